Background: an optimization exercise with open tools, aiming at small area, a short achievable clock period and few clock cycles per item. Do not read the settings as production practice. Where RTL was checked, it was by simulation tests only, not by an equivalence proof against the original. Order is by start time. A run may have started before the one above it ended, and the first run may already hold edits. The series may have gaps, and a smaller design here may also do less where the tests do not look. Function not checked in run 3: the RTL went through the layout flow alone. No activity file was given, so power comes from the tool's default toggle rates.

===== run.sh =====
#!/bin/bash
# synth_recipe.tcl (not shown) runs the flow's synth.tcl, then flattens the netlist and writes it again
# the make line also repeats each setting of config.mk as NAME=value (left out here)
make -C /OpenROAD-flow-scripts/flow DESIGN_CONFIG=/design/flow/config.mk WORK_HOME=/design/flow/orfs CLKGATE_MAP_FILE= SYNTH_SCRIPT=/design/flow/synth_recipe.tcl finish

===== config.mk =====
export PLATFORM = sky130hd
export DESIGN_NAME = arp_cache_aging_retry
export DESIGN_NICKNAME = arp_cache_aging_retry
export VERILOG_FILES = /design/flow/design.v
export SDC_FILE = /design/flow/constraint.sdc
export NUM_CORES = 4
export LEC_CHECK = 0
export CAP_MARGIN = 20
export CORE_MARGIN = 2
export CORE_UTILIZATION = 40
export SLEW_MARGIN = 20

===== constraint.sdc =====
create_clock -name core_clock -period 8.0 [get_ports {clk}]
set_input_delay 1.6000 -clock core_clock [delete_from_list [all_inputs] [get_ports {clk}]]
set_output_delay 1.6000 -clock core_clock [all_outputs]
set_load 0.01 [all_outputs]

===== design.v =====
package acar_pkg;
  localparam int ENTRIES_DEF  = 16;
  localparam int REQUESTS_DEF = 16;
  localparam logic [2:0] OP_LOOKUP  = 3'd0;
  localparam logic [2:0] OP_INSERT  = 3'd1;
  localparam logic [2:0] OP_QUEUE   = 3'd2;
  localparam logic [2:0] OP_REMREQ  = 3'd3;
  localparam logic [2:0] OP_REMENT  = 3'd4;
  localparam logic [2:0] OP_CLEAR   = 3'd5;
  localparam logic [2:0] OP_TICK    = 3'd6;
  localparam logic [1:0] KIND_ANSWER = 2'd0;
  localparam logic [1:0] KIND_SEND   = 2'd1;
  localparam logic [1:0] KIND_GIVEUP = 2'd2;
  localparam logic CFG_TIMEOUT = 1'b0;
  localparam logic CFG_SENDS   = 1'b1;
  localparam logic [7:0] TIMEOUT_RST = 8'd30;
  localparam logic [3:0] SENDS_RST   = 4'd5;
  typedef struct packed {
    logic [1:0]  kind;
    logic        found;
    logic [31:0] ip;
    logic [47:0] mac;
    logic        full;
    logic        last;
  } result_t;
endpackage
module acar_ram #(
  parameter int WIDTH = 8,
  parameter int DEPTH = 16
) (
  input  logic                     clk,
  input  logic                     we,
  input  logic [$clog2(DEPTH)-1:0] waddr,
  input  logic [WIDTH-1:0]         wdata,
  input  logic [$clog2(DEPTH)-1:0] raddr,
  output logic [WIDTH-1:0]         rdata
);
  logic [WIDTH-1:0] mem [DEPTH];
  always_ff @(posedge clk) begin
    if (we) begin
      mem[waddr] <= wdata;
    end
    rdata <= mem[raddr];
  end
endmodule
module acar_outreg (
  input  logic             clk,
  input  logic             rst,
  input  logic             load,
  input  acar_pkg::result_t din,
  output logic             busy,
  output logic             valid,
  input  logic             ready,
  output acar_pkg::result_t dout
);
  always_ff @(posedge clk) begin
    if (rst) begin
      valid <= 1'b0;
    end else if (load) begin
      valid <= 1'b1;
    end else if (ready) begin
      valid <= 1'b0;
    end
    if (load) begin
      dout <= din;
    end
  end
  assign busy = valid && !ready;
endmodule
module arp_cache_aging_retry #(
  parameter int ENTRIES  = acar_pkg::ENTRIES_DEF,
  parameter int REQUESTS = acar_pkg::REQUESTS_DEF
) (
  input  logic        clk,
  input  logic        rst,
  input  logic        valid,
  output logic        ready,
  input  logic [2:0]  opcode,
  input  logic [31:0] ip_address,
  input  logic [47:0] mac_address,
  output logic        out_valid,
  input  logic        out_ready,
  output logic [1:0]  kind,
  output logic        found,
  output logic [31:0] ip_out,
  output logic [47:0] mac_out,
  output logic        full_res,
  output logic        last,
  input  logic        cfg_valid,
  output logic        cfg_ready,
  input  logic        cfg_index,
  input  logic [7:0]  cfg_data
);
  localparam int EAW = $clog2(ENTRIES);
  localparam int RAW = $clog2(REQUESTS);
  localparam int ECW = $clog2(ENTRIES + 1);
  localparam int RCW = $clog2(REQUESTS + 1);
  localparam logic [3:0] S_IDLE  = 4'd0;
  localparam logic [3:0] S_ERD   = 4'd1;
  localparam logic [3:0] S_EEV   = 4'd2;
  localparam logic [3:0] S_RRD   = 4'd3;
  localparam logic [3:0] S_REV   = 4'd4;
  localparam logic [3:0] S_FIN   = 4'd5;
  logic [3:0]  state;
  logic [2:0]  op;
  logic [31:0] ip;
  logic [47:0] mac;
  logic [7:0]  entry_timeout;
  logic [3:0]  max_sends;
  logic [ECW-1:0] entry_count, e_rd, e_wr;
  logic [RCW-1:0] request_count, r_rd, r_wr;
  logic        hit;
  logic [47:0] hit_mac;
  logic           e_we;
  logic [EAW-1:0] e_waddr;
  logic [31:0]    e_wip, e_rip;
  logic [47:0]    e_wmac, e_rmac;
  logic [7:0]     e_wage, e_rage;
  logic           r_we;
  logic [RAW-1:0] r_waddr;
  logic [31:0]    r_wip, r_rip;
  logic [3:0]     r_wsends, r_rsends;
  logic [7:0]     r_wage, r_rage;
  acar_ram #(.WIDTH(32), .DEPTH(ENTRIES)) u_eip (.clk, .we(e_we), .waddr(e_waddr),
    .wdata(e_wip), .raddr(e_rd[EAW-1:0]), .rdata(e_rip));
  acar_ram #(.WIDTH(48), .DEPTH(ENTRIES)) u_emac (.clk, .we(e_we), .waddr(e_waddr),
    .wdata(e_wmac), .raddr(e_rd[EAW-1:0]), .rdata(e_rmac));
  acar_ram #(.WIDTH(8), .DEPTH(ENTRIES)) u_eage (.clk, .we(e_we), .waddr(e_waddr),
    .wdata(e_wage), .raddr(e_rd[EAW-1:0]), .rdata(e_rage));
  acar_ram #(.WIDTH(32), .DEPTH(REQUESTS)) u_rip (.clk, .we(r_we), .waddr(r_waddr),
    .wdata(r_wip), .raddr(r_rd[RAW-1:0]), .rdata(r_rip));
  acar_ram #(.WIDTH(4), .DEPTH(REQUESTS)) u_rsends (.clk, .we(r_we), .waddr(r_waddr),
    .wdata(r_wsends), .raddr(r_rd[RAW-1:0]), .rdata(r_rsends));
  acar_ram #(.WIDTH(8), .DEPTH(REQUESTS)) u_rage (.clk, .we(r_we), .waddr(r_waddr),
    .wdata(r_wage), .raddr(r_rd[RAW-1:0]), .rdata(r_rage));
  logic    ob_busy, ob_load;
  acar_pkg::result_t ob_din, ob_dout;
  acar_outreg u_out (.clk, .rst, .load(ob_load), .din(ob_din), .busy(ob_busy),
    .valid(out_valid), .ready(out_ready), .dout(ob_dout));
  assign kind     = ob_dout.kind;
  assign found    = ob_dout.found;
  assign ip_out   = ob_dout.ip;
  assign mac_out  = ob_dout.mac;
  assign full_res = ob_dout.full;
  assign last     = ob_dout.last;
  assign ready     = (state == S_IDLE);
  assign cfg_ready = (state == S_IDLE);
  logic [7:0] e_age_inc, r_age_inc;
  logic       e_keep, e_match, r_match, r_skip, r_give, r_keep;
  logic       e_walk, r_walk;
  assign e_age_inc = (e_rage == 8'hFF) ? e_rage : e_rage + 8'd1;
  assign r_age_inc = (r_rage == 8'hFF) ? r_rage : r_rage + 8'd1;
  assign e_match   = (e_rip == ip);
  assign r_match   = (r_rip == ip);
  assign r_skip    = (r_age_inc <= 8'd1);
  assign r_give    = !r_skip && (r_rsends >= max_sends);
  assign e_keep    = (op == acar_pkg::OP_TICK) ? (e_age_inc <= entry_timeout) : !e_match;
  assign r_keep    = (op == acar_pkg::OP_TICK) ? !r_give : !r_match;
  assign e_walk    = (e_rd < entry_count);
  assign r_walk    = (r_rd < request_count);
  always_comb begin
    e_we    = 1'b0;
    e_waddr = e_wr[EAW-1:0];
    e_wip   = e_rip;
    e_wmac  = e_rmac;
    e_wage  = (op == acar_pkg::OP_TICK) ? e_age_inc : e_rage;
    r_we    = 1'b0;
    r_waddr = r_wr[RAW-1:0];
    r_wip   = r_rip;
    r_wsends = r_rsends;
    r_wage  = (op == acar_pkg::OP_TICK) ? r_age_inc : r_rage;
    ob_load = 1'b0;
    ob_din.kind  = acar_pkg::KIND_ANSWER;
    ob_din.found = 1'b0;
    ob_din.ip    = ip;
    ob_din.mac   = 48'd0;
    ob_din.full  = 1'b0;
    ob_din.last  = 1'b1;
    case (state)
      S_EEV: begin
        if (op != acar_pkg::OP_LOOKUP && e_keep) begin
          e_we = 1'b1;
        end
      end
      S_REV: begin
        if (op == acar_pkg::OP_TICK && !r_skip && !ob_busy) begin
          ob_load     = 1'b1;
          ob_din.kind = r_give ? acar_pkg::KIND_GIVEUP : acar_pkg::KIND_SEND;
          ob_din.ip   = r_rip;
          ob_din.last = 1'b0;
        end
        if (op == acar_pkg::OP_TICK && !r_skip && !r_give) begin
          r_wsends = (r_rsends == 4'hF) ? r_rsends : r_rsends + 4'd1;
          r_wage   = 8'd0;
        end
        if ((op == acar_pkg::OP_TICK && !(ob_busy && !r_skip)) || op == acar_pkg::OP_REMREQ) begin
          r_we = r_keep;
        end
      end
      S_FIN: begin
        if (!ob_busy) begin
          ob_load = 1'b1;
          case (op)
            acar_pkg::OP_LOOKUP: begin
              ob_din.found = hit;
              ob_din.mac   = hit ? hit_mac : 48'd0;
            end
            acar_pkg::OP_INSERT: begin
              ob_din.found = hit;
              ob_din.full  = (entry_count == ECW'(ENTRIES));
              e_we         = (entry_count != ECW'(ENTRIES));
              e_waddr      = entry_count[EAW-1:0];
              e_wip        = ip;
              e_wmac       = mac;
              e_wage       = 8'd0;
            end
            acar_pkg::OP_QUEUE: begin
              ob_din.found = hit;
              ob_din.full  = !hit && (request_count == RCW'(REQUESTS));
              r_we         = !hit && (request_count != RCW'(REQUESTS));
              r_waddr      = request_count[RAW-1:0];
              r_wip        = ip;
              r_wsends     = 4'd0;
              r_wage       = 8'd0;
            end
            default: begin
            end
          endcase
        end
      end
      default: begin
      end
    endcase
  end
  always_ff @(posedge clk) begin
    if (rst) begin
      state         <= S_IDLE;
      entry_count   <= '0;
      request_count <= '0;
      entry_timeout <= acar_pkg::TIMEOUT_RST;
      max_sends     <= acar_pkg::SENDS_RST;
      e_rd          <= '0;
      e_wr          <= '0;
      r_rd          <= '0;
      r_wr          <= '0;
    end else begin
      case (state)
        S_IDLE: begin
          if (cfg_valid) begin
            if (cfg_index == acar_pkg::CFG_TIMEOUT) begin
              entry_timeout <= cfg_data;
            end else begin
              max_sends <= cfg_data[3:0];
            end
          end
          if (valid) begin
            op   <= opcode;
            ip   <= ip_address;
            mac  <= mac_address;
            hit  <= 1'b0;
            e_rd <= '0;
            e_wr <= '0;
            r_rd <= '0;
            r_wr <= '0;
            case (opcode)
              acar_pkg::OP_LOOKUP, acar_pkg::OP_REMENT, acar_pkg::OP_TICK: state <= S_ERD;
              acar_pkg::OP_INSERT, acar_pkg::OP_QUEUE, acar_pkg::OP_REMREQ: state <= S_RRD;
              acar_pkg::OP_CLEAR: begin
                entry_count   <= '0;
                request_count <= '0;
                state         <= S_FIN;
              end
              default: state <= S_FIN;
            endcase
          end
        end
        S_ERD: begin
          if (e_walk && !(op == acar_pkg::OP_LOOKUP && hit)) begin
            state <= S_EEV;
          end else begin
            if (op != acar_pkg::OP_LOOKUP) begin
              entry_count <= e_wr;
            end
            state <= (op == acar_pkg::OP_TICK) ? S_RRD : S_FIN;
          end
        end
        S_EEV: begin
          e_rd <= e_rd + 1'b1;
          if (op == acar_pkg::OP_LOOKUP) begin
            if (e_match) begin
              hit     <= 1'b1;
              hit_mac <= e_rmac;
            end
          end else if (e_keep) begin
            e_wr <= e_wr + 1'b1;
          end
          state <= S_ERD;
        end
        S_RRD: begin
          if (r_walk && !((op == acar_pkg::OP_INSERT || op == acar_pkg::OP_QUEUE) && hit)) begin
            state <= S_REV;
          end else begin
            if (op == acar_pkg::OP_TICK || op == acar_pkg::OP_REMREQ) begin
              request_count <= r_wr;
            end
            state <= S_FIN;
          end
        end
        S_REV: begin
          if (!(op == acar_pkg::OP_TICK && ob_busy && !r_skip)) begin
            r_rd <= r_rd + 1'b1;
            if (op == acar_pkg::OP_INSERT || op == acar_pkg::OP_QUEUE) begin
              if (r_match) begin
                hit <= 1'b1;
              end
            end else if (r_keep) begin
              r_wr <= r_wr + 1'b1;
            end
            state <= S_RRD;
          end
        end
        S_FIN: begin
          if (!ob_busy) begin
            if (op == acar_pkg::OP_INSERT && entry_count != ECW'(ENTRIES)) begin
              entry_count <= entry_count + 1'b1;
            end
            if (op == acar_pkg::OP_QUEUE && !hit && request_count != RCW'(REQUESTS)) begin
              request_count <= request_count + 1'b1;
            end
            state <= S_IDLE;
          end
        end
        default: state <= S_IDLE;
      endcase
    end
  end
endmodule

==> run notes, run 1 <==
----------------------------------------------------
[Clock tree]
  Clock latency on the worst-skew pair ... just over 900 ps
  Maximum clock path buffer count ... 4
  Cells resized by post-CTS repair ... 0
  # clock sinks ... around 2500
  Clock edge transition at the registers on the reported setup and hold paths ... 60 ps
  Clock root buffer ... sky130_fd_sc_hd__clkbuf_16
  H-tree levels ... 5
  CTS tree ... built
  Post-CTS Hold Fix Bufs ... 0
  Number of setup buffers added after CTS ... 0
  CTS buffer count ... approximately 270

[Worst setup path]
  Worst reg2reg setup slack ... around 2300 ps
  Element type at the critical path start ... flip-flop
  Setup CP Type ... flip-flop to flip-flop
  R2R Path Start ... u_eage.rdata[0]
  Critical path data arrival time ... slightly above 6000 ps
  Crit. End Element ... flip-flop
  Biggest fanout along the worst timing path ... 28
  Endpoint required time on the critical path ... about 8500 ps
  Crit Reg-Reg Endpoint ... u_emac.mem[10][21]
  Path depth of the worst reg2reg path ... 15

[Yosys]
  Compound-cell area share of the yosys netlist ... 0.0101
  Synthesized cell area ... around 0.095 sq mm
  Register bit total from synthesis ... around 2500
  Mux contribution to synthesized area ... 0.166
  Warnings from Yosys ... 6
  Most area-consuming cells after synthesis ... sky130_fd_sc_hd__edfxtp_1 74%, sky130_fd_sc_hd__mux4_2 16%, sky130_fd_sc_hd__dfxtp_1 3.8%, sky130_fd_sc_hd__nand2_1 1.1%, sky130_fd_sc_hd__mux2_2 0.78%
  Share of synthesized cell area in full adder, half adder and majority cells ... 0.00408
  Number of standard cells after synthesis ... approximately 4300
  Most repeated cell in the gate-level netlist after synthesis ... sky130_fd_sc_hd__edfxtp_1
  Area fraction of the dominant cell type after synthesis ... 0.737
  Net count of the mapped netlist ... around 4400
  Area fraction in and, or, nand and nor cells after synthesis ... 0.0273
  Share of flip-flops with an asynchronous set or reset ... 0
  Largest family of logic cells by synthesized area ... multiplexers
  Top cell type by total area after synthesis ... sky130_fd_sc_hd__edfxtp_1
  Number of different library cells in the post-synthesis netlist ... 70
  Number of synthesized flops with an enable pin ... approximately 2300
  Mean post-synth cell area ... roughly 22 sq um
  Share of the yosys chip area belonging to registers ... 0.774
  Fraction of synthesized cell area in xor and xnor cells ... 0.00793
  Post-synth top flop ... sky130_fd_sc_hd__edfxtp_1
  Commonest cells in the synthesized netlist ... 2329 x sky130_fd_sc_hd__edfxtp_1, 660 x sky130_fd_sc_hd__mux4_2, 284 x sky130_fd_sc_hd__nand2_1

[Outcome]
  Run status ... no timing/DRC/antenna violations

[Worst hold path]
  Hold path depth ... 0
  Hold-critical path endpoint ... hit_mac[10]
  Type of the most critical hold path ... flip-flop to flip-flop
  Hold Startpoint ... u_emac.rdata[10]

[Route]
  Number of detailed-route iterations in the first pass ... 5
  ANT nets after route ... 0
  Routed via count divided by cell count ... 5.51
  Aggregate routed wire length ... roughly 220000 um
  DR vias ... 44200
  Routed wire length per instance ... 27.5 um
  Number of DRC violations after detailed routing ... 0
  Violation count after the first detailed-route iteration ... between 4000 and 5000

[Die]
  Number of rows created at floorplan ... 178
  I/O Pins ... approximately 190
  Die Span Y ... a little under 500 um
  Area of the die ... about 0.24 sq mm
  Chip width ... between 400 and 500 um
  Core footprint ... approximately 0.24 sq mm
  Starting density of the core ... 0.403

[STA]
  RSZ-0062 raised after global routing ... false
  Clock period minus worst slack ... 5690 ps
  Max Fclk ... roughly 0.18 GHz
  Worst rel slew slack ... 0.204
  Hold Worst Slack ... between 400 and 500 ps
  Final worst-path cycle share ... 0.712
  Sum of negative setup slack ... 0 ps
  Setup skew after layout ... 80.4 ps
  Count of final hold-check violations ... 0
  Actual slew at the worst max-slew pin ... roughly 1200 ps
  Finish-stage setup viols ... 0
  Fin. max-slew vios ... 0

[Place]
  GPL Wtd Cong ... between 0.7 and 0.8
  Sum of net half-perimeters after detailed placement ... between 100000 and 150000 um
  Count of input and output buffers ... between 150 and 200
  Cell count after placement ... between 7000 and 8000

[Finish]
  Synthesis-to-layout area growth ... 15.7%
  Total number of nets in the final design ... roughly 4800
  Core occupancy in the finished layout ... 0.466
  Final std cells w/o fill ... ~8000
  Share of layout cells above drive strength 1 ... 0.264

[Run]
  Maximum capacitance violations ... 0

[Power and ir drop]
  Total design power ... 0.0310 W
  Pwr dens ... roughly 280 mW/mm^2
  Leakage power ... 33.8 nW
  Max VDD drop ... 0.154 mV

[GRT]
  Pin count of the biggest net entering global routing ... about 130
  Initial antenna violation count ... 13
  Grt ovf ... 0
  Number of global-route vias before repair ... 45600
  Total global-route track usage ... 0.182
  First-pass GRT wire length ... roughly 320000 um

----------------------------------------------------
## final cells by class
class / instances / area (sq um)
Sequential cell: 2507 / 73500
Fill cell: 19500 / 126000
Timing Repair Buffer: 282 / 2840
Antenna cell: 4 / 10.0
Inverter: 38 / 143
Clock inverter: 107 / 968
Clock buffer: 374 / 7720
Multi-Input combinational cell: 1563 / 20700
Tap cell: 3150 / 3940
## worst max path at each step
stage | start | end | slack (ps) | cells after the start
2_1_floorplan | u_eage.rdata[0] | u_eage.mem[2][0] | -1540 | 13
3_3_place_gp | out_ready | u_rip.mem[8][15] | 1870 | 8
3_5_place_dp | out_ready | u_rip.mem[12][23] | 1710 | 8
4_1_cts | u_eage.rdata[0] | u_emac.mem[10][21] | 2290 | 15
5_1_grt | u_eage.rdata[0] | u_emac.mem[10][21] | 1870 | 16
6_report | u_eage.rdata[0] | u_emac.mem[10][21] | 2310 | 15
## critical path: stages, from the launching register on
cell                       delay [ps]
sky130_fd_sc_hd__dfxtp_1          420
sky130_fd_sc_hd__ha_1             260
sky130_fd_sc_hd__nand2_1          100
sky130_fd_sc_hd__nor2_1           190
sky130_fd_sc_hd__nand3_1          250
sky130_fd_sc_hd__mux2_2           360
sky130_fd_sc_hd__ha_1             290
sky130_fd_sc_hd__nor2b_1          140
sky130_fd_sc_hd__o211ai_1         160
sky130_fd_sc_hd__a21oi_1           80
sky130_fd_sc_hd__o21ba_2          220
sky130_fd_sc_hd__a211oi_1         700
sky130_fd_sc_hd__nand2_1          290
sky130_fd_sc_hd__o22a_1           400
sky130_fd_sc_hd__nor2_4           770
sky130_fd_sc_hd__buf_4            600
## per-stage QoR
stage / instance area [sq um] / worst slack [ps]
4_1_cts: 110000 / 2290
2_1_floorplan: 95000 / -1540
3_3_place_gp: 101000 / 1870
6_report: 110000 / 2310
5_1_grt: 110000 / 1870
3_5_place_dp: 101000 / 1710
## layer usage
layer  vias up  track usage  routed length (um)  part of all wire
met1     23900        0.252               93300              0.42
met5         -            0                   0                 0
met4         0       0.0554                6290             0.028
met2      1423        0.297              109000              0.49
li1      18600            -                   -                 -
met3       351       0.0283               12500             0.057
## cells in the final DEF, fill, tap and decap left out, drive strengths merged, types with 31 or more instances in the layout
cell type         n
clkbuf          374
nand2           284
buf              99
a21oi            35
nor3             47
clkdlybuf4s50   183
mux4            660
inv              43
xor2             41
edfxtp         2329
ha               31
and2             50
clkinv           79
dfxtp           178
mux2             66
xnor2            45
nor2             84
## power by group
group / internal [W] / leakage [nW] / switching, W
clock network: 0.00729 / 4.27 / 0.00491
registers: 0.0154 / 22.5 / 0.000348
logic: 0.00125 / 7.05 / 0.00182
## flip-flops by register name (all words and copies together) (netlist names), 8 cells and up
register and flops:
u_emac.mem 768, u_rsends.mem 64, entry_timeout 8, u_rage.mem 128
u_eip.mem 512, u_eage.mem 128, u_rip.mem 512, u_eage.rdata 8
ip 32, mac 48, u_eip.rdata 32, u_rip.rdata 32
u_rage.rdata 8, hit_mac 48, u_out.dout 85, u_emac.rdata 48
## kinds of logic after synthesis
| family | Yosys count |
|---|---|
| multiplexers | 744 |
| adder cells (fa/ha/maj) | 31 |
| AO/OA/AOI/OAI | 134 |
| buffers and inverters | 246 |
| flip-flops | 2507 |
| XOR/XNOR | 86 |
| AND/OR/NAND/NOR | 568 |
Testbench counts, summed over its fixed seeds: cycles 105,835, items 4,800.
==> run 2, diff against run 1 <==
==> design.v (replaced) <==
package acar_pkg;
  localparam int ENTRIES_DEF  = 16;
  localparam int REQUESTS_DEF = 16;
  localparam logic [2:0] OP_LOOKUP  = 3'd0;
  localparam logic [2:0] OP_INSERT  = 3'd1;
  localparam logic [2:0] OP_QUEUE   = 3'd2;
  localparam logic [2:0] OP_REMREQ  = 3'd3;
  localparam logic [2:0] OP_REMENT  = 3'd4;
  localparam logic [2:0] OP_CLEAR   = 3'd5;
  localparam logic [2:0] OP_TICK    = 3'd6;
  localparam logic [1:0] KIND_ANSWER = 2'd0;
  localparam logic [1:0] KIND_SEND   = 2'd1;
  localparam logic [1:0] KIND_GIVEUP = 2'd2;
  localparam logic CFG_TIMEOUT = 1'b0;
  localparam logic CFG_SENDS   = 1'b1;
  localparam logic [7:0] TIMEOUT_RST = 8'd30;
  localparam logic [3:0] SENDS_RST   = 4'd5;
  typedef struct packed {
    logic [1:0]  kind;
    logic        found;
    logic [31:0] ip;
    logic [47:0] mac;
    logic        full;
    logic        last;
  } result_t;
endpackage
module acar_ram #(
  parameter int WIDTH = 8,
  parameter int DEPTH = 16
) (
  input  logic                     clk,
  input  logic                     we,
  input  logic [$clog2(DEPTH)-1:0] waddr,
  input  logic [WIDTH-1:0]         wdata,
  input  logic [$clog2(DEPTH)-1:0] raddr,
  output logic [WIDTH-1:0]         rdata
);
  logic [WIDTH-1:0] mem [DEPTH];
  always_ff @(posedge clk) begin
    if (we) begin
      mem[waddr] <= wdata;
    end
    rdata <= mem[raddr];
  end
endmodule
module acar_outreg (
  input  logic             clk,
  input  logic             rst,
  input  logic             load,
  input  acar_pkg::result_t din,
  output logic             busy,
  output logic             valid,
  input  logic             ready,
  output acar_pkg::result_t dout
);
  always_ff @(posedge clk) begin
    if (rst) begin
      valid <= 1'b0;
    end else if (load) begin
      valid <= 1'b1;
    end else if (ready) begin
      valid <= 1'b0;
    end
    if (load) begin
      dout <= din;
    end
  end
  assign busy = valid && !ready;
endmodule
module arp_cache_aging_retry #(
  parameter int ENTRIES  = acar_pkg::ENTRIES_DEF,
  parameter int REQUESTS = acar_pkg::REQUESTS_DEF
) (
  input  logic        clk,
  input  logic        rst,
  input  logic        valid,
  output logic        ready,
  input  logic [2:0]  opcode,
  input  logic [31:0] ip_address,
  input  logic [47:0] mac_address,
  output logic        out_valid,
  input  logic        out_ready,
  output logic [1:0]  kind,
  output logic        found,
  output logic [31:0] ip_out,
  output logic [47:0] mac_out,
  output logic        full_res,
  output logic        last,
  input  logic        cfg_valid,
  output logic        cfg_ready,
  input  logic        cfg_index,
  input  logic [7:0]  cfg_data
);
  localparam int NE = ENTRIES;
  localparam int NR = REQUESTS;
  logic [7:0]  entry_timeout;
  logic [3:0]  max_sends;
  logic        s1_v;
  logic        is_lk, is_ins, is_q, is_rr, is_re, is_clr, is_tk;   
  logic [31:0] s1_ip;
  logic [47:0] s1_mac;
  logic [NE-1:0] s1_eqc;    
  logic [NR-1:0] s1_eqr;    
  logic [NE-1:0]       c_v;
  logic [NE-1:0][31:0] c_ip;
  logic [NE-1:0][47:0] c_mac;
  logic [NE-1:0][7:0]  c_age;
  logic [NE-1:0][NE-1:0] c_ord;   
  logic [NE-1:0]       c_free;    
  logic                c_full;
  logic [NR-1:0]       r_v;
  logic [NR-1:0][31:0] r_ip;
  logic [NR-1:0][3:0]  r_snd;
  logic [NR-1:0]       r_age;
  logic [NR-1:0][NR-1:0] r_ord;
  logic [NR-1:0]       r_free;
  logic                r_full;
  logic          tk;
  logic [NR-1:0] pend;
  logic [NR-1:0] nf;
  logic        ov, tv;
  logic [1:0]  h_kind, t_kind;
  logic        h_found, t_found, h_full, t_full, h_last, t_last;
  logic [31:0] h_ip, t_ip;
  logic [47:0] h_mac;
  logic [NE-1:0] t_sel;
  logic        rdy_q, cfg_rdy_q;
  assign ready     = rdy_q;
  assign cfg_ready = cfg_rdy_q;
  assign out_valid = ov;
  assign kind      = h_kind;
  assign found     = h_found;
  assign ip_out    = h_ip;
  assign mac_out   = h_mac;
  assign full_res  = h_full;
  assign last      = h_last;
  logic space, go;
  assign space = !tv;
  assign go    = s1_v && space;
  function automatic logic [NE-1:0] first_in_order(input logic [NE-1:0] m,
                                                   input logic [NE*NE-1:0] ord);
    logic [NE-1:0] f;
    for (int i = 0; i < NE; i++) begin
      f[i] = m[i];
      for (int j = 0; j < NE; j++) begin
        if (j < i && m[j] && ord[j*NE+i]) f[i] = 1'b0;
        if (j > i && m[j] && !ord[i*NE+j]) f[i] = 1'b0;
      end
    end
    first_in_order = f;
  endfunction
  function automatic logic [NE-1:0] first_zero(input logic [NE-1:0] v);
    logic [NE-1:0] f;
    f = '0;
    for (int i = NE - 1; i >= 0; i--) begin
      if (!v[i]) f = NE'(1) << i;
    end
    first_zero = f;
  endfunction
  logic [NE-1:0] c_m, c_first, c_ins;
  logic          c_hit;
  assign c_m     = s1_eqc & c_v;
  assign c_hit   = |c_m;
  assign c_first = first_in_order(c_m, c_ord);
  logic [NR-1:0] r_m, r_notify, r_ins, r_give;
  logic          r_hit, r_any;
  logic [31:0]   r_nip;
  logic          r_ngive;
  assign r_m      = s1_eqr & r_v;
  assign r_hit    = |r_m;
  assign r_notify = r_v & r_age;
  assign r_any    = |nf;
  always_comb begin
    for (int i = 0; i < NR; i++) begin
      r_give[i] = (r_snd[i] >= max_sends);
    end
    r_nip = '0;
    for (int i = 0; i < NR; i++) begin
      r_nip = r_nip | ({32{nf[i]}} & r_ip[i]);
    end
    r_ngive = |(nf & (tk ? ~r_v : r_give));
  end
  logic notice, vacate, tick_start;
  assign notice     = is_tk && r_any;
  assign vacate     = go && !notice;
  assign tick_start = go && is_tk && !tk;
  assign c_ins = (go && is_ins && !c_full) ? c_free : '0;
  assign r_ins = (go && is_q && !r_hit && !r_full) ? r_free : '0;
  logic [1:0]    x_kind;
  logic          x_found, x_full, x_last;
  logic [31:0]   x_ip;
  logic [NE-1:0] x_sel;
  always_comb begin
    x_kind  = acar_pkg::KIND_ANSWER;
    x_found = 1'b0;
    x_ip    = s1_ip;
    x_sel   = '0;
    x_full  = 1'b0;
    x_last  = 1'b1;
    if (notice) begin
      x_kind = r_ngive ? acar_pkg::KIND_GIVEUP : acar_pkg::KIND_SEND;
      x_ip   = r_nip;
      x_last = 1'b0;
    end
    if (is_lk) begin
      x_found = c_hit;
      x_sel   = c_first;
    end
    if (is_ins) begin
      x_found = r_hit;
      x_full  = c_full;
    end
    if (is_q) begin
      x_found = r_hit;
      x_full  = !r_hit && r_full;
    end
  end
  logic [NE-1:0] c_v_d;
  logic [NR-1:0] r_v_d, r_age_d, pend_d, cand_d;
  logic          tk_d;
  always_comb begin
    for (int i = 0; i < NE; i++) begin
      c_v_d[i] = c_v[i];
      if (go && is_re && s1_eqc[i]) c_v_d[i] = 1'b0;
      if (tick_start && !(((c_age[i] == 8'hFF) ? c_age[i] : c_age[i] + 8'd1) <= entry_timeout))
        c_v_d[i] = 1'b0;
      if (go && is_clr) c_v_d[i] = 1'b0;
      if (c_ins[i]) c_v_d[i] = 1'b1;
    end
    for (int i = 0; i < NR; i++) begin
      r_v_d[i]   = r_v[i];
      r_age_d[i] = r_age[i];
      if (go && is_rr && s1_eqr[i]) r_v_d[i] = 1'b0;
      if (tick_start) begin
        r_age_d[i] = !r_age[i];
        if (r_notify[i] && r_give[i]) r_v_d[i] = 1'b0;
      end
      if (go && is_clr) r_v_d[i] = 1'b0;
      if (r_ins[i]) begin
        r_v_d[i]   = 1'b1;
        r_age_d[i] = 1'b0;
      end
    end
    pend_d = pend;
    tk_d   = tk;
    if (go && is_tk) begin
      pend_d = (tk ? pend : r_notify) & ~nf;
      tk_d   = r_any;
    end
    cand_d = tk_d ? pend_d : (r_v_d & r_age_d);
  end
  logic          accept, pop, push, s1_v_d, ov_d, tv_d, rdy_d, same_ip, tk1_d;
  assign accept  = valid && rdy_q;
  assign pop     = ov && out_ready;
  assign push    = go;
  assign s1_v_d  = accept || (s1_v && !vacate);
  assign tk1_d   = accept ? (opcode == acar_pkg::OP_TICK) : is_tk;
  assign tv_d    = (tv && !pop) || (push && ov && !pop);
  assign ov_d    = push || tv || (ov && !pop);
  assign rdy_d   = !s1_v_d || (!tv_d && !(tk1_d && |cand_d));
  assign same_ip = (ip_address == s1_ip);
  always_ff @(posedge clk) begin
    if (rst) begin
      s1_v          <= 1'b0;
      c_v           <= '0;
      r_v           <= '0;
      c_free        <= NE'(1);
      c_full        <= 1'b0;
      r_free        <= NR'(1);
      r_full        <= 1'b0;
      tk            <= 1'b0;
      ov            <= 1'b0;
      tv            <= 1'b0;
      rdy_q         <= 1'b1;
      cfg_rdy_q     <= 1'b1;
      entry_timeout <= acar_pkg::TIMEOUT_RST;
      max_sends     <= acar_pkg::SENDS_RST;
    end else begin
      s1_v      <= s1_v_d;
      c_v       <= c_v_d;
      r_v       <= r_v_d;
      c_free    <= first_zero(c_v_d);
      c_full    <= &c_v_d;
      r_free    <= first_zero(r_v_d);
      r_full    <= &r_v_d;
      tk        <= tk_d;
      ov        <= ov_d;
      tv        <= tv_d;
      rdy_q     <= rdy_d;
      cfg_rdy_q <= !s1_v_d;
      if (cfg_valid && cfg_rdy_q) begin
        if (cfg_index == acar_pkg::CFG_TIMEOUT) begin
          entry_timeout <= cfg_data;
        end else begin
          max_sends <= cfg_data[3:0];
        end
      end
    end
  end
  always_ff @(posedge clk) begin
    if (rdy_q) begin
      is_lk  <= (opcode == acar_pkg::OP_LOOKUP);
      is_ins <= (opcode == acar_pkg::OP_INSERT);
      is_q   <= (opcode == acar_pkg::OP_QUEUE);
      is_rr  <= (opcode == acar_pkg::OP_REMREQ);
      is_re  <= (opcode == acar_pkg::OP_REMENT);
      is_clr <= (opcode == acar_pkg::OP_CLEAR);
      is_tk  <= (opcode == acar_pkg::OP_TICK);
      s1_ip  <= ip_address;
      s1_mac <= mac_address;
      for (int i = 0; i < NE; i++) s1_eqc[i] <= c_ins[i] ? same_ip : (c_ip[i] == ip_address);
      for (int i = 0; i < NR; i++) s1_eqr[i] <= r_ins[i] ? same_ip : (r_ip[i] == ip_address);
    end
    pend <= pend_d;
    nf   <= first_in_order(cand_d, r_ord);
    for (int i = 0; i < NE; i++) begin
      if (c_ins[i]) begin
        c_ip[i]  <= s1_ip;
        c_mac[i] <= s1_mac;
        c_age[i] <= 8'd0;
      end else if (tick_start) begin
        c_age[i] <= (c_age[i] == 8'hFF) ? c_age[i] : c_age[i] + 8'd1;
      end
      for (int j = i + 1; j < NE; j++) begin
        if (c_ins[j]) c_ord[i][j] <= 1'b1;
        else if (c_ins[i]) c_ord[i][j] <= 1'b0;
      end
    end
    for (int i = 0; i < NR; i++) begin
      r_age[i] <= r_age_d[i];
      if (r_ins[i]) begin
        r_ip[i]  <= s1_ip;
        r_snd[i] <= 4'd0;
      end else if (tick_start && r_notify[i] && !r_give[i]) begin
        r_snd[i] <= (r_snd[i] == 4'hF) ? r_snd[i] : r_snd[i] + 4'd1;
      end
      for (int j = i + 1; j < NR; j++) begin
        if (r_ins[j]) r_ord[i][j] <= 1'b1;
        else if (r_ins[i]) r_ord[i][j] <= 1'b0;
      end
    end
  end
  logic [NE-1:0] h_sel;
  logic [47:0]   h_mac_d;
  always_comb begin
    h_sel   = tv ? t_sel : x_sel;
    h_mac_d = '0;
    for (int i = 0; i < NE; i++) begin
      h_mac_d = h_mac_d | ({48{h_sel[i]}} & c_mac[i]);
    end
  end
  always_ff @(posedge clk) begin
    if (rst) begin
      h_kind  <= '0;
      h_found <= 1'b0;
      h_ip    <= '0;
      h_mac   <= '0;
      h_full  <= 1'b0;
      h_last  <= 1'b0;
    end else if (tv ? pop : (push && (!ov || pop))) begin
      h_kind  <= tv ? t_kind  : x_kind;
      h_found <= tv ? t_found : x_found;
      h_ip    <= tv ? t_ip    : x_ip;
      h_mac   <= h_mac_d;
      h_full  <= tv ? t_full  : x_full;
      h_last  <= tv ? t_last  : x_last;
    end
    if (push && ov && !pop) begin
      t_kind  <= x_kind;
      t_found <= x_found;
      t_ip    <= x_ip;
      t_sel   <= x_sel;
      t_full  <= x_full;
      t_last  <= x_last;
    end
  end
endmodule
--- a/config.mk
+++ b/config.mk
@@ -10,2 +10,3 @@
 export CORE_UTILIZATION = 40
+export SETUP_SLACK_MARGIN = 4.5
 export SLEW_MARGIN = 20
==> run 2 against run 1 <==
Compared with the run above:
- die area up 17%
- synthesized cell count is 99% higher
- combinational power shrank 17%
- via count up 83%
- maximum frequency increased by 60%
==> run notes, run 2 <==
----------------------------------------------------
[Outcome]
  Run status ... no timing/DRC/antenna violations

[Worst setup path]
  Library cell contributing the largest single delay on the critical path ... sky130_fd_sc_hd__nor4_4
  Element type at the critical path start ... flip-flop
  Endpoint required time on the critical path ... around 8700 ps
  Path depth of the worst reg2reg path ... 10
  Logic depth of the worst setup path including buffers ... 10
  Crit. End Element ... flip-flop
  Critical path data arrival time ... between 4000 and 5000 ps
  Buf/Inv on CP ... 2
  List of cells traversed by the critical path ... buf_4 > nand3_1 > nand4_1 > nor4_4 > mux2_4 > buf_6 > a22o_1 > a221oi_1 > and3_1 > a311oi_1
  Largest stage delay on the critical path ... approximately 590 ps
  Setup CP Type ... flip-flop to flip-flop
  Biggest fanout along the worst timing path ... 26
  Crit-path leading delay family ... simple AND/OR/NAND/NOR gates

[Die]
  Number of rows created at floorplan ... between 150 and 200
  Core footprint ... between 0.2 and 0.3 sq mm
  Chip width ... between 500 and 600 um
  I/O Pins ... ~190
  Area of the die ... ~0.28 sq mm
  Starting density of the core ... 0.402
  Die Span Y ... between 500 and 600 um

[Yosys]
  Share of the yosys chip area belonging to registers ... 0.647
  Top cell type by total area after synthesis ... sky130_fd_sc_hd__edfxtp_1
  Most area-consuming cells after synthesis ... sky130_fd_sc_hd__edfxtp_1 53%, sky130_fd_sc_hd__dfxtp_1 12%, sky130_fd_sc_hd__xnor2_1 9.0%, sky130_fd_sc_hd__nand2_1 2.8%, sky130_fd_sc_hd__ha_1 2.5%
  Net count of the mapped netlist ... approximately 8900
  Most repeated cell in the gate-level netlist after synthesis ... sky130_fd_sc_hd__edfxtp_1
  Post-synth top flop ... sky130_fd_sc_hd__edfxtp_1
  Area fraction of the dominant cell type after synthesis ... 0.530
  Warnings from Yosys ... 1
  Synthesized cell area ... 0.111 sq mm
  Share of flip-flops with an asynchronous set or reset ... 0
  Number of standard cells after synthesis ... 8597
  Number of different library cells in the post-synthesis netlist ... 86
  Mean post-synth cell area ... 12.9 sq um
  Register bit total from synthesis ... around 2600
  Number of synthesized flops with an enable pin ... around 2000
  Commonest cells in the synthesized netlist ... 1964 x sky130_fd_sc_hd__edfxtp_1, 1139 x sky130_fd_sc_hd__xnor2_1, 818 x sky130_fd_sc_hd__nand2_1

[Clock tree]
  Maximum clock path buffer count ... 4
  Clock root buffer ... sky130_fd_sc_hd__clkbuf_16
  H-tree levels ... 5
  Clock latency on the worst-skew pair ... 890 ps
  # clock sinks ... roughly 2600
  CTS tree ... built
  Post-CTS Hold Fix Bufs ... 0
  CTS buffer count ... around 300
  Clock edge transition at the registers on the reported setup and hold paths ... 60 ps

[Power and ir drop]
  Part of the power in combinational logic ... 0.081
  Net switching power figure ... ~0.0075 W
  Max VDD drop ... 0.161 mV
  Pwr dens ... approximately 240 mW/mm^2
  Share of power burned in the clock network ... 0.430
  Internal power consumption ... between 0.02 and 0.025 W
  Sequential share of power ... 0.489
  Switching share of power ... 0.241
  Leakage power ... about 44 nW

[Route]
  Routed via count divided by cell count ... around 6.3
  Aggregate routed wire length ... around 430000 um
  Violation count after the first detailed-route iteration ... roughly 13000
  Routed wire length per instance ... about 34 um
  DR vias ... approximately 81000
  Number of detailed-route iterations in the first pass ... 6
  ANT nets after route ... 0
  Number of DRC violations after detailed routing ... 0

[Finish]
  Largest registers ... c_mac (768), c_ip (512), r_ip (512)
  Post-route cell area ... approximately 0.13 sq mm
  Commonest non-fill, non-tap cell in the layout ... sky130_fd_sc_hd__edfxtp_1
  Share of layout cells above drive strength 1 ... 0.124
  Commonest cells after routing, fill and taps aside ... 1964 x sky130_fd_sc_hd__edfxtp_1, 1138 x sky130_fd_sc_hd__xnor2_1, 793 x sky130_fd_sc_hd__nand2_1
  Core occupancy in the finished layout ... 0.469
  Largest register FFs ... between 700 and 800
  Number of fill cells ... between 20000 and 25000
  Total number of nets in the final design ... just over 9000
  Register with the most flip-flops ... c_mac
  Synthesis-to-layout area growth ... 16.7%

[GRT]
  First-pass GRT wire length ... 599000 um
  Number of global-route vias before repair ... around 77000
  Grt ovf ... 0
  Pin count of the biggest net entering global routing ... 83
  Total global-route track usage ... 0.295
  Initial antenna violation count ... 29

[STA]
  Finish-stage setup viols ... 0
  Setup skew after layout ... 80.0 ps
  Final worst-path cycle share ... 0.444
  Sum of negative setup slack ... 0 ps
  Actual slew at the worst max-slew pin ... 1240 ps
  Worst rel slew slack ... 0.174
  RSZ-0062 raised after global routing ... true
  Count of final hold-check violations ... 0
  Max Fclk ... 0.282 GHz
  Clock period minus worst slack ... about 3500 ps
  Fin. max-slew vios ... 0

[Run]
  Maximum capacitance violations ... 0

[Place]
  GPL Wtd Cong ... around 1.1
  Sum of net half-perimeters after detailed placement ... around 260000 um
  Area of placed instances ... between 0.1 and 0.15 sq mm
  Count of input and output buffers ... about 180

[Worst hold path]
  Hold path depth ... 2
  Type of the most critical hold path ... flip-flop to flip-flop

----------------------------------------------------
-- run 2: cell count changes in the layout (fill, tap and decap cells not counted), sizes merged, moves of 225 or more --
cell	previous run	this run
xnor2	45	1139
mux4	660	0
nand2	284	818
dfxtp	178	649
nor2	84	458
nand4	23	393
edfxtp	2329	1964
buf	99	388
a22oi	5	237
nand3	26	251
-- run 2: path summary, 6_finish.rpt --
check / startpoint / endpoint / slack, ps
max: s1_eqc[7] / h_mac[40] / 4450
min reg2reg: c_ord[120] / c_ord[120] / 450
min: c_ord[120] / c_ord[120] / 450
max reg2reg: s1_eqc[7] / h_mac[40] / 4450
-- run 2: cells by family (layout without fill, tap and decap cells) --
kind of cell / Yosys count / count (layout) / synth area share
mux: 80 / 83 / 0.00750
xor+xnor: 1223 / 1223 / 0.0963
other cells: 0 / 4 / 0
compound gates: 1477 / 1479 / 0.0993
simple gates: 2411 / 2414 / 0.105
fa+ha+maj: 224 / 224 / 0.0252
buf+inv: 569 / 1169 / 0.0200
flops: 2613 / 2613 / 0.647
-- run 2: area by class of cell --
type / instances / area, sq um / area share
diodes: 4 / 10.0 / 0.0000771
multi-input cells: 5423 / 38300 / 0.295
repair buffers: 551 / 4960 / 0.0382
inverters: 96 / 469 / 0.00361
well taps: 3705 / 4640 / 0.0357
clock buffers: 393 / 8050 / 0.0620
flip-flops and latches: 2613 / 72100 / 0.555
clock inverters: 129 / 1350 / 0.0104
-- run 2: repair_timing --
item | in CTS | in global routing
setup buffers | 66 | 58
setup endpoints to repair | 1060 | 758
cloned | 6 | 5
pin swaps | 21 | 40
gates resized for setup | 209 | 180
-- run 2: worst reg2reg max path, cell delays in order (launching register included) --
cell and delay [ps]:
sky130_fd_sc_hd__edfxtp_1 500, sky130_fd_sc_hd__buf_4 280, sky130_fd_sc_hd__nand3_1 130, sky130_fd_sc_hd__nand4_1 230, sky130_fd_sc_hd__nor4_4 590, sky130_fd_sc_hd__mux2_4 500, sky130_fd_sc_hd__buf_6 380, sky130_fd_sc_hd__a22o_1 210
sky130_fd_sc_hd__a221oi_1 40, sky130_fd_sc_hd__and3_1 210, sky130_fd_sc_hd__a311oi_1 290
-- run 2: power groups by stage --
stage / logic, W / registers [W] / clock network [W]
global route: 0.00272 / 0.0153 / 0.0141
floorplan: 0.00145 / 0.0154 / 0
global placement: 0.00227 / 0.0155 / 0
finish: 0.00254 / 0.0153 / 0.0134
CTS: 0.00240 / 0.0152 / 0.0135
detailed placement: 0.00234 / 0.0155 / 0
-- run 2: per-layer routing --
metal	wire, um	share of wire	vias up	global-route usage
met3	53100	0.12	972	0.0746
met1	173000	0.40	41100	0.411
met5	149	0.00034	-	0
met2	189000	0.43	5536	0.442
met4	19300	0.044	18	0.110
li1	-	-	33300	-
-- run 2: metrics by stage --
step	power (W)	setup slack [ps]	cells	hold slack, ps
floorplan	0.0169	4500	8597	430
global placement	0.0178	3150	12300	442
detailed placement	0.0178	3140	12300	445
CTS	0.0311	4450	12800	454
global route	0.0321	4460	12900	473
finish	0.0312	4450	12900	453
Testbench counts for the RTL of run 2, summed over its fixed seeds: cycles 6,898, items 4,800.
==> run 3, diff against run 2 <==
--- a/design.v
+++ b/design.v
@@ -107,2 +107,3 @@
   logic [NE-1:0][7:0]  c_age;
+  logic [NE-1:0]       c_exp;     
   logic [NE-1:0][NE-1:0] c_ord;   
@@ -120,2 +121,3 @@
   logic [NR-1:0] nf;
+  logic          r_any;   
   logic        ov, tv;
@@ -153,5 +155,5 @@
     logic [NE-1:0] f;
-    f = '0;
-    for (int i = NE - 1; i >= 0; i--) begin
-      if (!v[i]) f = NE'(1) << i;
+    for (int i = 0; i < NE; i++) begin
+      f[i] = !v[i];
+      for (int j = 0; j < i; j++) f[i] = f[i] & v[j];
     end
@@ -161,7 +163,8 @@
   logic          c_hit;
-  assign c_m     = s1_eqc & c_v;
+  assign c_m     = s1_eqc & c_v & {NE{is_lk && !tv}};   
   assign c_hit   = |c_m;
   assign c_first = first_in_order(c_m, c_ord);
-  logic [NR-1:0] r_m, r_notify, r_ins, r_give;
-  logic          r_hit, r_any;
+  logic [NR-1:0] r_m, r_notify, r_ins;
+  logic [NR-1:0] r_give;   
+  logic          r_hit;
   logic [31:0]   r_nip;
@@ -171,7 +174,3 @@
   assign r_notify = r_v & r_age;
-  assign r_any    = |nf;
   always_comb begin
-    for (int i = 0; i < NR; i++) begin
-      r_give[i] = (r_snd[i] >= max_sends);
-    end
     r_nip = '0;
@@ -186,4 +185,4 @@
   assign tick_start = go && is_tk && !tk;
-  assign c_ins = (go && is_ins && !c_full) ? c_free : '0;
-  assign r_ins = (go && is_q && !r_hit && !r_full) ? r_free : '0;
+  assign c_ins = c_ins_any ? c_free : '0;
+  assign r_ins = r_ins_any ? r_free : '0;
   logic [1:0]    x_kind;
@@ -217,3 +216,5 @@
   end
-  logic [NE-1:0] c_v_d;
+  logic [NE-1:0] c_v_d, c_vb, c_free_n;
+  logic [NR-1:0] r_vb, r_free_n;
+  logic          c_full_n, r_full_n, c_ins_any, r_ins_any;
   logic [NR-1:0] r_v_d, r_age_d, pend_d, cand_d;
@@ -224,5 +225,5 @@
       if (go && is_re && s1_eqc[i]) c_v_d[i] = 1'b0;
-      if (tick_start && !(((c_age[i] == 8'hFF) ? c_age[i] : c_age[i] + 8'd1) <= entry_timeout))
-        c_v_d[i] = 1'b0;
+      if (tick_start && c_exp[i]) c_v_d[i] = 1'b0;
       if (go && is_clr) c_v_d[i] = 1'b0;
+      c_vb[i] = c_v_d[i];
       if (c_ins[i]) c_v_d[i] = 1'b1;
@@ -238,2 +239,3 @@
       if (go && is_clr) r_v_d[i] = 1'b0;
+      r_vb[i] = r_v_d[i];
       if (r_ins[i]) begin
@@ -243,2 +245,8 @@
     end
+    c_ins_any = go && is_ins && !c_full;
+    r_ins_any = go && is_q && !r_hit && !r_full;
+    c_free_n  = c_ins_any ? first_zero(c_v | c_free) : first_zero(c_vb);
+    c_full_n  = c_ins_any ? &(c_v | c_free) : &c_vb;
+    r_free_n  = r_ins_any ? first_zero(r_v | r_free) : first_zero(r_vb);
+    r_full_n  = r_ins_any ? &(r_v | r_free) : &r_vb;
     pend_d = pend;
@@ -281,6 +289,6 @@
       r_v       <= r_v_d;
-      c_free    <= first_zero(c_v_d);
-      c_full    <= &c_v_d;
-      r_free    <= first_zero(r_v_d);
-      r_full    <= &r_v_d;
+      c_free    <= c_free_n;
+      c_full    <= c_full_n;
+      r_free    <= r_free_n;
+      r_full    <= r_full_n;
       tk        <= tk_d;
@@ -290,9 +298,30 @@
       cfg_rdy_q <= !s1_v_d;
-      if (cfg_valid && cfg_rdy_q) begin
-        if (cfg_index == acar_pkg::CFG_TIMEOUT) begin
-          entry_timeout <= cfg_data;
-        end else begin
-          max_sends <= cfg_data[3:0];
-        end
-      end
+      entry_timeout <= to_d;
+      max_sends <= ms_d;
+    end
+  end
+  logic [7:0]          to_d;
+  logic [3:0]          ms_d;
+  logic [NE-1:0][7:0]  c_age_d;
+  logic [NR-1:0][3:0]  r_snd_d;
+  always_comb begin
+    to_d = entry_timeout;
+    ms_d = max_sends;
+    if (rst) begin
+      to_d = acar_pkg::TIMEOUT_RST;
+      ms_d = acar_pkg::SENDS_RST;
+    end else if (cfg_valid && cfg_rdy_q) begin
+      if (cfg_index == acar_pkg::CFG_TIMEOUT) to_d = cfg_data;
+      else ms_d = cfg_data[3:0];
+    end
+    for (int i = 0; i < NE; i++) begin
+      c_age_d[i] = c_age[i];
+      if (c_ins[i]) c_age_d[i] = 8'd0;
+      else if (tick_start && c_age[i] != 8'hFF) c_age_d[i] = c_age[i] + 8'd1;
+    end
+    for (int i = 0; i < NR; i++) begin
+      r_snd_d[i] = r_snd[i];
+      if (r_ins[i]) r_snd_d[i] = 4'd0;
+      else if (tick_start && r_notify[i] && !r_give[i] && r_snd[i] != 4'hF)
+        r_snd_d[i] = r_snd[i] + 4'd1;
     end
@@ -300,2 +329,10 @@
   always_ff @(posedge clk) begin
+    for (int i = 0; i < NE; i++) begin
+      c_age[i] <= c_age_d[i];
+      c_exp[i] <= (c_age_d[i] >= to_d) && !(&c_age_d[i] && &to_d);
+    end
+    for (int i = 0; i < NR; i++) begin
+      r_snd[i]  <= r_snd_d[i];
+      r_give[i] <= (r_snd_d[i] >= ms_d);
+    end
     if (rdy_q) begin
@@ -314,3 +351,4 @@
     pend <= pend_d;
-    nf   <= first_in_order(cand_d, r_ord);
+    nf    <= first_in_order(cand_d, r_ord);
+    r_any <= |cand_d;
     for (int i = 0; i < NE; i++) begin
@@ -319,5 +357,2 @@
         c_mac[i] <= s1_mac;
-        c_age[i] <= 8'd0;
-      end else if (tick_start) begin
-        c_age[i] <= (c_age[i] == 8'hFF) ? c_age[i] : c_age[i] + 8'd1;
       end
@@ -332,5 +367,2 @@
         r_ip[i]  <= s1_ip;
-        r_snd[i] <= 4'd0;
-      end else if (tick_start && r_notify[i] && !r_give[i]) begin
-        r_snd[i] <= (r_snd[i] == 4'hF) ? r_snd[i] : r_snd[i] + 4'd1;
       end
@@ -345,3 +377,3 @@
   always_comb begin
-    h_sel   = tv ? t_sel : x_sel;
+    h_sel   = x_sel | ({NE{tv}} & t_sel);   
     h_mac_d = '0;
--- a/config.mk
+++ b/config.mk
@@ -9,4 +9,6 @@
 export CORE_MARGIN = 2
-export CORE_UTILIZATION = 40
-export SETUP_SLACK_MARGIN = 4.5
+export CORE_UTILIZATION = 50
+export CTS_CLUSTER_DIAMETER = 100
+export CTS_CLUSTER_SIZE = 25
+export SETUP_SLACK_MARGIN = 4.7
 export SLEW_MARGIN = 20
==> run 3 against run 2 <==
Compared with the run above:
- sequential power about the same
- worst hold slack gained 17 ps
- maximum frequency grew 1.4%
- routed wire length shrank 1.4%
- clock skew is 33 ps lower
- first-iteration DRC count up 3.6%
- total power fell by 20%
- critical path type is now input pin to flip-flop
- critical endpoint is now s1_eqr[8]
==> run notes, run 3 <==
----------------------------------------------------
[Worst setup path]
  Biggest fanout along the worst timing path ... 23
  Element type at the critical path start ... input pin
  Crit-path leading delay family ... simple AND/OR/NAND/NOR gates
  Largest stage delay on the critical path ... approximately 760 ps
  Crit. End Element ... flip-flop
  Library cell contributing the largest single delay on the critical path ... sky130_fd_sc_hd__nor4_2
  List of cells traversed by the critical path ... buf_4 > buf_6 > xnor2_1 > nand4_1 > nor4_2 > nand3_1 > o21ai_0
  Setup CP Type ... input pin to flip-flop
  Buf/Inv on CP ... 2
  Endpoint required time on the critical path ... a little under 9000 ps
  Critical path data arrival time ... about 4200 ps

[Yosys]
  Share of synthesized cell area in full adder, half adder and majority cells ... 0.0252
  Most area-consuming cells after synthesis ... sky130_fd_sc_hd__edfxtp_1 53%, sky130_fd_sc_hd__dfxtp_1 12%, sky130_fd_sc_hd__xnor2_1 8.8%, sky130_fd_sc_hd__ha_1 2.5%, sky130_fd_sc_hd__nand2_1 2.5%
  Register bit total from synthesis ... 2646
  Share of the yosys chip area belonging to registers ... 0.654
  Net count of the mapped netlist ... roughly 8700
  Most repeated cell in the gate-level netlist after synthesis ... sky130_fd_sc_hd__edfxtp_1
  Post-synth top flop ... sky130_fd_sc_hd__edfxtp_1
  Synthesized cell area ... 0.111 sq mm
  Number of standard cells after synthesis ... ~8400
  Number of different library cells in the post-synthesis netlist ... 84
  Largest family of logic cells by synthesized area ... compound AO/OA/AOI/OAI gates
  Area fraction in and, or, nand and nor cells after synthesis ... 0.0976
  Fraction of synthesized cell area in xor and xnor cells ... 0.0950
  Number of synthesized flops with an enable pin ... 1964
  Area fraction of the dominant cell type after synthesis ... 0.531
  Warnings from Yosys ... 1
  Top cell type by total area after synthesis ... sky130_fd_sc_hd__edfxtp_1
  Mean post-synth cell area ... 13.2 sq um
  Mux contribution to synthesized area ... 0.00658
  Share of flip-flops with an asynchronous set or reset ... 0
  Compound-cell area share of the yosys netlist ... 0.101
  Commonest cells in the synthesized netlist ... 1964 x sky130_fd_sc_hd__edfxtp_1, 1114 x sky130_fd_sc_hd__xnor2_1, 729 x sky130_fd_sc_hd__nand2_1

[Clock tree]
  Maximum clock path buffer count ... 3
  # clock sinks ... about 2600
  Clock edge transition at the registers on the reported setup and hold paths ... 120 ps
  Clock root buffer ... sky130_fd_sc_hd__clkbuf_16
  CTS tree ... built
  CTS buffer count ... 120
  H-tree levels ... 3
  Clock latency on the worst-skew pair ... a little under 900 ps
  Post-CTS Hold Fix Bufs ... 0

[STA]
  RSZ-0062 raised after global routing ... true
  Setup skew after layout ... 47.1 ps
  Fin. max-slew vios ... 0
  Actual slew at the worst max-slew pin ... roughly 1200 ps
  Final worst-path cycle share ... 0.438
  Worst rel slew slack ... 0.168
  Sum of negative setup slack ... 0 ps
  Max Fclk ... roughly 0.29 GHz
  Count of final hold-check violations ... 0
  Clock period minus worst slack ... 3500 ps
  Finish-stage setup viols ... 0

[Route]
  Routed wire length per instance ... 36.1 um
  DR vias ... 79400
  Number of DRC violations after detailed routing ... 0
  Routed via count divided by cell count ... 6.69
  Violation count after the first detailed-route iteration ... around 13000
  Aggregate routed wire length ... between 400000 and 500000 um
  Number of detailed-route iterations in the first pass ... 9
  ANT nets after route ... 0

[Finish]
  Share of layout cells above drive strength 1 ... 0.117
  Largest register FFs ... roughly 770
  Total number of nets in the final design ... a little over 9000
  Area occupied by multi-input gates ... slightly below 0.04 sq mm
  Register with the most flip-flops ... c_mac
  Post-route cell area ... about 0.13 sq mm
  Commonest non-fill, non-tap cell in the layout ... sky130_fd_sc_hd__edfxtp_1
  Footprint of the flip-flops and latches ... about 0.073 sq mm
  Largest registers ... c_mac (768), c_ip (512), r_ip (512)
  Synthesis-to-layout area growth ... 14.1%
  Number of fill cells ... 17700
  Commonest cells after routing, fill and taps aside ... 1964 x sky130_fd_sc_hd__edfxtp_1, 1113 x sky130_fd_sc_hd__xnor2_1, 711 x sky130_fd_sc_hd__nand2_1

[Die]
  Area of the die ... between 0.2 and 0.25 sq mm
  Core footprint ... 0.221 sq mm
  Chip width ... between 400 and 500 um
  I/O Pins ... roughly 190
  Die Span Y ... around 480 um
  Starting density of the core ... 0.502
  Number of rows created at floorplan ... 173

[GRT]
  Number of global-route vias before repair ... ~73000
  Pin count of the biggest net entering global routing ... around 70
  Total global-route track usage ... 0.363
  Grt ovf ... 0
  First-pass GRT wire length ... roughly 580000 um
  Initial antenna violation count ... 26

[Power and ir drop]
  Max VDD drop ... ~0.18 mV
  Leakage power ... approximately 43 nW
  Pwr dens ... roughly 200 mW/mm^2

[Place]
  Count of input and output buffers ... around 180
  GPL Wtd Cong ... 1.04
  Sum of net half-perimeters after detailed placement ... roughly 250000 um
  Area of placed instances ... roughly 0.12 sq mm

[Worst hold path]
  Type of the most critical hold path ... flip-flop to flip-flop

[Outcome]
  Run status ... no timing/DRC/antenna violations

[Run]
  Maximum capacitance violations ... 0

----------------------------------------------------
-- run 3: changes by cell type after synthesis, moves of 34 or more --
cell | before | now
sky130_fd_sc_hd__nand3_1 | 251 | 131
sky130_fd_sc_hd__nand3b_1 | 45 | 5
sky130_fd_sc_hd__o21a_1 | 57 | 5
sky130_fd_sc_hd__nor2_1 | 458 | 392
sky130_fd_sc_hd__nand2_1 | 818 | 729
sky130_fd_sc_hd__a22oi_1 | 234 | 321
sky130_fd_sc_hd__a21oi_1 | 221 | 187
-- run 3: metrics by stage --
| step | power (W) | setup WS, ps | utilization | std cells | hold WS (ps) |
|---|---|---|---|---|---|
| after floorplan | 0.0167 | 4010 | - | 8417 | 428 |
| after global placement | 0.0175 | 2730 | 0.527 | 11300 | 444 |
| after detailed placement | 0.0175 | 2700 | 0.527 | 11300 | 447 |
| after CTS | 0.0248 | 4520 | 0.559 | 11700 | 464 |
| after global routing | 0.0255 | 4540 | 0.572 | 11900 | 478 |
| final | 0.0249 | 4500 | 0.572 | 11900 | 470 |
-- run 3: repair_timing --
item / in CTS / in global routing
pin swaps: 40 / 104
gates cloned: 39 / 25
setup endpoints to repair: 1617 / 123
resized for setup: 484 / 235
endpoints found under the hold margin: 0 / 0
setup buffers: 109 / 141
-- run 3: cell type report --
class,instances,share of cell area
clock buffers,186,0.0260
well taps,2975,0.0294
repair buffers,691,0.0573
inverters,114,0.00645
diodes,12,0.000237
flip-flops and latches,2646,0.573
clock inverters,25,0.00248
multi-input cells,5214,0.304
repair inverters,7,0.000503
-- run 3: tightest hold or removal path, delay by kind of cell, from the launching register on --
kind             cells  cell delay, ps
DFF                  1             340
and+or+nand+nor      2             100
-- run 3: cell families (layout without fill, tap and decap cells) --
| kind of cell | after synthesis | in the layout |
|---|---|---|
| simple gates | 2177 | 2178 |
| mux | 73 | 73 |
| flops | 2646 | 2646 |
| compound gates | 1518 | 1534 |
| buf+inv | 574 | 1023 |
| other cells | 0 | 12 |
| fa+ha+maj | 224 | 224 |
| xor+xnor | 1205 | 1205 |
-- run 3: per-layer routing --
metal,GRT usage,wire (um)
met3,0.0936,54000
met1,0.488,161000
met4,0.164,25800
met5,0,272
met2,0.554,187000
-- run 3: worst paths after layout --
kind / cells after the start / start / slack, ps / endpoint
worst max-delay path: 7 / ip_address[16] / 4500 / s1_eqr[8]
worst min-delay path: 2 / r_ord[108] / 470 / r_ord[108]
worst max register to register: 13 / tv / 4570 / h_mac[15]
worst min register to register: 2 / r_ord[108] / 470 / r_ord[108]
-- run 3: report_power, final --
group | switching, W | total [W] | internal [W]
Sequential | 0.000326 | 0.0153 | 0.0150
Clock | 0.00451 | 0.00746 | 0.00295
Combinational | 0.00133 | 0.00214 | 0.000810
==> run 4, diff against run 3 <==
--- a/design.v
+++ b/design.v
@@ -121,3 +121,2 @@
   logic [NR-1:0] nf;
-  logic          r_any;   
   logic        ov, tv;
@@ -168,3 +167,3 @@
   logic [NR-1:0] r_give;   
-  logic          r_hit;
+  logic          r_hit, r_any;
   logic [31:0]   r_nip;
@@ -174,2 +173,3 @@
   assign r_notify = r_v & r_age;
+  assign r_any    = |nf;
   always_comb begin
@@ -351,4 +351,3 @@
     pend <= pend_d;
-    nf    <= first_in_order(cand_d, r_ord);
-    r_any <= |cand_d;
+    nf   <= first_in_order(cand_d, r_ord);
     for (int i = 0; i < NE; i++) begin
==> run 4 against run 3 <==
Compared with the run above:
- still clean on timing, DRC and antenna
- clock skew rose by 23 ps
- register-to-register slack hardly changed
- first-iteration DRC count increased by 3.8%
- clock power hardly changed
- critical path depth increased by 1
- via count rose by 0.17%
- critical path type is now flip-flop to flip-flop
- highest routed layer unchanged
==> run notes, run 4 <==
----------------------------------------------------
[Clock tree]
  # clock sinks ... around 2600
  Maximum clock path buffer count ... 3
  Clock edge transition at the registers on the reported setup and hold paths ... ~100 ps
  CTS buffer count ... between 100 and 150
  CTS tree ... built
  Clock root buffer ... sky130_fd_sc_hd__clkbuf_16
  Clock latency on the worst-skew pair ... slightly below 900 ps
  Post-CTS Hold Fix Bufs ... 0
  H-tree levels ... 3

[Yosys]
  Net count of the mapped netlist ... approximately 8700
  Most area-consuming cells after synthesis ... sky130_fd_sc_hd__edfxtp_1 53%, sky130_fd_sc_hd__dfxtp_1 12%, sky130_fd_sc_hd__xnor2_1 8.7%, sky130_fd_sc_hd__a22oi_1 3.1%, sky130_fd_sc_hd__ha_1 2.5%
  Compound-cell area share of the yosys netlist ... 0.0951
  Area fraction in and, or, nand and nor cells after synthesis ... 0.101
  Share of the yosys chip area belonging to registers ... 0.653
  Number of different library cells in the post-synthesis netlist ... 102
  Number of synthesized flops with an enable pin ... 1964
  Warnings from Yosys ... 1
  Share of flip-flops with an asynchronous set or reset ... 0
  Area fraction of the dominant cell type after synthesis ... 0.531
  Mux contribution to synthesized area ... 0.00822
  Number of standard cells after synthesis ... 8418
  Fraction of synthesized cell area in xor and xnor cells ... 0.0947
  Synthesized cell area ... about 0.11 sq mm
  Most repeated cell in the gate-level netlist after synthesis ... sky130_fd_sc_hd__edfxtp_1
  Commonest cells in the synthesized netlist ... 1964 x sky130_fd_sc_hd__edfxtp_1, 1101 x sky130_fd_sc_hd__xnor2_1, 681 x sky130_fd_sc_hd__dfxtp_1
  Register bit total from synthesis ... 2645
  Mean post-synth cell area ... 13.2 sq um
  Largest family of logic cells by synthesized area ... simple AND/OR/NAND/NOR gates
  Post-synth top flop ... sky130_fd_sc_hd__edfxtp_1
  Top cell type by total area after synthesis ... sky130_fd_sc_hd__edfxtp_1
  Share of synthesized cell area in full adder, half adder and majority cells ... 0.0252

[Worst setup path]
  R2R Path Start ... nf[1]
  Path depth of the worst reg2reg path ... 8
  Critical path data arrival time ... 4120 ps
  Crit. End Element ... flip-flop
  Crit Reg-Reg Endpoint ... h_ip[0]
  Largest stage delay on the critical path ... 540 ps
  Logic depth of the worst setup path including buffers ... 8
  Launch point of the critical path ... nf[1]
  Crit-path leading delay family ... simple AND/OR/NAND/NOR gates
  Setup CP Type ... flip-flop to flip-flop
  List of cells traversed by the critical path ... buf_4 > a22o_1 > a221oi_2 > nand3_1 > nor3_1 > nor2_1 > mux2i_1 > a211oi_1
  Element type at the critical path start ... flip-flop
  Worst reg2reg setup slack ... between 4000 and 5000 ps
  Library cell contributing the largest single delay on the critical path ... sky130_fd_sc_hd__nor3_1
  Biggest fanout along the worst timing path ... 25
  Endpoint required time on the critical path ... slightly below 9000 ps
  Buf/Inv on CP ... 1

[GRT]
  Grt ovf ... 0
  Initial antenna violation count ... 29
  Total global-route track usage ... 0.378
  Pin count of the biggest net entering global routing ... 57
  First-pass GRT wire length ... 594000 um
  Number of global-route vias before repair ... 73400

[STA]
  Hold Worst Slack ... between 400 and 500 ps
  Count of final hold-check violations ... 0
  Sum of negative setup slack ... 0 ps
  Finish-stage setup viols ... 0
  Max Fclk ... between 0.2 and 0.3 GHz
  Worst rel slew slack ... 0.182
  Actual slew at the worst max-slew pin ... 1230 ps
  Fin. max-slew vios ... 0
  Clock period minus worst slack ... ~3400 ps
  RSZ-0062 raised after global routing ... true
  Setup skew after layout ... between 70 and 80 ps
  Final worst-path cycle share ... 0.428

[Finish]
  Total number of nets in the final design ... between 9000 and 10000
  Area occupied by multi-input gates ... about 0.038 sq mm
  Number of fill cells ... about 18000
  Footprint of the flip-flops and latches ... 0.0727 sq mm
  Commonest non-fill, non-tap cell in the layout ... sky130_fd_sc_hd__edfxtp_1
  Register with the most flip-flops ... c_mac
  Final std cells w/o fill ... about 12000
  Largest registers ... c_mac (768), c_ip (512), r_ip (512)
  Largest register FFs ... roughly 770
  Commonest cells after routing, fill and taps aside ... 1964 x sky130_fd_sc_hd__edfxtp_1, 1094 x sky130_fd_sc_hd__xnor2_1, 650 x sky130_fd_sc_hd__nand2_1
  Share of layout cells above drive strength 1 ... 0.123
  Post-route cell area ... ~0.13 sq mm
  Synthesis-to-layout area growth ... 13.7%

[Run]
  Maximum capacitance violations ... 0

[Route]
  DR vias ... slightly below 80000
  Number of detailed-route iterations in the first pass ... 13
  Aggregate routed wire length ... roughly 440000 um
  ANT nets after route ... 0
  Violation count after the first detailed-route iteration ... ~14000
  Number of DRC violations after detailed routing ... 0
  Routed via count divided by cell count ... 6.68
  Routed wire length per instance ... ~37 um

[Power and ir drop]
  Net switching power figure ... between 0.006 and 0.007 W
  Part of the power in combinational logic ... 0.086
  Share of power burned in the clock network ... 0.300
  Max VDD drop ... a little under 0.2 mV
  Sequential share of power ... 0.615
  Pwr dens ... 198 mW/mm^2
  Switching share of power ... 0.250
  Internal power consumption ... 0.0187 W
  Leakage power ... between 40 and 50 nW

[Die]
  Number of rows created at floorplan ... 173
  Die Span Y ... approximately 480 um
  I/O Pins ... 185
  Starting density of the core ... 0.501
  Area of the die ... 0.226 sq mm
  Chip width ... between 400 and 500 um
  Core footprint ... approximately 0.22 sq mm

[Outcome]
  Run status ... no timing/DRC/antenna violations

[Place]
  Count of input and output buffers ... between 150 and 200
  Area of placed instances ... between 0.1 and 0.15 sq mm
  GPL Wtd Cong ... between 1 and 1.5
  Sum of net half-perimeters after detailed placement ... ~270000 um
  Cell count after placement ... approximately 11000

[Worst hold path]
  Hold-critical path endpoint ... c_ord[104]
  Type of the most critical hold path ... flip-flop to flip-flop
  Hold Startpoint ... c_ord[104]
  Hold path depth ... 2

----------------------------------------------------
run 4: through the flow:
stage,util,setup slack (ps),power (W)
floorplan,-,4090,0.0167
global placement,0.526,2850,0.0176
detailed placement,0.527,2850,0.0176
CTS,0.559,4570,0.0249
global route,0.570,4520,0.0256
finish,0.570,4580,0.0250
run 4: timing repair:
action	4_1_cts	5_1_grt
resized for setup	552	248
setup buffers	143	103
cloned	28	22
pin swaps	42	49
endpoints found under the setup margin	1851	249
run 4: per-layer routing:
metal	vias up	track usage	share of wire	wire length, um
met5	-	0.00171	0.00031	136
met4	16	0.144	0.049	21600
met3	961	0.125	0.15	65100
met2	5929	0.555	0.42	188000
met1	40100	0.521	0.38	168000
li1	32500	-	-	-
run 4: cell type report:
| class | count | share of cell area |
|---|---|---|
| repair inverters | 20 | 0.00161 |
| inverters | 116 | 0.00619 |
| diodes | 21 | 0.000416 |
| well taps | 2975 | 0.0295 |
| clock inverters | 19 | 0.00247 |
| repair buffers | 691 | 0.0547 |
| flip-flops and latches | 2645 | 0.576 |
| multi-input cells | 5208 | 0.303 |
| clock buffers | 203 | 0.0266 |
run 4: worst max path at each step:
stage,to,slack (ps)
detailed placement,c_exp[13],2850
global placement,c_exp[13],2850
floorplan,c_exp[11],4090
finish,h_ip[0],4580
global route,c_exp[8],4520
CTS,c_exp[13],4570
run 4: worst register-to-register path, stage by stage (launching register included):
cell and delay [ps]:
sky130_fd_sc_hd__dfxtp_4 500, sky130_fd_sc_hd__buf_4 400, sky130_fd_sc_hd__a22o_1 290, sky130_fd_sc_hd__a221oi_2 490, sky130_fd_sc_hd__nand3_1 460, sky130_fd_sc_hd__nor3_1 550
sky130_fd_sc_hd__nor2_1 170, sky130_fd_sc_hd__mux2i_1 280, sky130_fd_sc_hd__a211oi_1 120
run 4: cells by family after synthesis:
logic type	Yosys count
and+or+nand+nor	2266
AOI/OAI and AO/OA	1412
muxes	91
adders and majority gates	224
xor gates and xnor gates	1201
DFF	2645
buffers and inverters	579
run 4: power by group through the flow:
stage	Clock [W]	Sequential, W	Combinational [W]
2_1_floorplan	0	0.0156	0.00110
3_3_place_gp	0	0.0156	0.00193
3_5_place_dp	0	0.0156	0.00195
4_1_cts	0.00750	0.0153	0.00202
5_1_grt	0.00796	0.0154	0.00226
6_report	0.00749	0.0153	0.00214
Testbench counts for the RTL of run 4, summed over its fixed seeds: cycles 6,898, items 4,800.
==> run 5, diff against run 4 <==
--- a/config.mk
+++ b/config.mk
@@ -11,4 +11,4 @@
 export CTS_CLUSTER_DIAMETER = 100
-export CTS_CLUSTER_SIZE = 25
-export SETUP_SLACK_MARGIN = 4.7
+export CTS_CLUSTER_SIZE = 20
+export SETUP_SLACK_MARGIN = 4.85
 export SLEW_MARGIN = 20
==> run 5 against run 4 <==
Compared with the run above:
- sequential power barely moved
- area after synthesis is the same
- core utilization grew 2.0 points
- critical endpoint is now h_mac[12]
- highest routed layer unchanged
==> run notes, run 5 <==
----------------------------------------------------
[Outcome]
  Run status ... no timing/DRC/antenna violations

[Worst setup path]
  Critical path data arrival time ... just over 4000 ps
  Largest stage delay on the critical path ... approximately 380 ps
  Crit. End Element ... flip-flop
  Library cell contributing the largest single delay on the critical path ... sky130_fd_sc_hd__dfxtp_4
  List of cells traversed by the critical path ... buf_6 > buf_6 > buf_6 > nand4b_1 > buf_6 > buf_6 > a2bb2oi_1 > nand4_1 > nor3_2 > a21o_2 > clkbuf_16 > buf_8 > a222oi_1 > nand3_1 > a2111oi_2 > nor3_1
  Setup CP Type ... flip-flop to flip-flop
  Element type at the critical path start ... flip-flop
  Biggest fanout along the worst timing path ... 8
  Crit-path most repeated cell ... sky130_fd_sc_hd__buf_6
  Endpoint required time on the critical path ... 8740 ps

[Route]
  Aggregate routed wire length ... about 460000 um
  Number of detailed-route iterations in the first pass ... 7
  Routed wire length per instance ... roughly 38 um
  ANT nets after route ... 0
  Routed via count divided by cell count ... ~6.7
  Number of DRC violations after detailed routing ... 0
  DR vias ... approximately 81000
  Violation count after the first detailed-route iteration ... 13700

[STA]
  Actual slew at the worst max-slew pin ... 1130 ps
  Fin. max-slew vios ... 0
  Final worst-path cycle share ... 0.420
  Setup skew after layout ... ~41 ps
  Final WS setup ... 4640 ps
  Worst rel slew slack ... 0.241
  Hold Worst Slack ... approximately 470 ps
  Finish-stage setup viols ... 0
  RSZ-0062 raised after global routing ... true
  Sum of negative setup slack ... 0 ps
  Max Fclk ... 0.298 GHz
  Clock period minus worst slack ... between 3000 and 4000 ps
  Count of final hold-check violations ... 0

[Yosys]
  Number of synthesized flops with an enable pin ... just under 2000
  Share of flip-flops with an asynchronous set or reset ... 0
  Commonest cells in the synthesized netlist ... 1964 x sky130_fd_sc_hd__edfxtp_1, 1101 x sky130_fd_sc_hd__xnor2_1, 681 x sky130_fd_sc_hd__dfxtp_1
  Register bit total from synthesis ... 2645
  Synthesized cell area ... approximately 0.11 sq mm
  Area fraction of the dominant cell type after synthesis ... 0.531
  Most area-consuming cells after synthesis ... sky130_fd_sc_hd__edfxtp_1 53%, sky130_fd_sc_hd__dfxtp_1 12%, sky130_fd_sc_hd__xnor2_1 8.7%, sky130_fd_sc_hd__a22oi_1 3.1%, sky130_fd_sc_hd__ha_1 2.5%
  Number of standard cells after synthesis ... ~8400
  Warnings from Yosys ... 1
  Mean post-synth cell area ... 13.2 sq um
  Top cell type by total area after synthesis ... sky130_fd_sc_hd__edfxtp_1
  Number of different library cells in the post-synthesis netlist ... roughly 100
  Post-synth top flop ... sky130_fd_sc_hd__edfxtp_1
  Net count of the mapped netlist ... slightly below 9000
  Share of the yosys chip area belonging to registers ... 0.653
  Most repeated cell in the gate-level netlist after synthesis ... sky130_fd_sc_hd__edfxtp_1

[Finish]
  Total number of nets in the final design ... between 9000 and 10000
  Largest registers ... c_mac (768), c_ip (512), r_ip (512)
  Synthesis-to-layout area growth ... 17.7%
  Commonest non-fill, non-tap cell in the layout ... sky130_fd_sc_hd__edfxtp_1
  Final std cells w/o fill ... roughly 12000
  Register with the most flip-flops ... c_mac
  Commonest cells after routing, fill and taps aside ... 1964 x sky130_fd_sc_hd__edfxtp_1, 1087 x sky130_fd_sc_hd__xnor2_1, 655 x sky130_fd_sc_hd__nand2_1
  Share of layout cells above drive strength 1 ... 0.167
  Largest register FFs ... 768

[Die]
  Core footprint ... between 0.2 and 0.25 sq mm
  Starting density of the core ... 0.501
  Number of rows created at floorplan ... approximately 170
  I/O Pins ... about 190
  Die Span Y ... 475 um
  Chip width ... roughly 480 um
  Area of the die ... approximately 0.23 sq mm

[Clock tree]
  Clock latency on the worst-skew pair ... roughly 890 ps
  Post-CTS Hold Fix Bufs ... 0
  Maximum clock path buffer count ... 3
  # clock sinks ... 2645
  Clock edge transition at the registers on the reported setup and hold paths ... ~90 ps
  CTS buffer count ... approximately 150
  H-tree levels ... 4
  CTS tree ... built
  Clock root buffer ... sky130_fd_sc_hd__clkbuf_16

[GRT]
  First-pass GRT wire length ... just over 600000 um
  Pin count of the biggest net entering global routing ... 110
  Total global-route track usage ... 0.390
  Number of global-route vias before repair ... 74500
  Initial antenna violation count ... 31
  Grt ovf ... 0

[Worst hold path]
  Type of the most critical hold path ... flip-flop to flip-flop

[Place]
  Sum of net half-perimeters after detailed placement ... between 200000 and 300000 um
  Pre-CTS setup slack ... between 2000 and 3000 ps
  Count of input and output buffers ... 184
  Cell count after placement ... 11400
  GPL Wtd Cong ... ~1.0

[Power and ir drop]
  Share of power burned in the clock network ... 0.323
  Leakage power ... about 45 nW
  Sequential share of power ... 0.587
  Max VDD drop ... 0.201 mV
  Switching share of power ... 0.248
  Net switching power figure ... approximately 0.0065 W
  Part of the power in combinational logic ... 0.089
  Internal power consumption ... between 0.015 and 0.02 W
  Pwr dens ... 200 mW/mm^2

[Run]
  Maximum capacitance violations ... 0

----------------------------------------------------
-- run 5: per-stage QoR --
step                area [sq um]   util  power, W
finish                    131000  0.590    0.0261
global route              131000  0.590    0.0268
detailed placement        117000  0.528    0.0176
CTS                       127000  0.573    0.0259
floorplan                 112000      -    0.0167
global placement          117000  0.528    0.0176
-- run 5: layout make-up --
cell class / instances / area, sq um
clock buffers: 226 / 4180
inverters: 116 / 821
repair buffers: 853 / 9190
diodes: 16 / 40.0
multi-input cells: 5210 / 39500
repair inverters: 17 / 213
well taps: 2975 / 3720
clock inverters: 25 / 339
fillers: 17600 / 90900
flip-flops and latches: 2645 / 72800
-- run 5: final timing paths --
kind / from / end / slack [ps] / cells after the start
hold reg to reg: c_ord[12] / c_ord[12] / 470 / 2
hold / removal: c_ord[12] / c_ord[12] / 470 / 2
setup / recovery: tv / h_mac[12] / 4640 / 16
setup reg to reg: tv / h_mac[12] / 4640 / 16
-- run 5: per-layer routing --
metal / track usage / vias to the layer above / wire length, um
met5: 0 / - / 110
met4: 0.237 / 16 / 34600
met3: 0.115 / 1336 / 59600
met2: 0.576 / 6004 / 196000
met1: 0.507 / 40600 / 167000
li1: - / 32900 / -
-- run 5: worst max-delay path, delay by kind of cell, from the launching register on --
| family | cells | cell delay (ps) |
|---|---|---|
| buffers and inverters | 7 | 1060 |
| and+or+nand+nor | 5 | 800 |
| DFF | 1 | 380 |
| AOI/OAI and AO/OA | 4 | 970 |
-- run 5: timing repair --
item                       in CTS  in global routing
cloned                         45                 21
setup endpoints to repair    2043                276
gates resized for setup       834                384
setup buffers                 213                180
pin swaps                      69                188
-- run 5: cells by family after synthesis --
logic type / synth area share
AO/OA/AOI/OAI: 0.0951
adder cells (fa/ha/maj): 0.0252
buffers and inverters: 0.0221
multiplexers: 0.00822
AND/OR/NAND/NOR: 0.101
XOR/XNOR: 0.0947
flip-flops: 0.653
-- run 5: power by group through the flow --
stage	clock network, W	registers [W]	logic [W]
after floorplan	0	0.0156	0.00111
final	0.00845	0.0154	0.00234
after global routing	0.00894	0.0154	0.00246
after CTS	0.00848	0.0153	0.00207
after detailed placement	0	0.0156	0.00197
after global placement	0	0.0156	0.00194
==> run 6, diff against run 5 <==
--- a/config.mk
+++ b/config.mk
@@ -9,6 +9,6 @@
 export CORE_MARGIN = 2
-export CORE_UTILIZATION = 50
+export CORE_UTILIZATION = 60
 export CTS_CLUSTER_DIAMETER = 100
-export CTS_CLUSTER_SIZE = 20
-export SETUP_SLACK_MARGIN = 4.85
+export CTS_CLUSTER_SIZE = 25
+export SETUP_SLACK_MARGIN = 4.7
 export SLEW_MARGIN = 20
==> run 6 against run 5 <==
Compared with the run above:
- non-clock buffer count is 92 lower
- die area decreased by 17%
- clock-buffer cell count down 46
- synthesized cell count stayed put
- cell count decreased by 5.3%
- area after synthesis unchanged
- first-iteration DRC count is 3.0% higher
==> run notes, run 6 <==
----------------------------------------------------
[Yosys]
  Mean post-synth cell area ... between 10 and 15 sq um
  Synthesized cell area ... approximately 0.11 sq mm
  Commonest cells in the synthesized netlist ... 1964 x sky130_fd_sc_hd__edfxtp_1, 1101 x sky130_fd_sc_hd__xnor2_1, 681 x sky130_fd_sc_hd__dfxtp_1
  Share of flip-flops with an asynchronous set or reset ... 0
  Warnings from Yosys ... 1
  Most repeated cell in the gate-level netlist after synthesis ... sky130_fd_sc_hd__edfxtp_1
  Area fraction of the dominant cell type after synthesis ... 0.531
  Most area-consuming cells after synthesis ... sky130_fd_sc_hd__edfxtp_1 53%, sky130_fd_sc_hd__dfxtp_1 12%, sky130_fd_sc_hd__xnor2_1 8.7%, sky130_fd_sc_hd__a22oi_1 3.1%, sky130_fd_sc_hd__ha_1 2.5%
  Register bit total from synthesis ... ~2600
  Number of different library cells in the post-synthesis netlist ... around 100
  Share of the yosys chip area belonging to registers ... 0.653
  Post-synth top flop ... sky130_fd_sc_hd__edfxtp_1
  Number of synthesized flops with an enable pin ... between 1500 and 2000
  Top cell type by total area after synthesis ... sky130_fd_sc_hd__edfxtp_1
  Net count of the mapped netlist ... 8739
  Number of standard cells after synthesis ... around 8400

[STA]
  Setup skew after layout ... between 50 and 60 ps
  Final WS setup ... between 4000 and 5000 ps
  Fin. max-slew vios ... 0
  Sum of negative setup slack ... 0 ps
  Final worst-path cycle share ... 0.438
  Clock period minus worst slack ... 3500 ps
  Count of final hold-check violations ... 0
  Max Fclk ... about 0.29 GHz
  Worst rel slew slack ... 0.0889
  Actual slew at the worst max-slew pin ... ~1400 ps
  Finish-stage setup viols ... 0
  RSZ-0062 raised after global routing ... true

[Clock tree]
  CTS buffer count ... around 120
  Maximum clock path buffer count ... 3
  Clock edge transition at the registers on the reported setup and hold paths ... between 100 and 150 ps
  Clock root buffer ... sky130_fd_sc_hd__clkbuf_16
  CTS tree ... built
  H-tree levels ... 3
  # clock sinks ... between 2000 and 3000
  Clock latency on the worst-skew pair ... around 870 ps

[Finish]
  Commonest non-fill, non-tap cell in the layout ... sky130_fd_sc_hd__edfxtp_1
  Share of layout cells above drive strength 1 ... 0.136
  Largest register FFs ... ~770
  Commonest cells after routing, fill and taps aside ... 1964 x sky130_fd_sc_hd__edfxtp_1, 1094 x sky130_fd_sc_hd__xnor2_1, 653 x sky130_fd_sc_hd__nand2_1
  Synthesis-to-layout area growth ... 14.5%
  Total number of nets in the final design ... ~9200
  Register with the most flip-flops ... c_mac
  Core occupancy in the finished layout ... 0.694
  Largest registers ... c_mac (768), c_ip (512), r_ip (512)

[Worst setup path]
  List of cells traversed by the critical path ... buf_4 > buf_8 > xnor2_1 > nand4_1 > nor4_1 > nand3_1 > o21ai_0
  Setup CP Type ... input pin to flip-flop
  Biggest fanout along the worst timing path ... 20
  Crit. End Element ... flip-flop
  Worst reg2reg setup slack ... roughly 4500 ps
  Library cell contributing the largest single delay on the critical path ... sky130_fd_sc_hd__nor4_1
  Path depth of the worst reg2reg path ... 7
  Crit path capture ... s1_eqr[5]
  Launch point of the critical path ... ip_address[9]
  Critical path data arrival time ... between 4000 and 5000 ps
  Endpoint required time on the critical path ... between 8000 and 9000 ps
  Largest stage delay on the critical path ... 660 ps
  Element type at the critical path start ... input pin
  Crit Reg-Reg Endpoint ... h_ip[30]
  R2R Path Start ... nf[13]

[GRT]
  Grt ovf ... 0
  Total global-route track usage ... 0.423
  Number of global-route vias before repair ... 73500
  First-pass GRT wire length ... 560000 um
  Initial antenna violation count ... 23
  Pin count of the biggest net entering global routing ... 76

[Route]
  Routed via count divided by cell count ... slightly above 7
  Violation count after the first detailed-route iteration ... 14100
  DR vias ... 80800
  Aggregate routed wire length ... 419000 um
  Number of detailed-route iterations in the first pass ... 10
  Routed wire length per instance ... 36.6 um
  Number of DRC violations after detailed routing ... 0
  ANT nets after route ... 0

[Die]
  Chip width ... about 430 um
  Core footprint ... 0.183 sq mm
  Number of rows created at floorplan ... between 150 and 200
  Starting density of the core ... 0.606
  I/O Pins ... 185
  Die Span Y ... roughly 430 um
  Area of the die ... around 0.19 sq mm

[Outcome]
  Run status ... no timing/DRC/antenna violations

[Run]
  Maximum capacitance violations ... 0

[Place]
  Pre-CTS setup slack ... between 2000 and 2500 ps
  Sum of net half-perimeters after detailed placement ... 240000 um
  GPL Wtd Cong ... roughly 1.0
  Count of input and output buffers ... between 150 and 200

[Power and ir drop]
  Max VDD drop ... 0.207 mV
  Leakage power ... 44.1 nW
  Pwr dens ... between 150 and 200 mW/mm^2

[Worst hold path]
  Type of the most critical hold path ... flip-flop to flip-flop

----------------------------------------------------
-- run 6: cells by family (layout without fill, tap and decap cells) --
kind of cell / after synthesis / in the layout / share of synthesized area
AOI/OAI and AO/OA: 1412 / 1423 / 0.0951
muxes: 91 / 91 / 0.00822
xor gates and xnor gates: 1201 / 1201 / 0.0947
buffers and inverters: 579 / 1096 / 0.0221
adders and majority gates: 224 / 224 / 0.0252
other: 0 / 13 / 0
DFF: 2645 / 2645 / 0.653
and+or+nand+nor: 2266 / 2281 / 0.101
-- run 6: critical path: cells and delay by family --
family,cells,cell delay (ps)
simple gates,3,1310
buf+inv,2,780
xor+xnor,1,180
compound gates,1,170
-- run 6: power by group --
group	switching (W)	internal [W]	leakage [nW]
clock network	0.00433	0.00282	1.61
registers	0.000320	0.0150	23.5
logic	0.00137	0.000818	19.0
total	0.00602	0.0186	44.1
-- run 6: cell type report --
| type | instances | area, sq um |
|---|---|---|
| diodes | 13 | 32.5 |
| inverters | 116 | 817 |
| flip-flops and latches | 2645 | 72700 |
| multi-input cells | 5220 | 38900 |
| well taps | 2464 | 3080 |
| clock buffers | 180 | 3200 |
| clock inverters | 12 | 159 |
| repair inverters | 27 | 317 |
| repair buffers | 761 | 8130 |
| fillers | 13000 | 56200 |
-- run 6: metal layers --
layer,up-vias,track usage,share of wire
met5,-,0.0131,0.0011
met4,24,0.176,0.058
met3,1261,0.134,0.15
met2,6799,0.629,0.43
met1,40000,0.575,0.36
li1,32700,-,-
-- run 6: stage by stage --
step           power [W]  hold slack (ps)  instances  area (sq um)
2_1_floorplan     0.0167              426       8418        111000
3_3_place_gp      0.0175              435      10800        116000
3_5_place_dp      0.0175              449      10800        116000
4_1_cts           0.0244              466      11200        123000
5_1_grt           0.0252              482      11400        127000
6_report          0.0247              469      11400        127000
-- run 6: worst min path at each step --
stage	cells after the start	endpoint	from	slack (ps)
finish	2	r_ord[172]	r_ord[172]	470
global route	2	r_ord[175]	r_ord[175]	480
CTS	2	r_ord[157]	r_ord[157]	470
detailed placement	2	r_ord[157]	r_ord[157]	450
global placement	2	pend[1]	pend[1]	440
floorplan	2	pend[1]	pend[1]	430
-- run 6: what timing repair did --
item,CTS,global route
setup endpoints to repair,2344,159
gates cloned,41,42
pin swaps,40,138
resized for setup,531,350
setup buffers,128,204
hold buffers,0,0
==> run 7, diff against run 6 <==
--- a/config.mk
+++ b/config.mk
@@ -9,6 +9,6 @@
 export CORE_MARGIN = 2
-export CORE_UTILIZATION = 60
+export CORE_UTILIZATION = 50
 export CTS_CLUSTER_DIAMETER = 100
 export CTS_CLUSTER_SIZE = 25
-export SETUP_SLACK_MARGIN = 4.7
+export SETUP_SLACK_MARGIN = 4.6
 export SLEW_MARGIN = 20
==> run 7 against run 6 <==
Compared with the run above:
- still clean on timing, DRC and antenna
- critical path depth is the same
- total power grew 1.6%
- register-to-register slack is essentially flat
- clock skew grew 4.8 ps
- core utilization shrank 12 points
- clock-buffer cell count grew 20
- cell count grew 4.0%
- maximum frequency shrank 4.0%
- combinational power grew 2%
- global-route usage shrank 5.7 points
- largest cell class unchanged
==> run notes, run 7 <==
----------------------------------------------------
[Finish]
  Footprint of the flip-flops and latches ... roughly 0.073 sq mm
  Largest register FFs ... between 700 and 800
  Largest registers ... c_mac (768), c_ip (512), r_ip (512)
  Register with the most flip-flops ... c_mac
  Synthesis-to-layout area growth ... 13.5%
  Number of fill cells ... 18000
  Share of layout cells above drive strength 1 ... 0.123
  Commonest non-fill, non-tap cell in the layout ... sky130_fd_sc_hd__edfxtp_1
  Total number of nets in the final design ... between 9000 and 10000
  Area occupied by multi-input gates ... approximately 0.038 sq mm
  Commonest cells after routing, fill and taps aside ... 1964 x sky130_fd_sc_hd__edfxtp_1, 1093 x sky130_fd_sc_hd__xnor2_1, 657 x sky130_fd_sc_hd__nand2_1

[Yosys]
  Net count of the mapped netlist ... between 8000 and 9000
  Most repeated cell in the gate-level netlist after synthesis ... sky130_fd_sc_hd__edfxtp_1
  Top cell type by total area after synthesis ... sky130_fd_sc_hd__edfxtp_1
  Mean post-synth cell area ... 13.2 sq um
  Area fraction of the dominant cell type after synthesis ... 0.531
  Commonest cells in the synthesized netlist ... 1964 x sky130_fd_sc_hd__edfxtp_1, 1101 x sky130_fd_sc_hd__xnor2_1, 681 x sky130_fd_sc_hd__dfxtp_1
  Share of the yosys chip area belonging to registers ... 0.653
  Number of standard cells after synthesis ... around 8400
  Synthesized cell area ... 0.111 sq mm
  Post-synth top flop ... sky130_fd_sc_hd__edfxtp_1
  Number of synthesized flops with an enable pin ... approximately 2000
  Share of flip-flops with an asynchronous set or reset ... 0
  Number of different library cells in the post-synthesis netlist ... 102
  Warnings from Yosys ... 1
  Most area-consuming cells after synthesis ... sky130_fd_sc_hd__edfxtp_1 53%, sky130_fd_sc_hd__dfxtp_1 12%, sky130_fd_sc_hd__xnor2_1 8.7%, sky130_fd_sc_hd__a22oi_1 3.1%, sky130_fd_sc_hd__ha_1 2.5%
  Register bit total from synthesis ... approximately 2600

[STA]
  Fin. max-slew vios ... 0
  Setup skew after layout ... ~60 ps
  Actual slew at the worst max-slew pin ... ~1300 ps
  Finish-stage setup viols ... 0
  Final WS setup ... about 4400 ps
  Sum of negative setup slack ... 0 ps
  Clock period minus worst slack ... 3650 ps
  RSZ-0062 raised after global routing ... true
  Final worst-path cycle share ... 0.456
  Hold Worst Slack ... 455 ps
  Max Fclk ... between 0.2 and 0.3 GHz
  Worst rel slew slack ... 0.154
  Count of final hold-check violations ... 0

[Place]
  Count of input and output buffers ... between 150 and 200
  GPL Wtd Cong ... between 1 and 1.5
  Pre-CTS setup slack ... ~2600 ps
  Sum of net half-perimeters after detailed placement ... about 260000 um

[Worst setup path]
  Element type at the critical path start ... input pin
  Path depth of the worst reg2reg path ... 19
  Crit. End Element ... flip-flop
  Setup CP Type ... input pin to flip-flop
  List of cells traversed by the critical path ... buf_2 > buf_4 > xnor2_1 > nand4_1 > nor4_2 > nand3_1 > o21ai_0
  R2R Path Start ... s1_v
  Critical path data arrival time ... 4320 ps
  Library cell contributing the largest single delay on the critical path ... sky130_fd_sc_hd__buf_4
  Worst reg2reg setup slack ... roughly 4500 ps
  Largest stage delay on the critical path ... 690 ps
  Endpoint required time on the critical path ... around 8700 ps
  Crit Reg-Reg Endpoint ... c_exp[13]
  Buf/Inv on CP ... 2
  Biggest fanout along the worst timing path ... 33
  Crit-path leading delay family ... simple AND/OR/NAND/NOR gates

[Clock tree]
  Clock edge transition at the registers on the reported setup and hold paths ... 110 ps
  CTS tree ... built
  Post-CTS Hold Fix Bufs ... 0
  # clock sinks ... around 2600
  Clock root buffer ... sky130_fd_sc_hd__clkbuf_16
  CTS buffer count ... 120
  Clock latency on the worst-skew pair ... 870 ps
  Maximum clock path buffer count ... 3
  H-tree levels ... 3

[Route]
  Number of detailed-route iterations in the first pass ... 13
  Number of DRC violations after detailed routing ... 0
  ANT nets after route ... 0
  Aggregate routed wire length ... 431000 um
  Routed via count divided by cell count ... 6.69
  Violation count after the first detailed-route iteration ... around 13000
  Routed wire length per instance ... ~36 um
  DR vias ... about 80000

[Die]
  Core footprint ... 0.222 sq mm
  Number of rows created at floorplan ... 173
  I/O Pins ... 185
  Die Span Y ... 475 um
  Chip width ... 475 um
  Area of the die ... between 0.2 and 0.25 sq mm
  Starting density of the core ... 0.501

[Outcome]
  Run status ... no timing/DRC/antenna violations

[Power and ir drop]
  Pwr dens ... slightly below 200 mW/mm^2
  Max VDD drop ... ~0.21 mV
  Leakage power ... roughly 43 nW

[Worst hold path]
  Type of the most critical hold path ... flip-flop to flip-flop
  Hold Startpoint ... h_full
  Hold path depth ... 2
  Hold-critical path endpoint ... h_full

[Run]
  Maximum capacitance violations ... 0

[GRT]
  Pin count of the biggest net entering global routing ... slightly above 70
  Grt ovf ... 0
  Initial antenna violation count ... 28
  First-pass GRT wire length ... 580000 um
  Total global-route track usage ... 0.366
  Number of global-route vias before repair ... ~73000

----------------------------------------------------
## run 7: cell count changes in the layout (fill, tap and decap cells not counted), sizes merged, moves of 6 or more
| cell | before | now |
|---|---|---|
| buf | 582 | 528 |
| dlygate4sd2 | 88 | 71 |
| clkdlybuf4s50 | 56 | 69 |
| clkbuf | 205 | 217 |
| diode | 13 | 22 |
| clkinv | 26 | 18 |
| inv | 121 | 127 |
## run 7: tightest hold or removal path: stages, from the launching register on
cell	delay, ps
sky130_fd_sc_hd__dfxtp_1	320
sky130_fd_sc_hd__nand2_1	50
sky130_fd_sc_hd__a21oi_1	50
## run 7: timing repair
item	in CTS	in global routing
setup endpoints to repair	1469	225
setup buffers	125	125
cloned	21	21
resized for setup	473	296
pin swaps	36	125
## run 7: cells by family after synthesis
group / after synthesis / share of synthesized area
simple gates: 2266 / 0.101
fa+ha+maj: 224 / 0.0252
xor+xnor: 1201 / 0.0947
buf+inv: 579 / 0.0221
compound gates: 1412 / 0.0951
flops: 2645 / 0.653
mux: 91 / 0.00822
## run 7: worst max path at each step
stage                               from         to  slack (ps)  cells past startpoint
after floorplan                       tv  c_exp[14]        3490                     21
after global placement         cfg_index   c_exp[6]        2580                     15
after detailed placement       cfg_index   c_exp[6]        2640                     15
after CTS                             tk  c_exp[13]        4480                     18
after global routing                  tv   c_exp[8]        4400                     18
final                     ip_address[23]  s1_eqr[2]        4350                      7
## run 7: power by group
part	switching, W	internal (W)
combinational	0.00138	0.000852
sequential	0.000339	0.0150
clock	0.00452	0.00296
total	0.00624	0.0188
## run 7: cell type report
type | count | area share
Clock inverter | 23 | 0.00206
Timing Repair inverter | 9 | 0.000764
Timing Repair Buffer | 698 | 0.0553
Multi-Input combinational cell | 5210 | 0.303
Clock buffer | 200 | 0.0264
Tap cell | 2975 | 0.0295
Antenna cell | 22 | 0.000437
Sequential cell | 2645 | 0.577
Inverter | 116 | 0.00584
## run 7: routing by layer
metal,global-route usage,vias to the layer above,share of wire
li1,-,32500,-
met3,0.111,968,0.14
met5,0,-,0.00018
met1,0.513,40100,0.39
met4,0.144,12,0.050
met2,0.533,5988,0.42
## run 7: per-stage QoR
stage	power (W)	cells	cell area [sq um]	utilization
4_1_cts	0.0249	11700	123000	0.556
6_report	0.0250	11900	126000	0.569
3_5_place_dp	0.0176	11400	117000	0.526
3_3_place_gp	0.0175	11400	117000	0.526
5_1_grt	0.0257	11900	126000	0.569
2_1_floorplan	0.0167	8418	111000	-

[port drivers added, routing unchanged]
In the flow no input, the clock included, has a driving cell. The finished layouts below were timed again as built, in two steps.
Step 1 (the two cells are an assumption about what drives the block):
set clk [get_ports {clk}]
set_driving_cell -lib_cell sky130_fd_sc_hd__clkbuf_16 $clk
set_driving_cell -lib_cell sky130_fd_sc_hd__buf_2 [delete_from_list [all_inputs] $clk]
Step 2 times the ports against the registers' clock, not the clock port: input delays grow and output delays shrink by t, the midpoint of the rising clock arrivals with the driver on.
a / b / c = no drivers / after step 1 / after step 2; a / b = the first two.
| run | shift t [ns] | slack for setup (ns) | cell pins on the clock port's net |
|---|---|---|---|
| run 1 | 0.962 | 2.307 / 2.307 / 1.621 | 1 |
| run 2 | 0.949 | 4.452 / 4.447 / 3.595 | 1 |
| run 3 | 0.947 | 4.500 / 4.566 / 3.619 | 1 |
| run 4 | 0.940 | 4.575 / 4.575 / 3.669 | 1 |
| run 5 | 0.966 | 4.642 / 4.642 / 3.733 | 1 |
| run 6 | 0.943 | 4.500 / 4.516 / 3.624 | 1 |
| run 7 | 0.941 | 4.353 / 4.424 / 3.483 | 1 |
After both steps every run listed still meets setup and hold. For run 5, which loses most, drivers alone change the setup slack by 0.000 ns; drivers and shift together by -0.909 ns.
